This design comes from an exercise in tuning for a short achievable clock period and few clock cycles per item on the open sky130 flow, not from production work. Only simulation tests tie the RTL to the original design; equivalence was not proved. The runs stand in the order in which they began. Some may have run side by side, so a run need not build on the results above it, and the first need not be the original design. The series may have gaps, and a smaller design here may also do less where the tests do not look.

$ cat flow/config.mk
export PLATFORM = sky130hd
export DESIGN_NAME = mipsProcessor
export DESIGN_NICKNAME = mipsProcessor
export VERILOG_FILES = /design/flow/design.v
export SDC_FILE = /design/flow/constraint.sdc
export NUM_CORES = 4
export LEC_CHECK = 0
export CAP_MARGIN = 20
export CORE_MARGIN = 2
export CORE_UTILIZATION = 40
export SLEW_MARGIN = 20
$ cat flow/constraint.sdc
create_clock -name core_clock -period 10.0 [get_ports {CLK}]
set_input_delay 2.0000 -clock core_clock [delete_from_list [all_inputs] [get_ports {CLK}]]
set_output_delay 2.0000 -clock core_clock [all_outputs]
set_load 0.01 [all_outputs]
$ cat flow/design.v
package mipsPkg;
	typedef logic [31:0] dataT;      
	typedef logic [4:0]  regAddrT;   
	typedef logic [8:0]  memAddrT;   
	typedef logic [5:0]  opcodeT;
	typedef logic [5:0]  functT;
	typedef enum logic [1:0] {
		AluAdd,     
		AluFunct,   
		AluImm      
	} aluModeE;
	typedef enum logic [3:0] {
		Add,
		Sub,
		And,
		Or,
		Nor,
		Xor,
		Slt,
		Sltu,
		Sllv,
		Srlv,
		Srav,
		Lui
	} aluOpE;
	typedef enum logic [3:0] {
		Fetch,
		FetchWait,
		Decode,
		ExecR,
		ExecI,
		MemAddr,
		MemRead,
		MemWrite,
		WriteBack
	} stateE;
	localparam opcodeT OpRType = 6'h00;
	localparam opcodeT OpAddi  = 6'h08;
	localparam opcodeT OpAddiu = 6'h09;
	localparam opcodeT OpSlti  = 6'h0a;
	localparam opcodeT OpSltiu = 6'h0b;
	localparam opcodeT OpAndi  = 6'h0c;
	localparam opcodeT OpOri   = 6'h0d;
	localparam opcodeT OpXori  = 6'h0e;
	localparam opcodeT OpLui   = 6'h0f;
	localparam opcodeT OpLw    = 6'h23;
	localparam opcodeT OpSw    = 6'h2b;
	localparam functT FnSllv = 6'h04;
	localparam functT FnSrlv = 6'h06;
	localparam functT FnSrav = 6'h07;
	localparam functT FnAdd  = 6'h20;
	localparam functT FnAddu = 6'h21;
	localparam functT FnSub  = 6'h22;
	localparam functT FnSubu = 6'h23;
	localparam functT FnAnd  = 6'h24;
	localparam functT FnOr   = 6'h25;
	localparam functT FnXor  = 6'h26;
	localparam functT FnNor  = 6'h27;
	localparam functT FnSlt  = 6'h2a;
	localparam functT FnSltu = 6'h2b;
	localparam memAddrT ResetPc = 9'd0;   
	localparam memAddrT PcStep  = 9'd4;   
endpackage
module registerFile (
	input  logic             CLK,
	input  logic             reset,
	input  logic             regWrite,
	input  mipsPkg::regAddrT rdAddrA,
	input  mipsPkg::regAddrT rdAddrB,
	input  mipsPkg::regAddrT wrAddr,
	input  mipsPkg::dataT    wrData,
	output mipsPkg::dataT    rdDataA,
	output mipsPkg::dataT    rdDataB
);
	mipsPkg::dataT regs [32];
	always_ff @(posedge CLK) begin
		if (reset) begin
			for (int i = 0; i < $size(regs); i++) begin
				regs[i] <= '0;
			end
		end else if (regWrite && wrAddr != '0) begin
			regs[wrAddr] <= wrData;
		end
	end
	assign rdDataA = regs[rdAddrA];
	assign rdDataB = regs[rdAddrB];
endmodule
module alu (
	input  mipsPkg::aluModeE aluMode,
	input  mipsPkg::opcodeT  opcode,
	input  mipsPkg::functT   funct,
	input  mipsPkg::dataT    a,
	input  mipsPkg::dataT    b,
	output mipsPkg::dataT    result
);
	mipsPkg::aluOpE aluOp;
	logic [4:0] shamt;
	assign shamt = a[4:0];   
	always_comb begin
		aluOp = mipsPkg::Add;
		case (aluMode)
			mipsPkg::AluFunct: begin
				case (funct)
					mipsPkg::FnAdd, mipsPkg::FnAddu: aluOp = mipsPkg::Add;
					mipsPkg::FnSub, mipsPkg::FnSubu: aluOp = mipsPkg::Sub;
					mipsPkg::FnAnd:  aluOp = mipsPkg::And;
					mipsPkg::FnOr:   aluOp = mipsPkg::Or;
					mipsPkg::FnNor:  aluOp = mipsPkg::Nor;
					mipsPkg::FnXor:  aluOp = mipsPkg::Xor;
					mipsPkg::FnSlt:  aluOp = mipsPkg::Slt;
					mipsPkg::FnSltu: aluOp = mipsPkg::Sltu;
					mipsPkg::FnSllv: aluOp = mipsPkg::Sllv;
					mipsPkg::FnSrlv: aluOp = mipsPkg::Srlv;
					mipsPkg::FnSrav: aluOp = mipsPkg::Srav;
					default: aluOp = mipsPkg::Add;
				endcase
			end
			mipsPkg::AluImm: begin
				case (opcode)
					mipsPkg::OpAddi, mipsPkg::OpAddiu: aluOp = mipsPkg::Add;
					mipsPkg::OpSlti:  aluOp = mipsPkg::Slt;
					mipsPkg::OpSltiu: aluOp = mipsPkg::Sltu;   
					mipsPkg::OpAndi:  aluOp = mipsPkg::And;
					mipsPkg::OpOri:   aluOp = mipsPkg::Or;
					mipsPkg::OpXori:  aluOp = mipsPkg::Xor;
					mipsPkg::OpLui:   aluOp = mipsPkg::Lui;
					default: aluOp = mipsPkg::Add;
				endcase
			end
			default: aluOp = mipsPkg::Add;   
		endcase
	end
	always_comb begin
		case (aluOp)
			mipsPkg::Add:  result = a + b;
			mipsPkg::Sub:  result = a - b;
			mipsPkg::And:  result = a & b;
			mipsPkg::Or:   result = a | b;
			mipsPkg::Nor:  result = ~(a | b);
			mipsPkg::Xor:  result = a ^ b;
			mipsPkg::Slt:  result = {31'b0, $signed(a) < $signed(b)};
			mipsPkg::Sltu: result = {31'b0, a < b};
			mipsPkg::Sllv: result = b << shamt;
			mipsPkg::Srlv: result = b >> shamt;
			mipsPkg::Srav: result = $signed(b) >>> shamt;   
			mipsPkg::Lui:  result = {b[15:0], 16'b0};
			default: result = a + b;
		endcase
	end
endmodule
module controlUnit (
	input  logic              CLK,
	input  logic              reset,
	input  logic              memReady,
	input  mipsPkg::opcodeT   opcode,
	output logic              irLoad,
	output logic              pcLoad,
	output logic              marLoad,
	output logic              mdrLoad,
	output logic              abLoad,
	output logic              regWrite,
	output logic              memValid,
	output logic              memWrite,
	output logic              addrFromMar,
	output logic              useImm,
	output logic              dstRt,
	output logic              wbFromMem,
	output mipsPkg::aluModeE  aluMode,
	output logic              resultValid
);
	mipsPkg::stateE state;
	mipsPkg::stateE nextState;
	logic xferDone;
	assign xferDone = memValid && memReady;   
	always_ff @(posedge CLK) begin
		if (reset) begin
			state <= mipsPkg::Fetch;
			memValid <= 1'b0;
			memWrite <= 1'b0;
		end else begin
			state <= nextState;
			memValid <= nextState == mipsPkg::Fetch || nextState == mipsPkg::FetchWait ||
				nextState == mipsPkg::MemRead || nextState == mipsPkg::MemWrite;
			memWrite <= nextState == mipsPkg::MemWrite;
		end
	end
	always_comb begin
		nextState = state;
		case (state)
			mipsPkg::Fetch, mipsPkg::FetchWait:
				nextState = xferDone ? mipsPkg::Decode : mipsPkg::FetchWait;
			mipsPkg::Decode: begin
				case (opcode)
					mipsPkg::OpRType: nextState = mipsPkg::ExecR;
					mipsPkg::OpAddi, mipsPkg::OpAddiu, mipsPkg::OpSlti, mipsPkg::OpSltiu,
					mipsPkg::OpAndi, mipsPkg::OpOri, mipsPkg::OpXori, mipsPkg::OpLui:
						nextState = mipsPkg::ExecI;
					mipsPkg::OpLw, mipsPkg::OpSw: nextState = mipsPkg::MemAddr;
					default: nextState = mipsPkg::Fetch;   
				endcase
			end
			mipsPkg::ExecR, mipsPkg::ExecI: nextState = mipsPkg::WriteBack;
			mipsPkg::MemAddr:
				nextState = (opcode == mipsPkg::OpLw) ? mipsPkg::MemRead : mipsPkg::MemWrite;
			mipsPkg::MemRead: begin
				if (xferDone) begin
					nextState = mipsPkg::WriteBack;
				end
			end
			mipsPkg::MemWrite: begin
				if (xferDone) begin
					nextState = mipsPkg::Fetch;   
				end
			end
			mipsPkg::WriteBack: nextState = mipsPkg::Fetch;
			default: nextState = mipsPkg::Fetch;
		endcase
	end
	always_comb begin
		irLoad = 1'b0;
		pcLoad = 1'b0;
		marLoad = 1'b0;
		mdrLoad = 1'b0;
		abLoad = 1'b0;
		regWrite = 1'b0;
		addrFromMar = 1'b0;
		useImm = 1'b0;
		dstRt = 1'b0;
		wbFromMem = 1'b0;
		resultValid = 1'b0;
		aluMode = mipsPkg::AluAdd;
		case (state)
			mipsPkg::Fetch, mipsPkg::FetchWait: begin
				irLoad = xferDone;
				pcLoad = xferDone;
			end
			mipsPkg::Decode: abLoad = 1'b1;
			mipsPkg::ExecR: aluMode = mipsPkg::AluFunct;
			mipsPkg::ExecI: begin
				aluMode = mipsPkg::AluImm;
				useImm = 1'b1;
			end
			mipsPkg::MemAddr: begin
				useImm = 1'b1;   
				marLoad = 1'b1;
			end
			mipsPkg::MemRead: begin
				addrFromMar = 1'b1;
				mdrLoad = xferDone;
			end
			mipsPkg::MemWrite: addrFromMar = 1'b1;
			mipsPkg::WriteBack: begin
				regWrite = 1'b1;
				resultValid = 1'b1;
				dstRt = opcode != mipsPkg::OpRType;   
				wbFromMem = opcode == mipsPkg::OpLw;
			end
			default: ;
		endcase
	end
endmodule
module datapath (
	input  logic              CLK,
	input  logic              reset,
	input  logic              irLoad,
	input  logic              pcLoad,
	input  logic              marLoad,
	input  logic              mdrLoad,
	input  logic              abLoad,
	input  logic              regWrite,
	input  logic              memValid,
	input  logic              memWrite,
	input  logic              addrFromMar,
	input  logic              useImm,
	input  logic              dstRt,
	input  logic              wbFromMem,
	input  mipsPkg::aluModeE  aluMode,
	input  mipsPkg::dataT     memRData,
	output mipsPkg::opcodeT   opcode,
	output mipsPkg::memAddrT  memAddr,
	output mipsPkg::dataT     memWData,
	output mipsPkg::regAddrT  resultReg,
	output mipsPkg::dataT     resultData
);
	mipsPkg::memAddrT pc;
	mipsPkg::memAddrT mar;
	mipsPkg::dataT ir;
	mipsPkg::dataT mdr;
	mipsPkg::dataT aReg;
	mipsPkg::dataT bReg;
	mipsPkg::dataT aluOut;
	mipsPkg::dataT rdDataA;
	mipsPkg::dataT rdDataB;
	mipsPkg::dataT immExt;
	mipsPkg::dataT aluB;
	mipsPkg::dataT aluResult;
	mipsPkg::regAddrT rs;
	mipsPkg::regAddrT rt;
	mipsPkg::regAddrT rd;
	mipsPkg::functT funct;
	logic zeroExt;
	assign opcode = ir[31:26];
	assign rs = ir[25:21];
	assign rt = ir[20:16];
	assign rd = ir[15:11];
	assign funct = ir[5:0];
	always_ff @(posedge CLK) begin
		if (reset) begin
			pc <= mipsPkg::ResetPc;
		end else if (pcLoad) begin
			pc <= pc + mipsPkg::PcStep;
		end
	end
	always_ff @(posedge CLK) begin
		if (irLoad) begin
			ir <= memRData;
		end
		if (marLoad) begin
			mar <= {aluResult[8:2], 2'b00};   
		end
		if (mdrLoad) begin
			mdr <= memRData;
		end
		if (abLoad) begin
			aReg <= rdDataA;
			bReg <= rdDataB;
		end
		aluOut <= aluResult;   
	end
	assign zeroExt = opcode == mipsPkg::OpAndi || opcode == mipsPkg::OpOri ||
		opcode == mipsPkg::OpXori;
	assign immExt = zeroExt ? {16'b0, ir[15:0]} : {{16{ir[15]}}, ir[15:0]};
	assign aluB = useImm ? immExt : bReg;
	assign resultReg = dstRt ? rt : rd;
	assign resultData = wbFromMem ? mdr : aluOut;
	always_comb begin
		memAddr = '0;
		memWData = '0;
		if (memValid) begin
			memAddr = addrFromMar ? mar : pc;
			if (memWrite) begin
				memWData = bReg;   
			end
		end
	end
	registerFile u_regFile (
		.CLK(CLK),
		.reset(reset),
		.regWrite(regWrite),
		.rdAddrA(rs),
		.rdAddrB(rt),
		.wrAddr(resultReg),
		.wrData(resultData),
		.rdDataA(rdDataA),
		.rdDataB(rdDataB)
	);
	alu u_alu (
		.aluMode(aluMode),
		.opcode(opcode),
		.funct(funct),
		.a(aReg),
		.b(aluB),
		.result(aluResult)
	);
endmodule
module mipsProcessor (
	input  logic             CLK,
	input  logic             reset,
	input  logic             memReady,
	input  mipsPkg::dataT    memRData,
	output logic             memValid,
	output logic             memWrite,
	output mipsPkg::memAddrT memAddr,
	output mipsPkg::dataT    memWData,
	output logic             resultValid,
	output mipsPkg::regAddrT resultReg,
	output mipsPkg::dataT    resultData
);
	logic irLoad;
	logic pcLoad;
	logic marLoad;
	logic mdrLoad;
	logic abLoad;
	logic regWrite;
	logic addrFromMar;
	logic useImm;
	logic dstRt;
	logic wbFromMem;
	mipsPkg::aluModeE aluMode;
	mipsPkg::opcodeT opcode;
	controlUnit u_ctrl (
		.CLK(CLK), .reset(reset), .memReady(memReady), .opcode(opcode),
		.irLoad(irLoad), .pcLoad(pcLoad), .marLoad(marLoad), .mdrLoad(mdrLoad),
		.abLoad(abLoad), .regWrite(regWrite), .memValid(memValid), .memWrite(memWrite),
		.addrFromMar(addrFromMar), .useImm(useImm), .dstRt(dstRt), .wbFromMem(wbFromMem),
		.aluMode(aluMode), .resultValid(resultValid)
	);
	datapath u_dp (
		.CLK(CLK), .reset(reset), .irLoad(irLoad), .pcLoad(pcLoad), .marLoad(marLoad),
		.mdrLoad(mdrLoad), .abLoad(abLoad), .regWrite(regWrite), .memValid(memValid),
		.memWrite(memWrite), .addrFromMar(addrFromMar), .useImm(useImm), .dstRt(dstRt),
		.wbFromMem(wbFromMem), .aluMode(aluMode), .memRData(memRData), .opcode(opcode),
		.memAddr(memAddr), .memWData(memWData), .resultReg(resultReg), .resultData(resultData)
	);
endmodule
$ cat flow/run.sh
#!/bin/bash
# synth_recipe.tcl (not shown) runs the flow's synth.tcl, then flattens the netlist and writes it again
# the make line also repeats each setting of config.mk as NAME=value (left out here)
make -C /OpenROAD-flow-scripts/flow DESIGN_CONFIG=/design/flow/config.mk WORK_HOME=/design/flow/orfs CLKGATE_MAP_FILE= SYNTH_SCRIPT=/design/flow/synth_recipe.tcl finish
==> reports/summary.txt, run 1 <==
outcome - finished clean
DIE AREA - 174000 sq um
antenna violations before repair - 23
fin crit period - 7.40 ns
crit start category - register
core area - 169000 sq um
clock buffer count from CTS - 134
CTS tree - built
Worst Path Class, Setup - reg2out
fmax - 135 MHz
R2R Path Start - u_ctrl.state[2]
Setup WS pre-CTS - 3.50 ns
top cells by area in the synthesized netlist - edfxtp_1 (51%), mux4_2 (22%), nor2_1 (6.6%)
Routed met2 length - 122000 microns
Pins Over Slew Limit - 0
RePlAce Congestion - 0.997
Cells after Synth - 5117
area delta synth->final - 12.3%
#FFs+latches synth - 1212
WL per Instance - 36.5 microns
cts-stage hold buffer count - 0
Hold EP - u_dp.pc[8]
crit share post-route - 74.0%
share of cells above drive strength 1 - 24.0%
Yosys Warn Count - 4
Hold Path Class - reg2reg
hold path start - u_dp.pc[8]
Hold Vio Cnt, Final - 0
die width - 417 microns
EDFF count, synth - 1159
Reg clk slew, reported paths - 0.06 ns
Async S/R FF share, synth - 0%
multi-input combinational cell area - 30500 sq um
Reg-to-Reg End - u_dp.aluOut[0]
Critical Path End Type - output port
initial core utilization - 40.2%
DP HPWL - 166000 microns
leading area contributor after synthesis - edfxtp_1
DR pass1 iterations - 6
reg2reg path depth - 15
vias - 49.2k
setup TNS - 0 ns
setup ws final - 2.60 ns
fillers - 15.0k
hold path cells - 2
Post-CTS Setup Bufs - 0
DRT antenna net count - 0
drt initial violations - 7864
largest net degree at the start of global routing - 120
Max-Slew Margin vs Limit - 23.5%
DRT Wirelength - 270000 microns
first-pass GRT wire length - 374000 microns
# Max-Cap Violations - 0
critical path fanouts, max - 32
clock skew - 0.0785 ns
flop-to-flop setup slack - 3.70 ns
Synth Cell Area - 68100 sq um
critical path required time - 8.00 ns
Netlist cell types - 103
vias per cell - 6.65
Clock Path Buffers - 3
Final setup viols - 0
Die H - 417 microns
RSZ-0062 raised after global routing - false
Yosys top cell area share - 51.1%
Root Driver - clkbuf_16
ys flop type - edfxtp_1
H-Tree Depth - 4
I/O Pins - 116
DRT met1 WL - 98400 microns
Critical Path AT - 5.40 ns
cell row count - 151
post-synthesis sequential area ratio - 52.6%
Post-Layout Inst Area - 76500 sq um
DP Area - 72100 sq um
Post-CTS Resized - 0
Layout Nets - 5217
worst slew pin tran - 1.12 ns
Register Area - 35900 sq um
grt total ovfl - 0
vias in the first global route - 47.3k
DR top layer - met5
clk sink count - 1212
later-pin clock latency in the skew report - 0.81 ns
syn_area_per_cell - 13.3 sq um
wire length on met3 - 33700 microns
residual DRC count - 0
IO Port Bufs - 113
GR Util All Layers - 30.8%
[worst max path at each step]
stage                          startpoint            end  slack (ns)  cells after the start
final                     u_ctrl.state[2]  resultData[6]        2.60                      8
after floorplan                  memReady       register        4.93                     10
after CTS                 u_ctrl.state[2]  resultData[6]        2.68                      8
after detailed placement  u_ctrl.state[2]  resultData[6]        3.50                      8
after global placement    u_ctrl.state[2]  resultData[6]        3.62                      8
after global routing      u_ctrl.state[2]  resultData[6]        2.38                      8
[cells in the final DEF, fill, tap and decap left out, drive strengths merged, types with 16 or more instances in the layout]
cell	n
a2111oi	20
a211oi	43
a21o	16
a21oi	160
a221oi	25
a22oi	21
a31oi	25
and2	17
and3	44
buf	167
clkbuf	158
clkdlybuf4s50	112
clkinv	64
conb	34
dfxtp	53
edfxtp	1159
ha	104
inv	143
mux2	71
mux2i	118
mux4	666
nand2	177
nand2b	45
nand3	35
nor2	1209
nor2b	19
nor3	51
nor4	18
o211ai	21
o21ai	118
o22ai	22
or3	17
xnor2	25
[state kept, by name (all words and copies together) (netlist names), named ones only]
| signal | flops |
|---|---|
| u_dp.u_regFile.regs | 1024 |
| u_dp.aReg | 32 |
| u_dp.aluOut | 32 |
| u_dp.bReg | 32 |
| u_dp.ir | 32 |
| u_dp.mdr | 32 |
| u_dp.mar | 7 |
| u_dp.pc | 7 |
| u_ctrl.state | 4 |
| u_ctrl.memValid | 1 |
| u_ctrl.memWrite | 1 |
[kinds of logic (layout without fill, tap and decap cells)]
group	count (synthesis)	after routing	synth area share, %
AOI/OAI and AO/OA	605	605	5.96
xor gates and xnor gates	31	31	0.398
adders and majority gates	106	106	1.97
buffers and inverters	630	663	3.73
DFF	1212	1212	52.6
muxes	855	855	24.9
other	1	36	0.00550
and+or+nand+nor	1677	1677	10.4
[per-stage QoR]
| stage | hold WS, ns | std cells | utilization [%] |
|---|---|---|---|
| global route | 0.540 | 7401 | 45.2 |
| floorplan | 0.458 | 5150 | - |
| global placement | 0.467 | 7157 | 42.6 |
| detailed placement | 0.490 | 7157 | 42.6 |
| finish | 0.503 | 7403 | 45.2 |
| CTS | 0.498 | 7400 | 45.2 |
[metal layers]
metal	track usage (%)	vias to the layer above
met2	47.1	3597
met3	7.82	664
met4	15.4	10
li1	-	19500
met1	40.9	25400
met5	0	-
[cell type report]
type,instances,area share [%]
Antenna cell,2,0.00654
Clock buffer,157,4.52
Clock inverter,86,1.25
Inverter,140,0.689
Multi-Input combinational cell,3308,39.8
Sequential cell,1212,46.9
Tap cell,2218,3.63
Timing Repair Buffer,280,3.19
[worst max-delay path, stage by stage, from the launching register on]
cell and delay, ns:
dfxtp_1 0.52, nor2_1 0.27, nand3b_1 0.30, nor3_2 0.26, buf_4 0.48, buf_4 0.76, mux2i_4 0.99, inv_1 0.42
clkdlybuf4s50_1 0.59
[synthesized netlist by cell type, types with 53 or more instances]
cell type and instances:
nor2_1 1206, edfxtp_1 1159, mux4_2 666, clkbuf_1 355
nand2_1 174, a21oi_1 156, inv_1 135, mux2i_1 116
o21ai_0 115, ha_1 104, mux2_2 71, buf_2 63
buf_1 59, dfxtp_1 53
Testbench counts, summed over its fixed seeds: cycles 29,601, instrs 6,144.
Power of run 1 is not shown: the default activity estimate is doubtful for this run.
==> run 2: changes to the inputs <==
==> flow/design.v (replaced) <==
package mipsPkg;
	typedef logic [31:0] dataT;      
	typedef logic [4:0]  regAddrT;   
	typedef logic [8:0]  memAddrT;   
	typedef logic [6:0]  wordAddrT;  
	typedef logic [5:0]  opcodeT;
	typedef logic [5:0]  functT;
	localparam opcodeT OpRType = 6'h00;
	localparam opcodeT OpAddi  = 6'h08;
	localparam opcodeT OpAddiu = 6'h09;
	localparam opcodeT OpSlti  = 6'h0a;
	localparam opcodeT OpSltiu = 6'h0b;
	localparam opcodeT OpAndi  = 6'h0c;
	localparam opcodeT OpOri   = 6'h0d;
	localparam opcodeT OpXori  = 6'h0e;
	localparam opcodeT OpLui   = 6'h0f;
	localparam opcodeT OpLw    = 6'h23;
	localparam opcodeT OpSw    = 6'h2b;
	localparam functT FnSllv = 6'h04;
	localparam functT FnSrlv = 6'h06;
	localparam functT FnSrav = 6'h07;
	localparam functT FnAdd  = 6'h20;
	localparam functT FnAddu = 6'h21;
	localparam functT FnSub  = 6'h22;
	localparam functT FnSubu = 6'h23;
	localparam functT FnAnd  = 6'h24;
	localparam functT FnOr   = 6'h25;
	localparam functT FnXor  = 6'h26;
	localparam functT FnNor  = 6'h27;
	localparam functT FnSlt  = 6'h2a;
	localparam functT FnSltu = 6'h2b;
	typedef logic [7:0] aluSelT;
	localparam int SelAdd = 0;   
	localparam int SelLt  = 1;   
	localparam int SelAnd = 2;
	localparam int SelOr  = 3;
	localparam int SelXor = 4;
	localparam int SelNor = 5;
	localparam int SelSll = 6;
	localparam int SelSrl = 7;   
endpackage
module registerFile (
	input  logic             CLK,
	input  logic             reset,
	input  logic             regWrite,
	input  mipsPkg::regAddrT wrAddr,
	input  mipsPkg::dataT    wrData,
	input  mipsPkg::regAddrT rdAddrA,
	input  mipsPkg::regAddrT rdAddrB,
	output mipsPkg::dataT    rdDataA,
	output mipsPkg::dataT    rdDataB
);
	mipsPkg::dataT regs [1:31];
	mipsPkg::dataT rfA;
	mipsPkg::dataT rfB;
	always_ff @(posedge CLK) begin
		if (reset) begin
			for (int i = 1; i < 32; i++) begin
				regs[i] <= '0;
			end
		end else if (regWrite && wrAddr != '0) begin
			regs[wrAddr] <= wrData;
		end
	end
	assign rfA = (rdAddrA == '0) ? '0 : regs[rdAddrA];
	assign rfB = (rdAddrB == '0) ? '0 : regs[rdAddrB];
	assign rdDataA = (regWrite && wrAddr == rdAddrA && rdAddrA != '0) ? wrData : rfA;
	assign rdDataB = (regWrite && wrAddr == rdAddrB && rdAddrB != '0) ? wrData : rfB;
endmodule
module alu (
	input  mipsPkg::aluSelT sel,
	input  logic            signedLt,   
	input  logic            arith,      
	input  logic            cin,
	input  mipsPkg::dataT   a,
	input  mipsPkg::dataT   b,
	input  mipsPkg::dataT   bAdd,
	output mipsPkg::dataT   result
);
	logic [32:0] sum;
	logic lt;
	logic [32:0] shrIn;
	mipsPkg::dataT shl;
	mipsPkg::dataT shr;
	assign sum = {1'b0, a} + {1'b0, bAdd} + {32'b0, cin};
	assign lt = signedLt ? ((a[31] ^ b[31]) ? a[31] : sum[31]) : ~sum[32];
	assign shl = b << a[4:0];
	assign shrIn = {arith & b[31], b};
	assign shr = 32'($signed(shrIn) >>> a[4:0]);
	assign result =
		({32{sel[mipsPkg::SelAdd]}} & sum[31:0]) |
		({32{sel[mipsPkg::SelLt]}} & {31'b0, lt}) |
		({32{sel[mipsPkg::SelAnd]}} & (a & b)) |
		({32{sel[mipsPkg::SelOr]}} & (a | b)) |
		({32{sel[mipsPkg::SelXor]}} & (a ^ b)) |
		({32{sel[mipsPkg::SelNor]}} & ~(a | b)) |
		({32{sel[mipsPkg::SelSll]}} & shl) |
		({32{sel[mipsPkg::SelSrl]}} & shr);
endmodule
module mipsProcessor (
	input  logic             CLK,
	input  logic             reset,
	input  logic             memReady,
	input  mipsPkg::dataT    memRData,
	output logic             memValid,
	output logic             memWrite,
	output mipsPkg::memAddrT memAddr,
	output mipsPkg::dataT    memWData,
	output logic             resultValid,
	output mipsPkg::regAddrT resultReg,
	output mipsPkg::dataT    resultData
);
	localparam int Q = 4;   
	logic reqFetch;               
	mipsPkg::wordAddrT reqAddr;
	logic busFree;                
	logic fetchDone;
	assign memAddr = {reqAddr, 2'b00};
	assign busFree = !memValid || memReady;
	assign fetchDone = memValid && memReady && reqFetch;
	mipsPkg::dataT q [Q];
	logic [2:0] qCount;           
	logic [2:0] slots;            
	mipsPkg::wordAddrT fetchPc;   
	mipsPkg::wordAddrT dPc;       
	logic eValid;
	logic eWrites;
	logic eLoad;
	logic eStore;
	logic eIssued;                
	mipsPkg::regAddrT eDest;
	mipsPkg::dataT eA;
	mipsPkg::dataT eB;
	mipsPkg::dataT eBAdd;
	logic eCin;
	logic eSignedLt;
	logic eArith;
	mipsPkg::aluSelT eSel;
	logic [8:0] eImm;
	mipsPkg::wordAddrT ePc;
	logic wValid;
	mipsPkg::regAddrT wReg;
	mipsPkg::dataT wData;
	assign resultValid = wValid;
	assign resultReg = wReg;
	assign resultData = wData;
	mipsPkg::dataT ir;
	logic dValid;
	mipsPkg::opcodeT op;
	mipsPkg::functT fn;
	mipsPkg::regAddrT rs;
	mipsPkg::regAddrT rt;
	mipsPkg::regAddrT rd;
	logic isR;
	logic isImm;
	logic isLui;
	logic isLw;
	logic isSw;
	logic usesRs;
	logic usesRt;
	logic dWrites;
	mipsPkg::regAddrT dDest;
	mipsPkg::dataT rsVal;
	mipsPkg::dataT rtVal;
	mipsPkg::dataT immVal;
	mipsPkg::dataT dA;
	mipsPkg::dataT dB;
	logic dSub;
	logic dSignedLt;
	logic dArith;
	mipsPkg::aluSelT dSel;
	assign ir = q[0];
	assign dValid = qCount != '0;
	assign op = ir[31:26];
	assign fn = ir[5:0];
	assign rs = ir[25:21];
	assign rt = ir[20:16];
	assign rd = ir[15:11];
	assign isR = op == mipsPkg::OpRType;
	assign isImm = op[5:3] == 3'b001;   
	assign isLui = op == mipsPkg::OpLui;
	assign isLw = op == mipsPkg::OpLw;
	assign isSw = op == mipsPkg::OpSw;
	assign usesRs = isR || (isImm && !isLui) || isLw || isSw;
	assign usesRt = isR || isSw;
	assign dWrites = isR || isImm || isLw;
	assign dDest = isR ? rd : rt;
	registerFile u_regFile (
		.CLK(CLK),
		.reset(reset),
		.regWrite(wValid),
		.wrAddr(wReg),
		.wrData(wData),
		.rdAddrA(rs),
		.rdAddrB(rt),
		.rdDataA(rsVal),
		.rdDataB(rtVal)
	);
	always_comb begin
		if (isLui) begin
			immVal = {ir[15:0], 16'b0};
		end else if (op == mipsPkg::OpAndi || op == mipsPkg::OpOri || op == mipsPkg::OpXori) begin
			immVal = {16'b0, ir[15:0]};
		end else begin
			immVal = {{16{ir[15]}}, ir[15:0]};
		end
	end
	assign dA = isLui ? '0 : rsVal;
	assign dB = (isR || isSw) ? rtVal : immVal;   
	always_comb begin
		dSel = '0;
		dSub = 1'b0;
		dSignedLt = 1'b0;
		dArith = 1'b0;
		if (isR) begin
			case (fn)
				mipsPkg::FnSub, mipsPkg::FnSubu: begin
					dSel[mipsPkg::SelAdd] = 1'b1;
					dSub = 1'b1;
				end
				mipsPkg::FnAnd: dSel[mipsPkg::SelAnd] = 1'b1;
				mipsPkg::FnOr:  dSel[mipsPkg::SelOr] = 1'b1;
				mipsPkg::FnXor: dSel[mipsPkg::SelXor] = 1'b1;
				mipsPkg::FnNor: dSel[mipsPkg::SelNor] = 1'b1;
				mipsPkg::FnSlt: begin
					dSel[mipsPkg::SelLt] = 1'b1;
					dSub = 1'b1;
					dSignedLt = 1'b1;
				end
				mipsPkg::FnSltu: begin
					dSel[mipsPkg::SelLt] = 1'b1;
					dSub = 1'b1;
				end
				mipsPkg::FnSllv: dSel[mipsPkg::SelSll] = 1'b1;
				mipsPkg::FnSrlv: dSel[mipsPkg::SelSrl] = 1'b1;
				mipsPkg::FnSrav: begin
					dSel[mipsPkg::SelSrl] = 1'b1;
					dArith = 1'b1;
				end
				default: dSel[mipsPkg::SelAdd] = 1'b1;   
			endcase
		end else begin
			case (op)
				mipsPkg::OpSlti: begin
					dSel[mipsPkg::SelLt] = 1'b1;
					dSub = 1'b1;
					dSignedLt = 1'b1;
				end
				mipsPkg::OpSltiu: begin
					dSel[mipsPkg::SelLt] = 1'b1;
					dSub = 1'b1;
				end
				mipsPkg::OpAndi: dSel[mipsPkg::SelAnd] = 1'b1;
				mipsPkg::OpOri:  dSel[mipsPkg::SelOr] = 1'b1;
				mipsPkg::OpXori: dSel[mipsPkg::SelXor] = 1'b1;
				default: dSel[mipsPkg::SelAdd] = 1'b1;   
			endcase
		end
	end
	mipsPkg::dataT aluResult;
	logic [8:0] eByteAddr;
	mipsPkg::wordAddrT eAddr;
	logic eFree;                  
	logic dataIssue;              
	logic fetchIssue;
	logic storeHit;               
	logic flush;
	logic hazard;
	logic dAdv;
	alu u_alu (
		.sel(eSel),
		.signedLt(eSignedLt),
		.arith(eArith),
		.cin(eCin),
		.a(eA),
		.b(eB),
		.bAdd(eBAdd),
		.result(aluResult)
	);
	assign eByteAddr = eA[8:0] + eImm;
	assign eAddr = eByteAddr[8:2];
	assign dataIssue = eValid && (eStore || (eLoad && !eIssued)) && busFree;
	assign fetchIssue = busFree && !dataIssue && slots < 3'(Q);
	assign storeHit = 7'(eAddr - ePc - 7'd1) < 7'(fetchPc - ePc - 7'd1);
	assign flush = dataIssue && eStore && storeHit;
	always_comb begin
		if (!eValid) begin
			eFree = 1'b1;
		end else if (eStore) begin
			eFree = busFree;
		end else if (eLoad) begin
			eFree = eIssued && memReady;
		end else begin
			eFree = 1'b1;
		end
	end
	assign hazard = eValid && eWrites && eDest != '0 &&
		((usesRs && rs == eDest) || (usesRt && rt == eDest));
	assign dAdv = dValid && eFree && !hazard && !flush;
	logic push;
	logic [2:0] wrIdx;
	assign push = fetchDone && !flush;
	assign wrIdx = qCount - {2'b0, dAdv};
	always_ff @(posedge CLK) begin
		for (int i = 0; i < Q; i++) begin
			if (push && wrIdx == 3'(i)) begin
				q[i] <= memRData;
			end else if (dAdv && i < Q - 1) begin
				q[i] <= q[(i < Q - 1) ? i + 1 : i];
			end
		end
	end
	always_ff @(posedge CLK) begin
		if (reset) begin
			qCount <= '0;
			slots <= '0;
			fetchPc <= '0;
			dPc <= '0;
		end else if (flush) begin
			qCount <= '0;
			slots <= '0;
			fetchPc <= ePc + 7'd1;
			dPc <= ePc + 7'd1;
		end else begin
			qCount <= qCount + {2'b0, push} - {2'b0, dAdv};
			slots <= slots + {2'b0, fetchIssue} - {2'b0, dAdv};
			if (fetchIssue) begin
				fetchPc <= fetchPc + 7'd1;
			end
			if (dAdv) begin
				dPc <= dPc + 7'd1;
			end
		end
	end
	always_ff @(posedge CLK) begin
		if (reset) begin
			memValid <= 1'b0;
			memWrite <= 1'b0;
			reqFetch <= 1'b0;
		end else if (dataIssue) begin
			memValid <= 1'b1;
			memWrite <= eStore;
			reqFetch <= 1'b0;
		end else if (fetchIssue) begin
			memValid <= 1'b1;
			memWrite <= 1'b0;
			reqFetch <= 1'b1;
		end else if (busFree) begin
			memValid <= 1'b0;
		end
	end
	always_ff @(posedge CLK) begin
		if (dataIssue) begin
			reqAddr <= eAddr;
		end else if (fetchIssue) begin
			reqAddr <= fetchPc;
		end
		if (dataIssue && eStore) begin
			memWData <= eB;
		end
	end
	always_ff @(posedge CLK) begin
		if (reset) begin
			eValid <= 1'b0;
		end else if (dAdv) begin
			eValid <= 1'b1;
		end else if (eFree) begin
			eValid <= 1'b0;
		end
	end
	always_ff @(posedge CLK) begin
		if (dAdv) begin
			eWrites <= dWrites;
			eLoad <= isLw;
			eStore <= isSw;
			eIssued <= 1'b0;
			eDest <= dDest;
			eA <= dA;
			eB <= dB;
			eBAdd <= dSub ? ~dB : dB;
			eCin <= dSub;
			eSignedLt <= dSignedLt;
			eArith <= dArith;
			eSel <= dSel;
			eImm <= ir[8:0];
			ePc <= dPc;
		end else if (dataIssue) begin
			eIssued <= 1'b1;
		end
	end
	always_ff @(posedge CLK) begin
		if (reset) begin
			wValid <= 1'b0;
		end else begin
			wValid <= eValid && eWrites && eFree;
		end
	end
	always_ff @(posedge CLK) begin
		if (eValid && eWrites && eFree) begin
			wReg <= eDest;
			wData <= eLoad ? memRData : aluResult;
		end
	end
endmodule
==> run 2 against run 1 <==
- synthesized cell count up 3.0%
- global-route usage down 5.5 points
- via count fell by 1.3%
- critical path depth up 18
==> reports/summary.txt, run 2 <==
clock skew - 0.0468 ns
I/O Pins - 116
cell mode on critical path - ha_1
core area - 193000 sq um
clk sink count - 1395
residual DRC count - 0
CP Buf/Inv Count - 3
ys flop type - edfxtp_1
fin crit period - 7.84 ns
crit start category - register
antenna violations before repair - 20
Final setup viols - 0
leading area contributor after synthesis - edfxtp_1
DRT Wirelength - 251000 microns
Reg with most FFs - u_regFile.regs
drt initial violations - 6062
vias per cell - 6.14
commonest cells in the synthesized netlist - edfxtp_1 (1359), and2_1 (1007), mux4_2 (678)
WL per Instance - 31.7 microns
fmax - 128 MHz
crit-path max cell delay - 0.86 ns
cell row count - 161
Critical Path End Type - register
DP Area - 81600 sq um
DIE AREA - 197000 sq um
Yosys Warn Count - 3
Die H - 444 microns
most common cell after layout, fill and taps aside - edfxtp_1
# Max-Cap Violations - 0
IO Port Bufs - 113
final core utilization - 45.0%
Yosys top cell area share - 52.6%
Root Driver - clkbuf_16
share of cells above drive strength 1 - 25.1%
CP delay by family, top - simple AND/OR/NAND/NOR gates
Hold Path Class - reg2reg
DRT antenna net count - 0
Largest register FFs - 1024
Cells after Synth - 5273
vias - 48.5k
CTS tree - built
Largest regs - u_regFile.regs (1024), q (128)
Synth Cell Area - 77600 sq um
largest net degree at the start of global routing - 122
Post-Layout Inst Area - 86700 sq um
worst slew pin tran - 1.14 ns
crit share post-route - 78.4%
Hold Slack - 0.457 ns
top cells by area in the synthesized netlist - edfxtp_1 (53%), mux4_2 (20%), and2_1 (8.1%)
Worst Path Class, Setup - reg2reg
most frequent cells in the layout - edfxtp_1 (1359), and2_1 (1007), mux4_2 (678)
RSZ-0062 raised after global routing - false
setup TNS - 0 ns
fillers - 16.9k
Clock Path Buffers - 3
GR Util All Layers - 25.3%
Post-CTS Resized - 0
RePlAce Congestion - 0.951
vias in the first global route - 48.4k
Max-Slew Margin vs Limit - 23.7%
Post-CTS Setup Bufs - 0
clock buffer count from CTS - 157
outcome - finished clean
EDFF count, synth - 1359
DP HPWL - 160000 microns
Critical Path AT - 8.32 ns
slowest CP cell - or2_1
later-pin clock latency in the skew report - 0.82 ns
Async S/R FF share, synth - 0%
cts-stage hold buffer count - 0
H-Tree Depth - 4
post-synthesis sequential area ratio - 53.5%
DR pass1 iterations - 6
initial core utilization - 40.3%
Reg clk slew, reported paths - 0.06 ns
grt total ovfl - 0
Pins Over Slew Limit - 0
die width - 444 microns
syn_area_per_cell - 14.7 sq um
Layout Nets - 5425
Netlist cell types - 87
critical path fanouts, max - 66
Hold Vio Cnt, Final - 0
area delta synth->final - 11.7%
#FFs+latches synth - 1395
most common cell in the synthesized netlist - edfxtp_1
first-pass GRT wire length - 359000 microns
critical path required time - 10.48 ns
-- run 2: cell types whose count changed after synthesis, sizes merged, moves of 30 or more --
cell	delta
nor2	-1051
and2	+991
edfxtp	+200
mux2	+128
a21oi	-62
xor2	+55
a22oi	+33
and3	-33
buf	-31
or2	+30
-- run 2: layout make-up --
type                            count  area, sq um  share of cell area [%]
Multi-Input combinational cell   3324        34100                    39.4
Clock inverter                     92          927                    1.07
Sequential cell                  1395        41600                    48.0
Tap cell                         2526         3160                    3.65
Timing Repair Buffer              260         2310                    2.67
Clock buffer                      189         4100                    4.73
Inverter                          116          440                   0.508
Antenna cell                       10         25.0                  0.0289
-- run 2: logic make-up after synthesis --
family | count (synthesis) | share of synthesized area (%)
adder cells (fa/ha/maj) | 136 | 2.25
AND/OR/NAND/NOR | 1572 | 11.6
XOR/XNOR | 105 | 1.19
multiplexers | 988 | 24.0
AO/OA/AOI/OAI | 489 | 4.36
other | 1 | 0.00484
flip-flops | 1395 | 53.5
buffers and inverters | 587 | 3.00
-- run 2: metal layers --
layer	vias up	part of all wire, %	track usage (%)
met5	-	0.021	0
met4	8	3.9	9.41
met3	452	9.2	5.81
met2	2368	47	39.9
met1	25400	40	34.0
li1	20300	-	-
-- run 2: worst paths after layout --
check / slack [ns] / depth (start not counted) / to / startpoint
worst max register to register: 2.16 / 26 / q[2][24] / eA[1]
worst max-delay path: 2.16 / 26 / q[2][24] / eA[1]
worst min-delay path: 0.46 / 0 / ePc[6] / dPc[6]
worst min register to register: 0.46 / 0 / ePc[6] / dPc[6]
-- run 2: per-stage QoR --
step	cells	setup WS, ns
6_report	7912	2.16
4_1_cts	7900	2.06
3_3_place_gp	7619	2.25
3_5_place_dp	7619	2.11
5_1_grt	7903	1.49
2_1_floorplan	5306	0.704
-- run 2: worst register-to-register path, delay by kind of cell (launching register included) --
family | cells | cell delay [ns]
flops | 1 | 0.38
fa+ha+maj | 5 | 1.35
simple gates | 7 | 2.65
buf+inv | 3 | 1.29
compound gates | 7 | 1.32
xor+xnor | 4 | 0.53
Testbench counts for the RTL of run 2, summed over its fixed seeds: cycles 12,581, instrs 6,144.
Power of run 2 is not shown: the default activity estimate is doubtful for this run.
==> run 3: changes to the inputs <==
==> flow/design.v (replaced) <==
package mipsPkg;
	typedef logic [31:0] dataT;      
	typedef logic [4:0]  regAddrT;   
	typedef logic [8:0]  memAddrT;   
	typedef logic [6:0]  wordAddrT;  
	typedef logic [5:0]  opcodeT;
	typedef logic [5:0]  functT;
	localparam opcodeT OpRType = 6'h00;
	localparam opcodeT OpAddi  = 6'h08;
	localparam opcodeT OpAddiu = 6'h09;
	localparam opcodeT OpSlti  = 6'h0a;
	localparam opcodeT OpSltiu = 6'h0b;
	localparam opcodeT OpAndi  = 6'h0c;
	localparam opcodeT OpOri   = 6'h0d;
	localparam opcodeT OpXori  = 6'h0e;
	localparam opcodeT OpLui   = 6'h0f;
	localparam opcodeT OpLw    = 6'h23;
	localparam opcodeT OpSw    = 6'h2b;
	localparam functT FnSllv = 6'h04;
	localparam functT FnSrlv = 6'h06;
	localparam functT FnSrav = 6'h07;
	localparam functT FnAdd  = 6'h20;
	localparam functT FnAddu = 6'h21;
	localparam functT FnSub  = 6'h22;
	localparam functT FnSubu = 6'h23;
	localparam functT FnAnd  = 6'h24;
	localparam functT FnOr   = 6'h25;
	localparam functT FnXor  = 6'h26;
	localparam functT FnNor  = 6'h27;
	localparam functT FnSlt  = 6'h2a;
	localparam functT FnSltu = 6'h2b;
	typedef logic [7:0] aluSelT;
	localparam int SelAdd = 0;   
	localparam int SelLt  = 1;   
	localparam int SelAnd = 2;
	localparam int SelOr  = 3;
	localparam int SelXor = 4;
	localparam int SelNor = 5;
	localparam int SelSll = 6;
	localparam int SelSrl = 7;   
	typedef logic [50:0] decodedT;
	localparam int DecRt      = 0;    
	localparam int DecRs      = 5;    
	localparam int DecImm     = 10;   
	localparam int DecDest    = 26;   
	localparam int DecSel     = 31;   
	localparam int DecUsesRs  = 39;
	localparam int DecUsesRt  = 40;
	localparam int DecWrites  = 41;   
	localparam int DecRetires = 42;   
	localparam int DecLw      = 43;
	localparam int DecSw      = 44;
	localparam int DecLui     = 45;
	localparam int DecBFromRt = 46;   
	localparam int DecZext    = 47;   
	localparam int DecSub     = 48;
	localparam int DecSigned  = 49;   
	localparam int DecArith   = 50;   
endpackage
module registerFile (
	input  logic             CLK,
	input  logic             reset,
	input  logic             regWrite,
	input  mipsPkg::regAddrT wrAddr,
	input  mipsPkg::dataT    wrData,
	input  mipsPkg::regAddrT rdAddrA,
	input  mipsPkg::regAddrT rdAddrB,
	output mipsPkg::dataT    rdDataA,
	output mipsPkg::dataT    rdDataB
);
	mipsPkg::dataT regs [1:31];
	mipsPkg::dataT rfA;
	mipsPkg::dataT rfB;
	always_ff @(posedge CLK) begin
		if (reset) begin
			for (int i = 1; i < 32; i++) begin
				regs[i] <= '0;
			end
		end else if (regWrite && wrAddr != '0) begin
			regs[wrAddr] <= wrData;
		end
	end
	assign rfA = (rdAddrA == '0) ? '0 : regs[rdAddrA];
	assign rfB = (rdAddrB == '0) ? '0 : regs[rdAddrB];
	assign rdDataA = (regWrite && wrAddr == rdAddrA && rdAddrA != '0) ? wrData : rfA;
	assign rdDataB = (regWrite && wrAddr == rdAddrB && rdAddrB != '0) ? wrData : rfB;
endmodule
module prefixAdder #(
	parameter int W = 32
) (
	input  logic [W-1:0] a,
	input  logic [W-1:0] b,
	input  logic         cin,
	output logic [W-1:0] sum,
	output logic         cout
);
	localparam int L = 5;   
	logic [W-1:0] g [L+1];
	logic [W-1:0] p [L+1];
	logic [W:0] carry;
	assign g[0] = (a & b) | {{(W-1){1'b0}}, cin & (a[0] ^ b[0])};
	assign p[0] = a ^ b;
	for (genvar l = 0; l < L; l++) begin : level
		for (genvar i = 0; i < W; i++) begin : bitPos
			if (i >= (1 << l)) begin : combine
				assign g[l+1][i] = g[l][i] | (p[l][i] & g[l][i - (1 << l)]);
				assign p[l+1][i] = p[l][i] & p[l][i - (1 << l)];
			end else begin : pass
				assign g[l+1][i] = g[l][i];
				assign p[l+1][i] = p[l][i];
			end
		end
	end
	assign carry = {g[L], cin};
	assign sum = p[0] ^ carry[W-1:0];
	assign cout = carry[W];
endmodule
module alu (
	input  mipsPkg::aluSelT sel,
	input  logic            signedLt,   
	input  logic            arith,      
	input  logic            cin,
	input  mipsPkg::dataT   a,
	input  mipsPkg::dataT   b,
	input  mipsPkg::dataT   bAdd,
	output mipsPkg::dataT   result
);
	mipsPkg::dataT sum;
	logic cout;
	logic lt;
	mipsPkg::dataT shl;
	mipsPkg::dataT shr;
	logic fill;
	prefixAdder #(.W(32)) u_add (
		.a(a),
		.b(bAdd),
		.cin(cin),
		.sum(sum),
		.cout(cout)
	);
	assign lt = signedLt ? ((a[31] ^ b[31]) ? a[31] : sum[31]) : ~cout;
	assign fill = arith & b[31];
	always_comb begin
		shl = b;
		shr = b;
		for (int s = 0; s < 5; s++) begin
			if (a[s]) begin
				shl = shl << (1 << s);
				shr = (shr >> (1 << s)) | ({32{fill}} << (32 - (1 << s)));
			end
		end
	end
	assign result =
		({32{sel[mipsPkg::SelAdd]}} & sum) |
		({32{sel[mipsPkg::SelLt]}}  & {31'b0, lt}) |
		({32{sel[mipsPkg::SelAnd]}} & (a & b)) |
		({32{sel[mipsPkg::SelOr]}}  & (a | b)) |
		({32{sel[mipsPkg::SelXor]}} & (a ^ b)) |
		({32{sel[mipsPkg::SelNor]}} & ~(a | b)) |
		({32{sel[mipsPkg::SelSll]}} & shl) |
		({32{sel[mipsPkg::SelSrl]}} & shr);
endmodule
module controlUnit (
	input  mipsPkg::dataT    instr,
	output mipsPkg::decodedT dec
);
	mipsPkg::opcodeT op;
	mipsPkg::functT fn;
	mipsPkg::regAddrT rs;
	mipsPkg::regAddrT rt;
	mipsPkg::regAddrT rd;
	mipsPkg::regAddrT dest;
	mipsPkg::aluSelT sel;
	logic isR;
	logic isImm;
	logic isLui;
	logic isLw;
	logic isSw;
	logic retires;
	logic sub;
	logic signedLt;
	logic arith;
	assign op = instr[31:26];
	assign fn = instr[5:0];
	assign rs = instr[25:21];
	assign rt = instr[20:16];
	assign rd = instr[15:11];
	assign isR = op == mipsPkg::OpRType;
	assign isImm = op[5:3] == 3'b001;   
	assign isLui = op == mipsPkg::OpLui;
	assign isLw = op == mipsPkg::OpLw;
	assign isSw = op == mipsPkg::OpSw;
	assign retires = isR || isImm || isLw;
	assign dest = isR ? rd : rt;
	always_comb begin
		sel = '0;
		sub = 1'b0;
		signedLt = 1'b0;
		arith = 1'b0;
		if (isR) begin
			case (fn)
				mipsPkg::FnSub, mipsPkg::FnSubu: begin
					sel[mipsPkg::SelAdd] = 1'b1;
					sub = 1'b1;
				end
				mipsPkg::FnAnd: sel[mipsPkg::SelAnd] = 1'b1;
				mipsPkg::FnOr:  sel[mipsPkg::SelOr] = 1'b1;
				mipsPkg::FnXor: sel[mipsPkg::SelXor] = 1'b1;
				mipsPkg::FnNor: sel[mipsPkg::SelNor] = 1'b1;
				mipsPkg::FnSlt: begin
					sel[mipsPkg::SelLt] = 1'b1;
					sub = 1'b1;
					signedLt = 1'b1;
				end
				mipsPkg::FnSltu: begin
					sel[mipsPkg::SelLt] = 1'b1;
					sub = 1'b1;
				end
				mipsPkg::FnSllv: sel[mipsPkg::SelSll] = 1'b1;
				mipsPkg::FnSrlv: sel[mipsPkg::SelSrl] = 1'b1;
				mipsPkg::FnSrav: begin
					sel[mipsPkg::SelSrl] = 1'b1;
					arith = 1'b1;
				end
				default: sel[mipsPkg::SelAdd] = 1'b1;   
			endcase
		end else begin
			case (op)
				mipsPkg::OpSlti: begin
					sel[mipsPkg::SelLt] = 1'b1;
					sub = 1'b1;
					signedLt = 1'b1;
				end
				mipsPkg::OpSltiu: begin
					sel[mipsPkg::SelLt] = 1'b1;
					sub = 1'b1;
				end
				mipsPkg::OpAndi: sel[mipsPkg::SelAnd] = 1'b1;
				mipsPkg::OpOri:  sel[mipsPkg::SelOr] = 1'b1;
				mipsPkg::OpXori: sel[mipsPkg::SelXor] = 1'b1;
				default: sel[mipsPkg::SelAdd] = 1'b1;   
			endcase
		end
	end
	always_comb begin
		dec = '0;
		dec[mipsPkg::DecRt +: 5] = rt;
		dec[mipsPkg::DecRs +: 5] = rs;
		dec[mipsPkg::DecImm +: 16] = instr[15:0];
		dec[mipsPkg::DecDest +: 5] = dest;
		dec[mipsPkg::DecSel +: 8] = sel;
		dec[mipsPkg::DecUsesRs] = isR || (isImm && !isLui) || isLw || isSw;
		dec[mipsPkg::DecUsesRt] = isR || isSw;
		dec[mipsPkg::DecWrites] = retires && dest != '0;
		dec[mipsPkg::DecRetires] = retires;
		dec[mipsPkg::DecLw] = isLw;
		dec[mipsPkg::DecSw] = isSw;
		dec[mipsPkg::DecLui] = isLui;
		dec[mipsPkg::DecBFromRt] = isR || isSw;
		dec[mipsPkg::DecZext] = op == mipsPkg::OpAndi || op == mipsPkg::OpOri ||
			op == mipsPkg::OpXori;
		dec[mipsPkg::DecSub] = sub;
		dec[mipsPkg::DecSigned] = signedLt;
		dec[mipsPkg::DecArith] = arith;
	end
endmodule
module mipsProcessor (
	input  logic             CLK,
	input  logic             reset,
	input  logic             memReady,
	input  mipsPkg::dataT    memRData,
	output logic             memValid,
	output logic             memWrite,
	output mipsPkg::memAddrT memAddr,
	output mipsPkg::dataT    memWData,
	output logic             resultValid,
	output mipsPkg::regAddrT resultReg,
	output mipsPkg::dataT    resultData
);
	localparam int Q = 6;   
	localparam int CW = 3;     
	logic reqFetch;               
	mipsPkg::wordAddrT reqAddr;
	logic busFree;                
	logic fetchDone;              
	assign memAddr = {reqAddr, 2'b00};
	assign busFree = !memValid || memReady;
	assign fetchDone = memValid && memReady && reqFetch;
	mipsPkg::decodedT q [Q];
	logic [Q:0] qFill;            
	logic [CW-1:0] slots;         
	mipsPkg::wordAddrT fetchPc;   
	mipsPkg::wordAddrT dPc;       
	mipsPkg::decodedT fetchDec;
	controlUnit u_dec (
		.instr(memRData),
		.dec(fetchDec)
	);
	logic eValid;
	logic eWrites;                
	logic eRetires;               
	logic eLoad;
	logic eStore;
	logic eIssued;                
	logic flush;                  
	mipsPkg::wordAddrT flushPc;   
	mipsPkg::regAddrT eDest;
	mipsPkg::dataT eA;
	mipsPkg::dataT eB;
	mipsPkg::dataT eBAdd;
	logic eCin;
	logic eSignedLt;
	logic eArith;
	mipsPkg::aluSelT eSel;
	logic [8:0] eImm;
	logic [8:0] eHitBase;         
	logic wValid;
	mipsPkg::regAddrT wReg;
	mipsPkg::dataT wData;
	mipsPkg::decodedT dq;
	logic dValid;
	mipsPkg::regAddrT rs;
	mipsPkg::regAddrT rt;
	logic [15:0] imm;
	mipsPkg::dataT rsVal;
	mipsPkg::dataT rtVal;
	mipsPkg::dataT immVal;
	mipsPkg::dataT dA;
	mipsPkg::dataT dB;
	logic dSub;
	assign dq = q[0];
	assign dValid = !qFill[0];
	assign rs = dq[mipsPkg::DecRs +: 5];
	assign rt = dq[mipsPkg::DecRt +: 5];
	assign imm = dq[mipsPkg::DecImm +: 16];
	assign dSub = dq[mipsPkg::DecSub];
	registerFile u_regFile (
		.CLK(CLK),
		.reset(reset),
		.regWrite(wValid),
		.wrAddr(wReg),
		.wrData(wData),
		.rdAddrA(rs),
		.rdAddrB(rt),
		.rdDataA(rsVal),
		.rdDataB(rtVal)
	);
	always_comb begin
		if (dq[mipsPkg::DecLui]) begin
			immVal = {imm, 16'b0};
		end else if (dq[mipsPkg::DecZext]) begin
			immVal = {16'b0, imm};
		end else begin
			immVal = {{16{imm[15]}}, imm};
		end
	end
	assign dA = dq[mipsPkg::DecLui] ? '0 : rsVal;
	assign dB = dq[mipsPkg::DecBFromRt] ? rtVal : immVal;   
	mipsPkg::dataT aluResult;
	logic [8:0] eByteAddr;
	mipsPkg::wordAddrT eAddr;
	logic [8:0] hitDist;
	logic eNeedBus;               
	logic eFree;                  
	logic eRetire;                
	logic storeFlush;             
	logic dataIssue;              
	logic fetchRoom;
	logic fetchIssue;
	logic storeHit;
	logic hazard;
	logic dAdv;
	alu u_alu (
		.sel(eSel),
		.signedLt(eSignedLt),
		.arith(eArith),
		.cin(eCin),
		.a(eA),
		.b(eB),
		.bAdd(eBAdd),
		.result(aluResult)
	);
	assign eByteAddr = eA[8:0] + eImm;
	assign eAddr = eByteAddr[8:2];
	assign hitDist = eA[8:0] + eHitBase;
	assign storeHit = hitDist[8:5] == '0 && {1'b0, hitDist[4:2]} < 4'(slots);
	assign eNeedBus = eValid && (eLoad || eStore) && !eIssued;
	always_comb begin
		if (!eValid) begin
			eFree = 1'b1;
		end else if (eStore) begin
			eFree = busFree;
		end else if (eLoad) begin
			eFree = eIssued && memReady;   
		end else begin
			eFree = 1'b1;
		end
	end
	assign eRetire = eValid && eRetires && eFree && !flush;
	assign fetchRoom = slots < CW'(Q) && !flush;
	assign dataIssue = eNeedBus && busFree && !flush;
	assign fetchIssue = !eNeedBus && fetchRoom && busFree;
	assign storeFlush = dataIssue && eStore && storeHit;
	assign hazard = eValid && eWrites &&
		((dq[mipsPkg::DecUsesRs] && rs == eDest) || (dq[mipsPkg::DecUsesRt] && rt == eDest));
	assign dAdv = dValid && eFree && !hazard && !flush;
	logic push;
	assign push = fetchDone && !flush;
	always_ff @(posedge CLK) begin
		for (int i = 0; i < Q; i++) begin
			if (push && (dAdv ? qFill[i + 1] : qFill[i])) begin
				q[i] <= fetchDec;
			end else if (dAdv && i < Q - 1) begin
				q[i] <= q[(i < Q - 1) ? i + 1 : i];
			end
		end
	end
	always_ff @(posedge CLK) begin
		if (reset || flush) begin
			qFill <= (Q + 1)'(1);
		end else if (push && !dAdv) begin
			qFill <= {qFill[Q-1:0], 1'b0};
		end else if (dAdv && !push) begin
			qFill <= {1'b0, qFill[Q:1]};
		end
	end
	always_ff @(posedge CLK) begin
		if (reset) begin
			slots <= '0;
			fetchPc <= '0;
			dPc <= '0;
		end else if (flush) begin
			slots <= '0;
			fetchPc <= flushPc;
			dPc <= flushPc;
		end else begin
			slots <= slots + CW'(fetchIssue) - CW'(dAdv);
			if (fetchIssue) begin
				fetchPc <= fetchPc + 7'd1;
			end
			if (dAdv) begin
				dPc <= dPc + 7'd1;
			end
		end
	end
	always_ff @(posedge CLK) begin
		if (reset) begin
			memValid <= 1'b0;
			memWrite <= 1'b0;
			reqFetch <= 1'b0;
		end else if (dataIssue) begin
			memValid <= 1'b1;
			memWrite <= eStore;
			reqFetch <= 1'b0;
		end else if (fetchIssue) begin
			memValid <= 1'b1;
			memWrite <= 1'b0;
			reqFetch <= 1'b1;
		end else if (busFree) begin
			memValid <= 1'b0;
		end
	end
	always_ff @(posedge CLK) begin
		if (dataIssue) begin
			reqAddr <= eAddr;
		end else if (fetchIssue) begin
			reqAddr <= fetchPc;
		end
		if (dataIssue && eStore) begin
			memWData <= eB;
		end
	end
	always_ff @(posedge CLK) begin
		if (reset || flush) begin
			eValid <= 1'b0;
		end else if (eFree) begin
			eValid <= dAdv;
		end
	end
	always_ff @(posedge CLK) begin
		if (reset) begin
			flush <= 1'b0;
		end else begin
			flush <= storeFlush;
		end
		if (storeFlush) begin
			flushPc <= dPc;
		end
	end
	always_ff @(posedge CLK) begin
		if (eFree) begin
			eWrites <= dq[mipsPkg::DecWrites];
			eRetires <= dq[mipsPkg::DecRetires];
			eLoad <= dq[mipsPkg::DecLw];
			eStore <= dq[mipsPkg::DecSw];
			eIssued <= 1'b0;
			eDest <= dq[mipsPkg::DecDest +: 5];
			eA <= dA;
			eB <= dB;
			eBAdd <= dSub ? ~dB : dB;
			eCin <= dSub;
			eSignedLt <= dq[mipsPkg::DecSigned];
			eArith <= dq[mipsPkg::DecArith];
			eSel <= dq[mipsPkg::DecSel +: 8];
			eImm <= imm[8:0];
			eHitBase <= imm[8:0] - {dPc + 7'd1, 2'b00};
		end else if (dataIssue) begin
			eIssued <= 1'b1;
		end
	end
	always_ff @(posedge CLK) begin
		if (reset) begin
			wValid <= 1'b0;
			resultValid <= 1'b0;
		end else begin
			wValid <= eRetire && eWrites;
			resultValid <= eRetire;
		end
	end
	always_ff @(posedge CLK) begin
		if (eRetire && eWrites) begin
			wReg <= eDest;
			wData <= eLoad ? memRData : aluResult;
		end
		if (eRetire) begin
			resultReg <= eDest;
			resultData <= eLoad ? memRData : aluResult;
		end
	end
endmodule
--- a/flow/config.mk
+++ b/flow/config.mk
@@ -6,6 +6,8 @@
 export NUM_CORES = 4
 export LEC_CHECK = 0
+export ABC_CLOCK_PERIOD_IN_PS = 3000
 export CAP_MARGIN = 20
 export CORE_MARGIN = 2
 export CORE_UTILIZATION = 40
+export SETUP_SLACK_MARGIN = 5
 export SLEW_MARGIN = 20
==> run 3 against run 2 <==
- highest routed layer unchanged
- global-route usage grew 0.070 points
- still clean on timing, DRC and antenna
- clock skew shrank 0.0037 ns
- first-iteration DRC count grew 27%
- critical path type unchanged
==> reports/summary.txt, run 3 <==
Max-Slew Margin vs Limit - 16.7%
Reg clk slew, reported paths - 0.06 ns
fin crit period - 4.93 ns
area delta synth->final - 11.7%
CTS tree - built
vias in the first global route - 52.4k
Hold Slack - 0.418 ns
WL per Instance - 31.7 microns
vias per cell - 6.07
cell row count - 169
clock buffer count from CTS - 173
syn_area_per_cell - 14.6 sq um
Yosys Warn Count - 8
GR Util All Layers - 25.3%
DIE AREA - 218000 sq um
Setup WS pre-CTS - 3.58 ns
most common cell after layout, fill and taps aside - edfxtp_1
DRT antenna net count - 0
commonest cells in the synthesized netlist - edfxtp_1 (1576), and2_1 (1004), mux4_2 (663)
post-synthesis sequential area ratio - 56.2%
Layout Nets - 5986
Root Driver - clkbuf_16
R2R Path Start - eA[4]
first-pass GRT wire length - 393000 microns
I/O Pins - 116
ys flop type - edfxtp_1
worst slew pin tran - 1.25 ns
vias - 53.4k
clock skew - 0.0432 ns
RePlAce Congestion - 0.962
clk sink count - 1618
die width - 467 microns
most frequent cells in the layout - edfxtp_1 (1576), and2_1 (1003), mux4_2 (663)
flop-to-flop setup slack - 5.07 ns
most common cell in the synthesized netlist - edfxtp_1
fmax - 203 MHz
antenna violations before repair - 23
crit share post-route - 49.3%
top cells by area in the synthesized netlist - edfxtp_1 (55%), mux4_2 (17%), and2_1 (7.3%)
Synth Cell Area - 85700 sq um
grt total ovfl - 0
H-Tree Depth - 4
largest net degree at the start of global routing - 127
Critical Path AT - 5.36 ns
residual DRC count - 0
outcome - finished clean
#FFs+latches synth - 1618
hold path cells - 0
Largest regs - u_regFile.regs (1024), q (300)
Largest register FFs - 1024
DRT Wirelength - 278000 microns
Netlist cell types - 80
Hold Vio Cnt, Final - 0
leading area contributor after synthesis - edfxtp_1
share of cells above drive strength 1 - 22.0%
DR pass1 iterations - 8
# Max-Cap Violations - 0
Hold Path Class - reg2reg
setup ws final - 5.07 ns
Die H - 467 microns
Cells after Synth - 5855
Critical Path End Type - register
Reg-to-Reg End - wData[29]
Async S/R FF share, synth - 0%
reg2reg path depth - 7
Final setup viols - 0
critical path required time - 10.43 ns
Hold EP - eDest[0]
IO Port Bufs - 113
later-pin clock latency in the skew report - 0.83 ns
hold path start - q[0][26]
drt initial violations - 7711
crit start category - register
Reg with most FFs - u_regFile.regs
DP HPWL - 177000 microns
Pins Over Slew Limit - 0
Clock Path Buffers - 3
core area - 213000 sq um
EDFF count, synth - 1576
Yosys top cell area share - 55.2%
setup TNS - 0 ns
initial core utilization - 40.3%
RSZ-0062 raised after global routing - false
critical path fanouts, max - 43
Worst Path Class, Setup - reg2reg
-- run 3: cell count changes in the layout (fill, tap and decap cells not counted), moves of 23 or more --
cell and change:
nor2_1 +39, nand2_1 +154, a21oi_1 +36, clkbuf_16 +23, mux2_1 +102, mux2_2 -56
o21ai_0 +62, edfxtp_1 +217, nand3_1 -23, mux2i_1 +33
-- run 3: cell families after synthesis --
group	Yosys count	share of synthesized area [%]
other	1	0.00437
adder cells (fa/ha/maj)	127	1.89
XOR/XNOR	97	0.991
AO/OA/AOI/OAI	609	4.65
AND/OR/NAND/NOR	1709	10.9
buffers and inverters	642	3.04
flip-flops	1618	56.2
multiplexers	1052	22.3
-- run 3: worst max-delay path: stages, from the launching register on --
cell and delay [ns]:
edfxtp_1 0.64, buf_4 0.50, clkinv_1 0.73, nand2_1 0.74
nor2_1 0.28, a32o_1 0.32, a311oi_1 0.78, a22oi_1 0.51
-- run 3: repair_timing --
action                                  in CTS  in global routing
resized for setup                            7                  4
hold buffers                                 0                  0
endpoints found under the setup margin     407                239
setup buffers                                0                  4
gates cloned                                 3                  0
-- run 3: worst max-delay path by stage --
stage	start	end	slack, ns	cells past startpoint
2_1_floorplan	memReady	q[5][0]	4.87	11
3_3_place_gp	memReady	q[0][50]	3.69	11
3_5_place_dp	memReady	q[0][32]	3.58	11
4_1_cts	memReady	q[0][35]	5.01	11
5_1_grt	reset	u_regFile.regs[28][29]	5.04	8
6_report	eA[4]	wData[29]	5.07	7
-- run 3: final cells by class --
| cell class | count | area (sq um) |
|---|---|---|
| timing repair buffer | 266 | 2420 |
| sequential | 1618 | 48200 |
| clock inverter | 94 | 861 |
| clock buffer | 224 | 4730 |
| tap | 2821 | 3530 |
| antenna | 8 | 20.0 |
| fill | 18600 | 117000 |
| timing repair inverter | 2 | 17.5 |
| multi-input combinational | 3629 | 35400 |
| inverter | 134 | 534 |
-- run 3: layer usage --
layer	up-vias	wire (microns)	global-route usage [%]
met5	-	39	0
met4	8	12500	10.8
met3	483	27200	5.63
met2	2806	122000	37.1
met1	27700	117000	36.3
li1	22400	-	-
-- run 3: through the flow --
step | util [%] | area (sq um) | std cells
after global routing | 45.1 | 95700 | 8789
final | 45.1 | 95800 | 8796
after global placement | 42.3 | 90000 | 8458
after CTS | 45.0 | 95700 | 8782
after detailed placement | 42.4 | 90000 | 8461
after floorplan | - | 86000 | 5888
Testbench counts for the RTL of run 3, summed over its fixed seeds: cycles 12,550, instrs 6,144.
Power of run 3 is not shown: the default activity estimate is doubtful for this run.
==> run 4: changes to the inputs <==
--- a/flow/design.v
+++ b/flow/design.v
@@ -265,4 +265,50 @@
 	end
 endmodule
+module datapath (
+	input  logic ready,       
+	input  logic memValid,
+	input  logic reqFetch,
+	input  logic eValid,
+	input  logic eLoad,
+	input  logic eStore,
+	input  logic eIssued,
+	input  logic eRetires,
+	input  logic flush,
+	input  logic fetchRoom,   
+	input  logic dValid,
+	input  logic hazard,
+	input  logic storeHit,
+	output logic dataIssue,   
+	output logic fetchIssue,
+	output logic storeFlush,  
+	output logic eFree,       
+	output logic eRetire,     
+	output logic dAdv,        
+	output logic push,        
+	output logic busIdle      
+);
+	logic busFree;
+	logic eNeedBus;
+	assign busFree = !memValid || ready;
+	assign eNeedBus = eValid && (eLoad || eStore) && !eIssued;
+	always_comb begin
+		if (!eValid) begin
+			eFree = 1'b1;
+		end else if (eStore) begin
+			eFree = busFree;
+		end else if (eLoad) begin
+			eFree = eIssued && ready;   
+		end else begin
+			eFree = 1'b1;
+		end
+	end
+	assign dataIssue = eNeedBus && busFree && !flush;
+	assign fetchIssue = !eNeedBus && fetchRoom && !flush && busFree;
+	assign storeFlush = dataIssue && eStore && storeHit;
+	assign eRetire = eValid && eRetires && eFree && !flush;
+	assign dAdv = dValid && eFree && !hazard && !flush;
+	assign push = memValid && ready && reqFetch && !flush;
+	assign busIdle = busFree && !dataIssue && !fetchIssue;
+endmodule
 module mipsProcessor (
 	input  logic             CLK,
@@ -282,9 +328,5 @@
 	logic reqFetch;               
 	mipsPkg::wordAddrT reqAddr;
-	logic busFree;                
-	logic fetchDone;              
 	assign memAddr = {reqAddr, 2'b00};
-	assign busFree = !memValid || memReady;
-	assign fetchDone = memValid && memReady && reqFetch;
 	mipsPkg::decodedT q [Q];
 	logic [Q:0] qFill;            
@@ -361,14 +403,13 @@
 	mipsPkg::wordAddrT eAddr;
 	logic [8:0] hitDist;
-	logic eNeedBus;               
 	logic eFree;                  
 	logic eRetire;                
 	logic storeFlush;             
 	logic dataIssue;              
-	logic fetchRoom;
 	logic fetchIssue;
 	logic storeHit;
 	logic hazard;
 	logic dAdv;
+	logic push;
 	alu u_alu (
 		.sel(eSel),
@@ -385,26 +426,59 @@
 	assign hitDist = eA[8:0] + eHitBase;
 	assign storeHit = hitDist[8:5] == '0 && {1'b0, hitDist[4:2]} < 4'(slots);
-	assign eNeedBus = eValid && (eLoad || eStore) && !eIssued;
-	always_comb begin
-		if (!eValid) begin
-			eFree = 1'b1;
-		end else if (eStore) begin
-			eFree = busFree;
-		end else if (eLoad) begin
-			eFree = eIssued && memReady;   
-		end else begin
-			eFree = 1'b1;
-		end
-	end
-	assign eRetire = eValid && eRetires && eFree && !flush;
-	assign fetchRoom = slots < CW'(Q) && !flush;
-	assign dataIssue = eNeedBus && busFree && !flush;
-	assign fetchIssue = !eNeedBus && fetchRoom && busFree;
-	assign storeFlush = dataIssue && eStore && storeHit;
 	assign hazard = eValid && eWrites &&
 		((dq[mipsPkg::DecUsesRs] && rs == eDest) || (dq[mipsPkg::DecUsesRt] && rt == eDest));
-	assign dAdv = dValid && eFree && !hazard && !flush;
-	logic push;
-	assign push = fetchDone && !flush;
+	logic [7:0] ctl0;
+	logic [7:0] ctl1;
+	logic fetchRoom;
+	logic busIdle;
+	assign fetchRoom = slots < CW'(Q);
+	datapath u_ctl0 (
+		.ready(1'b0),
+		.memValid(memValid),
+		.reqFetch(reqFetch),
+		.eValid(eValid),
+		.eLoad(eLoad),
+		.eStore(eStore),
+		.eIssued(eIssued),
+		.eRetires(eRetires),
+		.flush(flush),
+		.fetchRoom(fetchRoom),
+		.dValid(dValid),
+		.hazard(hazard),
+		.storeHit(storeHit),
+		.dataIssue(ctl0[0]),
+		.fetchIssue(ctl0[1]),
+		.storeFlush(ctl0[2]),
+		.eFree(ctl0[3]),
+		.eRetire(ctl0[4]),
+		.dAdv(ctl0[5]),
+		.push(ctl0[6]),
+		.busIdle(ctl0[7])
+	);
+	datapath u_ctl1 (
+		.ready(1'b1),
+		.memValid(memValid),
+		.reqFetch(reqFetch),
+		.eValid(eValid),
+		.eLoad(eLoad),
+		.eStore(eStore),
+		.eIssued(eIssued),
+		.eRetires(eRetires),
+		.flush(flush),
+		.fetchRoom(fetchRoom),
+		.dValid(dValid),
+		.hazard(hazard),
+		.storeHit(storeHit),
+		.dataIssue(ctl1[0]),
+		.fetchIssue(ctl1[1]),
+		.storeFlush(ctl1[2]),
+		.eFree(ctl1[3]),
+		.eRetire(ctl1[4]),
+		.dAdv(ctl1[5]),
+		.push(ctl1[6]),
+		.busIdle(ctl1[7])
+	);
+	assign {busIdle, push, dAdv, eRetire, eFree, storeFlush, fetchIssue, dataIssue} =
+		memReady ? ctl1 : ctl0;
 	always_ff @(posedge CLK) begin
 		for (int i = 0; i < Q; i++) begin
@@ -457,5 +531,5 @@
 			memWrite <= 1'b0;
 			reqFetch <= 1'b1;
-		end else if (busFree) begin
+		end else if (busIdle) begin
 			memValid <= 1'b0;
 		end
==> flow/flow/run.sh (new file) <==
#!/bin/bash
# Layout flow: the standard layout (standard.sh, which runs ORFS from
# synthesis to the final layout unchanged), with repair_timing asked for more
# setup slack than the clock period needs, so the layout is optimised for a
# shorter achieved period. The clock, constraints and synthesis are the standard flow's.
# make's full output goes to standard.log in this folder; ORFS's per-step logs
# are under orfs/logs/.
set -euo pipefail
export SETUP_SLACK_MARGIN=6.8
bash standard.sh > standard.log 2>&1
==> flow/standard.sh (new file) <==
#!/bin/bash
# synth_recipe.tcl (not shown) runs the flow's synth.tcl, then flattens the netlist and writes it again
# the make line also repeats each setting of config.mk as NAME=value (left out here)
make -C /OpenROAD-flow-scripts/flow DESIGN_CONFIG=/design/flow/config.mk WORK_HOME=/design/flow/orfs CLKGATE_MAP_FILE= SYNTH_SCRIPT=/design/flow/synth_recipe.tcl "${@:-finish}"
--- a/flow/config.mk
+++ b/flow/config.mk
@@ -10,4 +10,3 @@
 export CORE_MARGIN = 2
 export CORE_UTILIZATION = 40
-export SETUP_SLACK_MARGIN = 5
 export SLEW_MARGIN = 20
removed: flow/run.sh
==> run 4 against run 3 <==
- sequential share of layout area fell by 4.3 points
- non-clock buffer count rose by 363
- hold slack barely moved
- wire length rose by 13%
- count of clock-buffer cells in the layout rose by 6
- synthesized area fell by 0.23%
- synthesized cell count fell by 3.9%
- utilization rose by 4.3 points
==> reports/summary.txt, run 4 <==
residual DRC count - 0
post-synthesis sequential area ratio - 56.3%
Critical Path End Type - register
syn_area_per_cell - 15.2 sq um
slowest CP cell - mux2_4
commonest cells in the synthesized netlist - edfxtp_1 (1576), and2_1 (999), mux4_2 (708)
largest family of logic cells by synthesized area - multiplexers
clock skew - 0.0425 ns
first-pass GRT wire length - 431000 microns
Async S/R FF share, synth - 0%
GR Util All Layers - 28.2%
later-pin clock latency in the skew report - 0.85 ns
DIE AREA - 218000 sq um
Critical Path AT - 4.32 ns
WL per Instance - 35.1 microns
Pins Over Slew Limit - 0
Yosys top cell area share - 55.3%
worst slew pin tran - 1.11 ns
mux contribution to synthesized area - 23.5%
XOR/XNOR share of the synthesized area - 1.05%
# Max-Cap Violations - 0
largest net degree at the start of global routing - 97
H-Tree Depth - 4
crit-path max cell delay - 0.31 ns
critical path fanouts, max - 6
critical path required time - 10.59 ns
core area - 212000 sq um
drt initial violations - 8727
Netlist cell types - 78
Reg with most FFs - u_regFile.regs
Root Driver - clkbuf_16
area delta synth->final - 22.5%
DP HPWL - 170000 microns
grt total ovfl - 0
DRT antenna net count - 0
fin crit period - 3.73 ns
outcome - finished clean
clock buffer count from CTS - 174
crit share post-route - 37.3%
#FFs+latches synth - 1618
CTS tree - built
cell row count - 169
most common cell after layout, fill and taps aside - edfxtp_1
cell mode on critical path - buf_12
vias - 56.8k
Worst Path Class, Setup - in2reg
DRT Wirelength - 316000 microns
I/O Pins - 116
CP Buf/Inv Count - 7
Hold Path Class - reg2reg
EDFF count, synth - 1576
vias per cell - 6.32
Die H - 466 microns
Largest register FFs - 1024
most frequent cells in the layout - edfxtp_1 (1576), and2_1 (996), mux4_2 (708)
Reg clk slew, reported paths - 0.06 ns
top cells by area in the synthesized netlist - edfxtp_1 (55%), mux4_2 (19%), and2_1 (7.3%)
leading area contributor after synthesis - edfxtp_1
ys flop type - edfxtp_1
RePlAce Congestion - 0.941
Clock Path Buffers - 3
vias in the first global route - 55.1k
share of cells above drive strength 1 - 35.7%
IO Port Bufs - 113
fmax - 268 MHz
DR pass1 iterations - 6
worst-path cell chain - buf_8, and3b_1, o31a_1, nor2_4, o211ai_4, buf_12, buf_6, buf_12, mux2i_4, nor2_4, buf_12, buf_12, buf_16, mux2_4
die width - 466 microns
Final setup viols - 0
clk sink count - 1618
initial core utilization - 40.3%
CP delay by family, top - buffers and inverters
Max-Slew Margin vs Limit - 25.9%
Cells after Synth - 5625
simple-gate area share of the yosys netlist - 10.3%
crit start category - input pin
setup TNS - 0 ns
antenna violations before repair - 26
Hold Vio Cnt, Final - 0
area share of fa/ha/maj cells after synthesis - 1.89%
RSZ-0062 raised after global routing - true
Largest regs - u_regFile.regs (1024), q (300)
most common cell in the synthesized netlist - edfxtp_1
Compound-Gate Fraction of Synth Area - 4.01%
Synth Cell Area - 85500 sq um
Layout Nets - 6185
Yosys Warn Count - 9
==> run 4: cell types whose count changed after synthesis, moves of 11 or more <==
| cell | before | now |
|---|---|---|
| a31oi_1 | 27 | 14 |
| nand2_1 | 318 | 150 |
| a21oi_1 | 133 | 103 |
| buf_2 | 105 | 90 |
| nor2_1 | 190 | 224 |
| mux4_2 | 663 | 708 |
| o21ai_1 | 8 | 19 |
| mux2_2 | 140 | 277 |
| mux2i_1 | 144 | 104 |
| o21ai_0 | 146 | 96 |
| o211ai_1 | 41 | 22 |
| mux2_1 | 105 | 0 |
==> run 4: final cells by class <==
| cell class | count | area, sq um |
|---|---|---|
| fill | 17500 | 107000 |
| sequential | 1618 | 48200 |
| multi-input combinational | 3471 | 38100 |
| timing repair buffer | 629 | 8960 |
| clock buffer | 230 | 4720 |
| tap | 2821 | 3530 |
| clock inverter | 88 | 766 |
| inverter | 128 | 524 |
| antenna | 4 | 10.0 |
| timing repair inverter | 1 | 7.51 |
==> run 4: what timing repair did <==
action / in CTS / in global routing
gates resized for setup: 1020 / 200
setup buffers: 239 / 58
cloned: 131 / 23
hold buffers: 0 / 0
endpoints found under the hold margin: 0 / 0
setup endpoints to repair: 2584 / 1389
pin swaps: 89 / 43
==> run 4: logic make-up after synthesis <==
group,count (synthesis)
AOI/OAI and AO/OA,511
xor gates and xnor gates,103
adders and majority gates,127
buffers and inverters,619
DFF,1618
muxes,1089
other,1
and+or+nand+nor,1557
==> run 4: path summary, 6_finish.rpt <==
path | from | endpoint | slack, ns | depth (start not counted)
max | memReady | q[4][29] | 6.27 | 14
max reg2reg | eDest[3] | q[4][29] | 6.46 | 13
min reg2reg | q[0][27] | eDest[1] | 0.42 | 0
min | q[0][27] | eDest[1] | 0.42 | 0
==> run 4: per-layer routing <==
metal / share of wire [%] / track usage [%] / wire length, microns
met1: 39 / 39.3 / 122000
met2: 44 / 41.4 / 138000
met3: 12 / 7.12 / 37900
met4: 5.6 / 13.3 / 17600
met5: 0.026 / 0 / 82
==> run 4: metrics by stage <==
stage	instance area (sq um)	util [%]	instances	setup WS [ns]	hold WS, ns
after detailed placement	89900	42.3	8215	4.37	0.405
after floorplan	86300	-	5658	4.95	0.400
after global routing	105000	49.4	8987	6.24	0.435
after CTS	103000	48.5	8903	6.35	0.418
after global placement	89900	42.3	8215	4.42	0.401
final	105000	49.4	8990	6.27	0.418
==> run 4: worst reg2reg max path, stage by stage (launching register included) <==
cell and delay (ns):
edfxtp_1 0.55, xor2_1 0.22, nor4_1 0.07, a32oi_1 0.73
o211ai_4 0.18, buf_12 0.17, buf_6 0.11, buf_12 0.12
mux2i_4 0.19, nor2_4 0.20, buf_12 0.17, buf_12 0.12
buf_16 0.13, mux2_4 0.32
Testbench counts for the RTL of run 4, summed over its fixed seeds: cycles 12,550, instrs 6,144.
Power of run 4 is not shown: the default activity estimate is doubtful for this run.
==> run 5: changes to the inputs <==
--- a/flow/design.v
+++ b/flow/design.v
@@ -265,50 +265,4 @@
 	end
 endmodule
-module datapath (
-	input  logic ready,       
-	input  logic memValid,
-	input  logic reqFetch,
-	input  logic eValid,
-	input  logic eLoad,
-	input  logic eStore,
-	input  logic eIssued,
-	input  logic eRetires,
-	input  logic flush,
-	input  logic fetchRoom,   
-	input  logic dValid,
-	input  logic hazard,
-	input  logic storeHit,
-	output logic dataIssue,   
-	output logic fetchIssue,
-	output logic storeFlush,  
-	output logic eFree,       
-	output logic eRetire,     
-	output logic dAdv,        
-	output logic push,        
-	output logic busIdle      
-);
-	logic busFree;
-	logic eNeedBus;
-	assign busFree = !memValid || ready;
-	assign eNeedBus = eValid && (eLoad || eStore) && !eIssued;
-	always_comb begin
-		if (!eValid) begin
-			eFree = 1'b1;
-		end else if (eStore) begin
-			eFree = busFree;
-		end else if (eLoad) begin
-			eFree = eIssued && ready;   
-		end else begin
-			eFree = 1'b1;
-		end
-	end
-	assign dataIssue = eNeedBus && busFree && !flush;
-	assign fetchIssue = !eNeedBus && fetchRoom && !flush && busFree;
-	assign storeFlush = dataIssue && eStore && storeHit;
-	assign eRetire = eValid && eRetires && eFree && !flush;
-	assign dAdv = dValid && eFree && !hazard && !flush;
-	assign push = memValid && ready && reqFetch && !flush;
-	assign busIdle = busFree && !dataIssue && !fetchIssue;
-endmodule
 module mipsProcessor (
 	input  logic             CLK,
@@ -324,9 +278,17 @@
 	output mipsPkg::dataT    resultData
 );
-	localparam int Q = 6;   
-	localparam int CW = 3;     
+	localparam int Q = 6;    
+	localparam int CW = 3;   
 	logic reqFetch;               
 	mipsPkg::wordAddrT reqAddr;
+	logic busFree;                
+	mipsPkg::dataT rData;         
+	logic rLoad;                  
+	logic discard;                
 	assign memAddr = {reqAddr, 2'b00};
+	assign busFree = !memValid || memReady;
+	logic mValid;
+	mipsPkg::wordAddrT mAddr;
+	mipsPkg::dataT mData;
 	mipsPkg::decodedT q [Q];
 	logic [Q:0] qFill;            
@@ -403,10 +365,13 @@
 	mipsPkg::wordAddrT eAddr;
 	logic [8:0] hitDist;
+	logic hitOld;                 
+	logic hitNew;                 
+	logic storeHit;
 	logic eFree;                  
 	logic eRetire;                
-	logic storeFlush;             
-	logic dataIssue;              
+	logic storeToM;               
+	logic loadIssue;              
+	logic mIssue;                 
 	logic fetchIssue;
-	logic storeHit;
 	logic hazard;
 	logic dAdv;
@@ -425,60 +390,28 @@
 	assign eAddr = eByteAddr[8:2];
 	assign hitDist = eA[8:0] + eHitBase;
-	assign storeHit = hitDist[8:5] == '0 && {1'b0, hitDist[4:2]} < 4'(slots);
+	assign hitOld = hitDist[8:5] == '0 && {1'b0, hitDist[4:2]} < 4'(slots);
+	assign hitNew = hitDist[8:5] == '0 && {1'b0, hitDist[4:2]} <= 4'(slots);
+	always_comb begin
+		if (!eValid) begin
+			eFree = 1'b1;
+		end else if (eStore) begin
+			eFree = !mValid;
+		end else if (eLoad) begin
+			eFree = rLoad;   
+		end else begin
+			eFree = 1'b1;
+		end
+	end
+	assign storeToM = eValid && eStore && !mValid && !flush;
+	assign eRetire = eValid && eRetires && eFree && !flush;
 	assign hazard = eValid && eWrites &&
 		((dq[mipsPkg::DecUsesRs] && rs == eDest) || (dq[mipsPkg::DecUsesRt] && rt == eDest));
-	logic [7:0] ctl0;
-	logic [7:0] ctl1;
-	logic fetchRoom;
-	logic busIdle;
-	assign fetchRoom = slots < CW'(Q);
-	datapath u_ctl0 (
-		.ready(1'b0),
-		.memValid(memValid),
-		.reqFetch(reqFetch),
-		.eValid(eValid),
-		.eLoad(eLoad),
-		.eStore(eStore),
-		.eIssued(eIssued),
-		.eRetires(eRetires),
-		.flush(flush),
-		.fetchRoom(fetchRoom),
-		.dValid(dValid),
-		.hazard(hazard),
-		.storeHit(storeHit),
-		.dataIssue(ctl0[0]),
-		.fetchIssue(ctl0[1]),
-		.storeFlush(ctl0[2]),
-		.eFree(ctl0[3]),
-		.eRetire(ctl0[4]),
-		.dAdv(ctl0[5]),
-		.push(ctl0[6]),
-		.busIdle(ctl0[7])
-	);
-	datapath u_ctl1 (
-		.ready(1'b1),
-		.memValid(memValid),
-		.reqFetch(reqFetch),
-		.eValid(eValid),
-		.eLoad(eLoad),
-		.eStore(eStore),
-		.eIssued(eIssued),
-		.eRetires(eRetires),
-		.flush(flush),
-		.fetchRoom(fetchRoom),
-		.dValid(dValid),
-		.hazard(hazard),
-		.storeHit(storeHit),
-		.dataIssue(ctl1[0]),
-		.fetchIssue(ctl1[1]),
-		.storeFlush(ctl1[2]),
-		.eFree(ctl1[3]),
-		.eRetire(ctl1[4]),
-		.dAdv(ctl1[5]),
-		.push(ctl1[6]),
-		.busIdle(ctl1[7])
-	);
-	assign {busIdle, push, dAdv, eRetire, eFree, storeFlush, fetchIssue, dataIssue} =
-		memReady ? ctl1 : ctl0;
+	assign dAdv = dValid && eFree && !hazard && !flush;
+	assign mIssue = mValid && busFree;
+	assign loadIssue = eValid && eLoad && !eIssued && !mValid && !flush && busFree;
+	assign fetchIssue = busFree && !mValid && !(eValid && eLoad && !eIssued) &&
+		!flush && slots < CW'(Q);
+	assign storeHit = fetchIssue ? hitNew : hitOld;
+	assign push = memValid && memReady && reqFetch && !discard && !flush;
 	always_ff @(posedge CLK) begin
 		for (int i = 0; i < Q; i++) begin
@@ -523,7 +456,11 @@
 			memWrite <= 1'b0;
 			reqFetch <= 1'b0;
-		end else if (dataIssue) begin
+		end else if (mIssue) begin
+			memValid <= 1'b1;
+			memWrite <= 1'b1;
+			reqFetch <= 1'b0;
+		end else if (loadIssue) begin
 			memValid <= 1'b1;
-			memWrite <= eStore;
+			memWrite <= 1'b0;
 			reqFetch <= 1'b0;
 		end else if (fetchIssue) begin
@@ -531,16 +468,43 @@
 			memWrite <= 1'b0;
 			reqFetch <= 1'b1;
-		end else if (busIdle) begin
+		end else if (busFree) begin
 			memValid <= 1'b0;
 		end
 	end
 	always_ff @(posedge CLK) begin
-		if (dataIssue) begin
+		if (mIssue) begin
+			reqAddr <= mAddr;
+			memWData <= mData;
+		end else if (loadIssue) begin
 			reqAddr <= eAddr;
 		end else if (fetchIssue) begin
 			reqAddr <= fetchPc;
 		end
-		if (dataIssue && eStore) begin
-			memWData <= eB;
+	end
+	always_ff @(posedge CLK) begin
+		rData <= memRData;
+		if (reset) begin
+			rLoad <= 1'b0;
+			discard <= 1'b0;
+		end else begin
+			rLoad <= memValid && memReady && !reqFetch && !memWrite;
+			if (storeToM && storeHit) begin
+				discard <= (memValid && reqFetch && !memReady) || fetchIssue;
+			end else if (memReady) begin
+				discard <= 1'b0;
+			end
+		end
+	end
+	always_ff @(posedge CLK) begin
+		if (reset) begin
+			mValid <= 1'b0;
+		end else if (storeToM) begin
+			mValid <= 1'b1;
+		end else if (mIssue) begin
+			mValid <= 1'b0;
+		end
+		if (storeToM) begin
+			mAddr <= eAddr;
+			mData <= eB;
 		end
 	end
@@ -556,7 +520,7 @@
 			flush <= 1'b0;
 		end else begin
-			flush <= storeFlush;
+			flush <= storeToM && storeHit;
 		end
-		if (storeFlush) begin
+		if (storeToM) begin
 			flushPc <= dPc;
 		end
@@ -579,5 +543,5 @@
 			eImm <= imm[8:0];
 			eHitBase <= imm[8:0] - {dPc + 7'd1, 2'b00};
-		end else if (dataIssue) begin
+		end else if (loadIssue) begin
 			eIssued <= 1'b1;
 		end
@@ -595,9 +559,9 @@
 		if (eRetire && eWrites) begin
 			wReg <= eDest;
-			wData <= eLoad ? memRData : aluResult;
+			wData <= eLoad ? rData : aluResult;
 		end
 		if (eRetire) begin
 			resultReg <= eDest;
-			resultData <= eLoad ? memRData : aluResult;
+			resultData <= eLoad ? rData : aluResult;
 		end
 	end
==> run 5 against run 4 <==
- still clean
- critical path depth shrank 13
- first-iteration DRC count up 6.6%
- global-route usage down 0.065 points
- design area hardly changed
- flip-flop and latch count grew 74
- utilization fell by 1.1 points
- hold slack got worse by 0.019 ns
- setup slack improved by 0.16 ns
- highest routed layer unchanged
==> reports/summary.txt, run 5 <==
Yosys top cell area share - 55.5%
Largest register FFs - 1024
RSZ-0062 raised after global routing - true
DRT Wirelength - 323000 microns
cts-stage hold buffer count - 0
later-pin clock latency in the skew report - 0.86 ns
Cells after Synth - 6228
CP Buf/Inv Count - 1
WL per Instance - 33.7 microns
DIE AREA - 222000 sq um
area delta synth->final - 20.0%
I/O Pins - 116
Hold Vio Cnt, Final - 0
most frequent cells in the layout - edfxtp_1 (1615), and2_1 (1000), nand2_1 (685)
die width - 471 microns
post-synthesis sequential area ratio - 57.3%
IO Port Bufs - 113
clock buffer count from CTS - 182
Die H - 471 microns
DP HPWL - 182000 microns
crit share post-route - 35.7%
antenna violations before repair - 34
initial core utilization - 40.2%
fin crit period - 3.57 ns
first-pass GRT wire length - 441000 microns
Clock Path Buffers - 3
cell row count - 171
clk sink count - 1692
H-Tree Depth - 4
#FFs+latches synth - 1692
vias in the first global route - 56.3k
Critical Path End Type - output port
largest net degree at the start of global routing - 80
Root Driver - clkbuf_16
outcome - finished clean
syn_area_per_cell - 14.0 sq um
vias per cell - 6.20
Hold Slack - 0.399 ns
Synth Cell Area - 87400 sq um
clock skew - 0.0355 ns
Worst Path Class, Setup - reg2out
worst slew pin tran - 1.12 ns
Async S/R FF share, synth - 0%
RePlAce Congestion - 0.934
Pins Over Slew Limit - 0
# Max-Cap Violations - 0
drt initial violations - 9305
Layout Nets - 6735
Yosys Warn Count - 8
Critical Path AT - 1.57 ns
Largest regs - u_regFile.regs (1024), q (300)
share of cells above drive strength 1 - 28.3%
most common cell after layout, fill and taps aside - edfxtp_1
critical path fanouts, max - 1
Final setup viols - 0
fmax - 280 MHz
DR pass1 iterations - 6
crit start category - register
most common cell in the synthesized netlist - edfxtp_1
Reg clk slew, reported paths - 0.07 ns
GR Util All Layers - 28.1%
Reg with most FFs - u_regFile.regs
crit-path max cell delay - 0.53 ns
setup TNS - 0 ns
ys flop type - edfxtp_1
slowest CP cell - edfxtp_1
residual DRC count - 0
EDFF count, synth - 1615
Netlist cell types - 78
Max-Slew Margin vs Limit - 24.9%
worst-path cell chain - buf_2
DRT antenna net count - 0
critical path required time - 8.00 ns
leading area contributor after synthesis - edfxtp_1
flop-to-flop setup slack - 6.52 ns
Hold Path Class - reg2reg
core area - 217000 sq um
grt total ovfl - 0
vias - 59.4k
CP delay by family, top - flip-flops
CTS tree - built
top cells by area in the synthesized netlist - edfxtp_1 (56%), mux4_2 (17%), and2_1 (7.2%)
commonest cells in the synthesized netlist - edfxtp_1 (1615), and2_1 (1002), nand2_1 (697)
==> run 5: cell type report <==
class / instances / area (sq um)
diodes: 11 / 27.5
clock buffers: 232 / 4850
clock inverters: 103 / 1090
fillers: 18400 / 112000
inverters: 146 / 619
multi-input cells: 3973 / 37600
flip-flops and latches: 1692 / 50100
well taps: 2854 / 3570
repair buffers: 577 / 6970
==> run 5: cell families (layout without fill, tap and decap cells) <==
| family | Yosys count | count (layout) | synth area share, % |
|---|---|---|---|
| xor gates and xnor gates | 100 | 100 | 1.00 |
| AOI/OAI and AO/OA | 671 | 672 | 4.85 |
| and+or+nand+nor | 2101 | 2167 | 12.4 |
| other | 1 | 45 | 0.00429 |
| muxes | 872 | 872 | 19.5 |
| adders and majority gates | 128 | 128 | 1.87 |
| DFF | 1692 | 1692 | 57.3 |
| buffers and inverters | 663 | 1058 | 3.04 |
==> run 5: worst paths after layout <==
check,to,cells past startpoint,from
max,resultData[31],1,resultData[31]
min,memWData[20],0,mData[20]
max reg2reg,eBAdd[15],11,register
min reg2reg,memWData[20],0,mData[20]
==> run 5: repair_timing <==
| action | in CTS | in global routing |
|---|---|---|
| setup buffers | 202 | 106 |
| gates resized for setup | 694 | 166 |
| setup endpoints to repair | 2763 | 932 |
| pin swaps | 69 | 39 |
| cloned | 98 | 22 |
==> run 5: layer usage <==
layer | global-route usage, % | wire length [microns]
met5 | 0 | 81
met4 | 12.5 | 15700
met3 | 7.93 | 41300
met2 | 41.0 | 141000
met1 | 39.2 | 125000
==> run 5: stage by stage <==
step	instances	instance area (sq um)	worst slack, ns	util [%]
final	9588	105000	6.43	48.3
after global routing	9579	105000	6.39	48.3
after CTS	9448	103000	6.37	47.3
after detailed placement	8813	91700	4.33	42.2
after global placement	8813	91700	4.40	42.2
after floorplan	6261	88300	6.13	-
Testbench counts for the RTL of run 5, summed over its fixed seeds: cycles 12,603, instrs 6,144.
Power of run 5 is not shown: the default activity estimate is doubtful for this run.
==> run 6: changes to the inputs <==
--- a/flow/design.v
+++ b/flow/design.v
@@ -66,4 +66,6 @@
 	input  mipsPkg::regAddrT rdAddrA,
 	input  mipsPkg::regAddrT rdAddrB,
+	input  logic [31:0]      rdSelA,   
+	input  logic [31:0]      rdSelB,   
 	output mipsPkg::dataT    rdDataA,
 	output mipsPkg::dataT    rdDataB
@@ -81,6 +83,12 @@
 		end
 	end
-	assign rfA = (rdAddrA == '0) ? '0 : regs[rdAddrA];
-	assign rfB = (rdAddrB == '0) ? '0 : regs[rdAddrB];
+	always_comb begin
+		rfA = '0;
+		rfB = '0;
+		for (int i = 1; i < 32; i++) begin
+			rfA = rfA | ({32{rdSelA[i]}} & regs[i]);
+			rfB = rfB | ({32{rdSelB[i]}} & regs[i]);
+		end
+	end
 	assign rdDataA = (regWrite && wrAddr == rdAddrA && rdAddrA != '0) ? wrData : rfA;
 	assign rdDataB = (regWrite && wrAddr == rdAddrB && rdAddrB != '0) ? wrData : rfB;
@@ -289,4 +297,5 @@
 	assign busFree = !memValid || memReady;
 	logic mValid;
+	logic mBusy;
 	mipsPkg::wordAddrT mAddr;
 	mipsPkg::dataT mData;
@@ -297,4 +306,6 @@
 	mipsPkg::wordAddrT dPc;       
 	mipsPkg::decodedT fetchDec;
+	logic [31:0] dSelRs;          
+	logic [31:0] dSelRt;
 	controlUnit u_dec (
 		.instr(memRData),
@@ -347,4 +358,6 @@
 		.rdAddrA(rs),
 		.rdAddrB(rt),
+		.rdSelA(dSelRs),
+		.rdSelB(dSelRt),
 		.rdDataA(rsVal),
 		.rdDataB(rtVal)
@@ -392,9 +405,10 @@
 	assign hitOld = hitDist[8:5] == '0 && {1'b0, hitDist[4:2]} < 4'(slots);
 	assign hitNew = hitDist[8:5] == '0 && {1'b0, hitDist[4:2]} <= 4'(slots);
+	assign mBusy = mValid || (memValid && memWrite);
 	always_comb begin
 		if (!eValid) begin
 			eFree = 1'b1;
 		end else if (eStore) begin
-			eFree = !mValid;
+			eFree = !mBusy;
 		end else if (eLoad) begin
 			eFree = rLoad;   
@@ -403,5 +417,5 @@
 		end
 	end
-	assign storeToM = eValid && eStore && !mValid && !flush;
+	assign storeToM = eValid && eStore && !mBusy && !flush;
 	assign eRetire = eValid && eRetires && eFree && !flush;
 	assign hazard = eValid && eWrites &&
@@ -423,4 +437,16 @@
 		end
 	end
+	logic [4:0] nextRs;
+	logic [4:0] nextRt;
+	logic headLoad;
+	assign headLoad = push && (dAdv ? qFill[1] : qFill[0]);
+	assign nextRs = headLoad ? fetchDec[mipsPkg::DecRs +: 5] : q[1][mipsPkg::DecRs +: 5];
+	assign nextRt = headLoad ? fetchDec[mipsPkg::DecRt +: 5] : q[1][mipsPkg::DecRt +: 5];
+	always_ff @(posedge CLK) begin
+		if (headLoad || dAdv) begin
+			dSelRs <= (32'b1 << nextRs) & ~32'b1;
+			dSelRt <= (32'b1 << nextRt) & ~32'b1;
+		end
+	end
 	always_ff @(posedge CLK) begin
 		if (reset || flush) begin
@@ -473,7 +499,7 @@
 	end
 	always_ff @(posedge CLK) begin
+		memWData <= mData;
 		if (mIssue) begin
 			reqAddr <= mAddr;
-			memWData <= mData;
 		end else if (loadIssue) begin
 			reqAddr <= eAddr;
@@ -561,8 +587,6 @@
 			wData <= eLoad ? rData : aluResult;
 		end
-		if (eRetire) begin
-			resultReg <= eDest;
-			resultData <= eLoad ? rData : aluResult;
-		end
+		resultReg <= eDest;
+		resultData <= eLoad ? rData : aluResult;
 	end
 endmodule
==> run 6 against run 5 <==
- sequential share of layout area up 2.0 points
- synthesized cell count grew 5.7%
- via count increased by 17%
- cell count increased by 2.2%
- utilization rose by 0.23 points
- wire length grew 27%
- die area is 4.2% lower
- setup slack better by 0.19 ns
- register-to-register slack gained 0.12 ns
- critical endpoint is now memAddr[8]
==> reports/summary.txt, run 6 <==
Critical Path AT - 1.39 ns
ys flop type - edfxtp_1
R2R Path Start - dSelRs[6]
DP HPWL - 223000 microns
Reg clk slew, reported paths - 0.07 ns
H-Tree Depth - 4
Largest register FFs - 992
CTS tree - built
CP delay by family, top - flip-flops
Final setup viols - 0
outcome - finished clean
worst slew pin tran - 1.21 ns
Yosys Warn Count - 8
grt total ovfl - 0
slowest CP cell - edfxtp_1
Async S/R FF share, synth - 0%
drt initial violations - 15.8k
DRT antenna net count - 0
GR Util All Layers - 37.5%
Largest regs - u_regFile.regs (992), q (300)
critical path required time - 8.00 ns
crit-path max cell delay - 0.36 ns
EDFF count, synth - 1576
DRT Wirelength - 412000 microns
IO Port Bufs - 113
Reg with most FFs - u_regFile.regs
first-pass GRT wire length - 546000 microns
WL per Instance - 42.0 microns
RSZ-0062 raised after global routing - true
cell row count - 167
Yosys top cell area share - 56.6%
most common cell after layout, fill and taps aside - edfxtp_1
Worst Path Class, Setup - reg2out
initial core utilization - 40.3%
I/O Pins - 116
flop-to-flop setup slack - 6.64 ns
top cells by area in the synthesized netlist - edfxtp_1 (57%), and2_1 (7.5%), a22oi_1 (4.0%)
core area - 207000 sq um
CP Buf/Inv Count - 1
RePlAce Congestion - 0.979
Hold Path Class - reg2reg
leading area contributor after synthesis - edfxtp_1
clock skew - 0.0927 ns
antenna violations before repair - 55
most common cell in the synthesized netlist - edfxtp_1
clk sink count - 1712
Die H - 461 microns
crit start category - register
post-synthesis sequential area ratio - 59.8%
Clock Path Buffers - 3
DR pass1 iterations - 14
Cells after Synth - 6583
vias per cell - 7.10
Root Driver - clkbuf_16
crit share post-route - 33.9%
setup TNS - 0 ns
Layout Nets - 6959
clock buffer count from CTS - 185
hold path start - mData[24]
critical path fanouts, max - 1
share of cells above drive strength 1 - 22.3%
Pins Over Slew Limit - 0
cts-stage hold buffer count - 0
fin crit period - 3.39 ns
residual DRC count - 0
vias - 69.6k
worst-path cell chain - buf_2
final core utilization - 48.5%
die width - 461 microns
most frequent cells in the layout - edfxtp_1 (1576), and2_1 (1000), a22oi_1 (446)
later-pin clock latency in the skew report - 0.92 ns
commonest cells in the synthesized netlist - edfxtp_1 (1576), and2_1 (1002), clkbuf_1 (474)
Critical Path End Type - output port
fmax - 295 MHz
Max-Slew Margin vs Limit - 19.5%
area delta synth->final - 20.3%
CP Launch Point - reqAddr[6]
Synth Cell Area - 83700 sq um
Netlist cell types - 83
vias in the first global route - 63.9k
Hold Vio Cnt, Final - 0
# Max-Cap Violations - 0
syn_area_per_cell - 12.7 sq um
#FFs+latches synth - 1712
DIE AREA - 213000 sq um
largest net degree at the start of global routing - 134
[run 6: cell count changes in the layout (fill, tap and decap cells not counted), sizes merged, moves of 58 or more]
cell and delta:
o21ai -178, a221oi +216, dfxtp +59, nand2 -531
a22o +260, mux4 -616, nand3 +119, nor3 +82
mux2 +207, mux2i -58, nand4 +139, a22oi +385
a222oi +66
[run 6: path summary, 6_finish.rpt]
kind | to | cells past startpoint
min reg2reg | memWData[24] | 0
max reg2reg | eA[10] | 6
max | memAddr[8] | 1
min | memWData[24] | 0
[run 6: area by class of cell]
type / count / area (sq um)
Timing Repair Buffer: 569 / 6730
Multi-Input combinational cell: 4218 / 33500
Clock buffer: 224 / 4840
Sequential cell: 1712 / 50100
Antenna cell: 58 / 145
Inverter: 110 / 428
Fill cell: 17900 / 107000
Tap cell: 2788 / 3490
Clock inverter: 120 / 1350
[run 6: through the flow]
stage / hold slack (ns) / cell area, sq um / std cells / worst slack [ns]
final: 0.329 / 101000 / 9799 / 6.61
after floorplan: 0.323 / 85900 / 6584 / 5.92
after global placement: 0.326 / 88800 / 9110 / 4.69
after CTS: 0.331 / 98900 / 9677 / 6.56
after detailed placement: 0.327 / 88800 / 9111 / 4.65
after global routing: 0.346 / 101000 / 9754 / 6.55
[run 6: what timing repair did]
item	CTS	global route
resized for setup	668	174
setup buffers	176	48
pin swaps	49	40
setup endpoints to repair	2003	1012
cloned	46	7
[run 6: routing by layer]
layer | vias up | global-route usage (%) | share of wire, % | wire, microns
li1 | 26100 | - | - | -
met1 | 34200 | 47.8 | 36 | 147000
met2 | 7203 | 49.9 | 39 | 159000
met3 | 2169 | 18.5 | 17 | 70000
met4 | 37 | 23.9 | 8.7 | 35600
met5 | - | 1.35 | 0.12 | 496
[run 6: cells by family (layout without fill, tap and decap cells)]
kind of cell / count (synthesis) / in the layout / share of synthesized area (%)
simple gates: 2001 / 2041 / 13.4
flops: 1712 / 1712 / 59.8
compound gates: 1547 / 1547 / 14.3
buf+inv: 694 / 1023 / 3.30
mux: 405 / 405 / 6.22
fa+ha+maj: 128 / 128 / 1.95
xor+xnor: 95 / 95 / 0.994
other cells: 1 / 60 / 0.00448
Testbench counts for the RTL of run 6, summed over its fixed seeds: cycles 12,609, instrs 6,144.
Power of run 6 is not shown: the default activity estimate is doubtful for this run.

==> separate check: timing with driven ports <==
The flow's constraints put no driver on any port. The routed layouts listed below were extracted and timed again, unchanged, in two steps. Step 1 (the two cells are an assumption about what drives the block):
set clk [get_ports {CLK}]
set_driving_cell -lib_cell sky130_fd_sc_hd__clkbuf_16 $clk
set_driving_cell -lib_cell sky130_fd_sc_hd__buf_2 [delete_from_list [all_inputs] $clk]
Step 2 adds t to the input delays and takes it off the output delays; t is the mean of the earliest and latest rising clock arrival at the registers after step 1. Input paths then give back, and output paths get back, about the clock's delay inside the block. Slacks: ideal ports / drivers / drivers and shift; pairs: ideal ports / drivers.
| run | shift t [ns] | setup WS [ns] | hold WS [ns] | clock arrival spread, ns | worst data-port slew with drivers (ns) |
|---|---|---|---|---|---|
| run 1 | 0.843 | 2.596 / 2.520 / 3.363 | 0.503 / 0.503 / 0.503 | 0.078 / 0.079 | 0.10 |
| run 2 | 0.879 | 2.163 / 2.163 / 2.163 | 0.457 / 0.457 / 0.457 | 0.055 / 0.055 | 0.17 |
| run 3 | 0.891 | 5.069 / 5.069 / 4.275 | 0.418 / 0.418 / 0.418 | 0.045 / 0.045 | 0.18 |
| run 4 | 0.925 | 6.268 / 6.297 / 5.386 | 0.418 / 0.418 / 0.418 | 0.052 / 0.052 | 0.09 |
| run 5 | 0.929 | 6.425 / 6.336 / 5.843 | 0.399 / 0.399 / 0.399 | 0.038 / 0.039 | 0.10 |
| run 6 | 0.968 | 6.613 / 6.524 / 5.748 | 0.329 / 0.329 / 0.329 | 0.101 / 0.101 | 0.06 |
After both steps setup and hold are still met in every run listed. The setup slack of run 4, which loses most, moves by +0.029 ns with the drivers and by -0.882 ns with both steps.
